Context: an optimization exercise on an open-source flow, tuned for small area, a short achievable clock period and few clock cycles per item. The choices shown serve that exercise and are no tape-out recipe.
At most, simulation tests tie the RTL to the original design; equivalence was not proved.
Order is by start time. A run may have started before the one above it ended, and the first run may already hold edits.
Some runs may be left out. An edit can pass the tests and still lose a function that they never use.
The RTL of run 2 was laid out without a check of its function.
Power figures rest on the tool's default switching activity, not on a simulated workload.

--- flow/run.sh ---
#!/bin/bash
# synth_recipe.tcl (not shown) runs the flow's synth.tcl, then flattens the netlist and writes it again
# the make line also repeats each setting of config.mk as NAME=value (left out here)
make -C /OpenROAD-flow-scripts/flow DESIGN_CONFIG=/design/flow/config.mk WORK_HOME=/design/flow/orfs CLKGATE_MAP_FILE= SYNTH_SCRIPT=/design/flow/synth_recipe.tcl finish
--- flow/config.mk ---
export PLATFORM = sky130hd
export DESIGN_NAME = rv_core_top
export DESIGN_NICKNAME = rv_core_top
export VERILOG_FILES = /design/flow/design.v
export SDC_FILE = /design/flow/constraint.sdc
export NUM_CORES = 4
export LEC_CHECK = 0
export CAP_MARGIN = 20
export CORE_MARGIN = 2
export CORE_UTILIZATION = 40
export SETUP_SLACK_MARGIN = 0.2
export SLEW_MARGIN = 20
--- flow/constraint.sdc ---
create_clock -name core_clock -period 8.6 [get_ports {clk}]
set_input_delay 1.7200 -clock core_clock [delete_from_list [all_inputs] [get_ports {clk}]]
set_output_delay 1.7200 -clock core_clock [all_outputs]
set_load 0.01 [all_outputs]
--- flow/design.v ---
`default_nettype none
package rv_core_pkg;
  localparam int XLEN = 32;
  localparam logic [XLEN-1:0] RESET_PC = '0;
  localparam logic [4:0] OPCODE_OP     = 5'b01100;
  localparam logic [4:0] OPCODE_OP_IMM = 5'b00100;
  localparam logic [4:0] OPCODE_LUI    = 5'b01101;
  localparam logic [4:0] OPCODE_AUIPC  = 5'b00101;
  localparam logic [4:0] OPCODE_JAL    = 5'b11011;
  localparam logic [4:0] OPCODE_JALR   = 5'b11001;
  localparam logic [4:0] OPCODE_BRANCH = 5'b11000;
  localparam logic [2:0] FUNCT3_ADD  = 3'b000;
  localparam logic [2:0] FUNCT3_SLL  = 3'b001;
  localparam logic [2:0] FUNCT3_SLT  = 3'b010;
  localparam logic [2:0] FUNCT3_SLTU = 3'b011;
  localparam logic [2:0] FUNCT3_XOR  = 3'b100;
  localparam logic [2:0] FUNCT3_SR   = 3'b101;
  localparam logic [2:0] FUNCT3_OR   = 3'b110;
  localparam logic [2:0] FUNCT3_AND  = 3'b111;
  localparam logic [2:0] FUNCT3_BEQ  = 3'b000;
  localparam logic [2:0] FUNCT3_BNE  = 3'b001;
  localparam logic [2:0] FUNCT3_BLT  = 3'b100;
  localparam logic [2:0] FUNCT3_BGE  = 3'b101;
  localparam logic [2:0] FUNCT3_BLTU = 3'b110;
  localparam logic [2:0] FUNCT3_BGEU = 3'b111;
  typedef logic [XLEN-1:0] word_t;
  typedef logic [4:0]      reg_addr_t;
  typedef struct packed {
    word_t pc;
    word_t inst;
  } fetch_t;
  typedef struct packed {
    logic [4:0] opcode;
    logic [2:0] funct3;
    reg_addr_t  rs1_addr;
    reg_addr_t  rs2_addr;
    reg_addr_t  rd_addr;
    logic       rd_wb;
    word_t      imm;
    logic [2:0] alu_op;
    logic       alu_alternate;
    logic       src1_is_pc;
    logic       src1_is_zero;
    logic       src2_is_imm;
  } decoded_t;
  typedef struct packed {
    word_t     pc;
    word_t     inst;
    reg_addr_t rd_addr;
    logic      rd_wb;
    word_t     rd_data;
    word_t     npc;
  } commit_t;
endpackage
`default_nettype wire
`timescale 1ns/1ns
`default_nettype none
module rv_fetch_port (
  input  wire                  clk,
  input  wire                  nrst,
  input  wire                  i_fetch_ack,
  input  rv_core_pkg::word_t   i_fetch_inst,
  input  wire                  i_retired,
  input  rv_core_pkg::word_t   i_npc,
  output logic                 o_fetch_req,
  output rv_core_pkg::word_t   o_fetch_pc,
  output rv_core_pkg::fetch_t  o_fetch,
  output logic                 o_issue
);
  typedef enum logic [1:0] {
    ST_IDLE,
    ST_REQ,
    ST_ACK_LOW,
    ST_BUSY
  } state_t;
  state_t             state;
  rv_core_pkg::word_t pc;
  always_ff @(posedge clk) begin
    if (!nrst) begin
      state   <= ST_IDLE;
      pc      <= rv_core_pkg::RESET_PC;
      o_issue <= 1'b0;
    end else begin
      o_issue <= 1'b0;
      case (state)
        ST_IDLE: state <= ST_REQ;
        ST_REQ: begin
          if (i_fetch_ack) begin
            o_issue <= 1'b1;
            state   <= ST_ACK_LOW;
          end
        end
        ST_ACK_LOW: begin
          if (!i_fetch_ack) begin
            state <= ST_BUSY;
          end
        end
        default: begin
          if (i_retired) begin
            pc    <= i_npc;
            state <= ST_REQ;
          end
        end
      endcase
    end
  end
  always_ff @(posedge clk) begin
    if (state == ST_REQ && i_fetch_ack) begin
      o_fetch.pc   <= pc;
      o_fetch.inst <= i_fetch_inst;
    end
  end
  assign o_fetch_req = (state == ST_REQ);
  assign o_fetch_pc  = pc;
endmodule
`default_nettype wire
`timescale 1ns/1ns
`default_nettype none
module rv_decode (
  input  rv_core_pkg::fetch_t   i_fetch,
  output rv_core_pkg::decoded_t o_decoded
);
  rv_core_pkg::word_t inst;
  logic [4:0]         opcode;
  logic [2:0]         funct3;
  assign inst   = i_fetch.inst;
  assign opcode = inst[6:2];
  assign funct3 = inst[14:12];
  always_comb begin
    o_decoded.opcode   = opcode;
    o_decoded.funct3   = funct3;
    o_decoded.rs1_addr = inst[19:15];
    o_decoded.rs2_addr = inst[24:20];
    o_decoded.rd_addr  = inst[11:7];
    case (opcode)
      rv_core_pkg::OPCODE_LUI, rv_core_pkg::OPCODE_AUIPC:
        o_decoded.imm = {inst[31:12], 12'h000};
      rv_core_pkg::OPCODE_JAL:
        o_decoded.imm = {{12{inst[31]}}, inst[19:12], inst[20], inst[30:21], 1'b0};
      rv_core_pkg::OPCODE_BRANCH:
        o_decoded.imm = {{20{inst[31]}}, inst[7], inst[30:25], inst[11:8], 1'b0};
      default:
        o_decoded.imm = {{20{inst[31]}}, inst[31:20]};
    endcase
    o_decoded.rd_wb = (inst[11:7] != 5'd0) &&
                      ((opcode == rv_core_pkg::OPCODE_OP) || (opcode == rv_core_pkg::OPCODE_OP_IMM) ||
                       (opcode == rv_core_pkg::OPCODE_LUI) || (opcode == rv_core_pkg::OPCODE_AUIPC) ||
                       (opcode == rv_core_pkg::OPCODE_JAL) || (opcode == rv_core_pkg::OPCODE_JALR));
    o_decoded.src1_is_zero = (opcode == rv_core_pkg::OPCODE_LUI);
    o_decoded.src1_is_pc   = (opcode == rv_core_pkg::OPCODE_AUIPC) ||
                             (opcode == rv_core_pkg::OPCODE_JAL);
    o_decoded.src2_is_imm  = (opcode != rv_core_pkg::OPCODE_OP) &&
                             (opcode != rv_core_pkg::OPCODE_BRANCH);
    if (opcode == rv_core_pkg::OPCODE_OP || opcode == rv_core_pkg::OPCODE_OP_IMM) begin
      o_decoded.alu_op = funct3;
    end else if (opcode == rv_core_pkg::OPCODE_BRANCH) begin
      case (funct3)
        rv_core_pkg::FUNCT3_BEQ, rv_core_pkg::FUNCT3_BNE:
          o_decoded.alu_op = rv_core_pkg::FUNCT3_XOR;
        rv_core_pkg::FUNCT3_BLT, rv_core_pkg::FUNCT3_BGE:
          o_decoded.alu_op = rv_core_pkg::FUNCT3_SLT;
        default:
          o_decoded.alu_op = rv_core_pkg::FUNCT3_SLTU;
      endcase
    end else begin
      o_decoded.alu_op = rv_core_pkg::FUNCT3_ADD;
    end
    if (opcode == rv_core_pkg::OPCODE_OP) begin
      o_decoded.alu_alternate = inst[30];
    end else if (opcode == rv_core_pkg::OPCODE_OP_IMM && funct3 == rv_core_pkg::FUNCT3_SR) begin
      o_decoded.alu_alternate = inst[30];
    end else begin
      o_decoded.alu_alternate = 1'b0;
    end
  end
endmodule
`default_nettype wire
`timescale 1ns/1ns
`default_nettype none
module rv_regfile (
  input  wire                     clk,
  input  wire                     nrst,
  input  rv_core_pkg::reg_addr_t  i_rs1_addr,
  input  rv_core_pkg::reg_addr_t  i_rs2_addr,
  input  wire                     i_we,
  input  rv_core_pkg::reg_addr_t  i_rd_addr,
  input  rv_core_pkg::word_t      i_rd_data,
  output rv_core_pkg::word_t      o_rs1_data,
  output rv_core_pkg::word_t      o_rs2_data
);
  rv_core_pkg::word_t regs [1:31];
  always_ff @(posedge clk) begin
    if (!nrst) begin
      for (int i = 1; i < 32; i++) begin
        regs[i] <= '0;
      end
    end else if (i_we && i_rd_addr != 5'd0) begin
      regs[i_rd_addr] <= i_rd_data;
    end
  end
  assign o_rs1_data = (i_rs1_addr == 5'd0) ? '0 : regs[i_rs1_addr];
  assign o_rs2_data = (i_rs2_addr == 5'd0) ? '0 : regs[i_rs2_addr];
endmodule
`default_nettype wire
`timescale 1ns/1ns
`default_nettype none
module rv_execute (
  input  rv_core_pkg::fetch_t   i_fetch,
  input  rv_core_pkg::decoded_t i_decoded,
  input  rv_core_pkg::word_t    i_rs1_data,
  input  rv_core_pkg::word_t    i_rs2_data,
  output rv_core_pkg::commit_t  o_result
);
  rv_core_pkg::word_t src1;
  rv_core_pkg::word_t src2;
  rv_core_pkg::word_t sra_res;
  rv_core_pkg::word_t alu_res;
  rv_core_pkg::word_t pc_plus4;
  logic               is_jump;
  logic               taken;
  assign src1 = i_decoded.src1_is_zero ? '0 :
                i_decoded.src1_is_pc   ? i_fetch.pc : i_rs1_data;
  assign src2 = i_decoded.src2_is_imm ? i_decoded.imm : i_rs2_data;
  assign sra_res  = $signed(src1) >>> src2[4:0];
  assign pc_plus4 = i_fetch.pc + 32'd4;
  always_comb begin
    alu_res = '0;
    case (i_decoded.alu_op)
      rv_core_pkg::FUNCT3_ADD:  alu_res = i_decoded.alu_alternate ? src1 - src2 : src1 + src2;
      rv_core_pkg::FUNCT3_SLL:  alu_res = src1 << src2[4:0];
      rv_core_pkg::FUNCT3_SLT:  alu_res[0] = $signed(src1) < $signed(src2);
      rv_core_pkg::FUNCT3_SLTU: alu_res[0] = src1 < src2;
      rv_core_pkg::FUNCT3_XOR:  alu_res = src1 ^ src2;
      rv_core_pkg::FUNCT3_SR:   alu_res = i_decoded.alu_alternate ? sra_res : src1 >> src2[4:0];
      rv_core_pkg::FUNCT3_OR:   alu_res = src1 | src2;
      default:                  alu_res = src1 & src2;
    endcase
  end
  assign is_jump = (i_decoded.opcode == rv_core_pkg::OPCODE_JAL) ||
                   (i_decoded.opcode == rv_core_pkg::OPCODE_JALR);
  always_comb begin
    if (i_decoded.opcode == rv_core_pkg::OPCODE_BRANCH) begin
      if ((i_decoded.funct3 == rv_core_pkg::FUNCT3_BEQ) || (i_decoded.funct3 == rv_core_pkg::FUNCT3_BGE) ||
          (i_decoded.funct3 == rv_core_pkg::FUNCT3_BGEU)) begin
        taken = ~|alu_res;
      end else begin
        taken = |alu_res;
      end
    end else begin
      taken = is_jump;
    end
  end
  always_comb begin
    o_result.pc      = i_fetch.pc;
    o_result.inst    = i_fetch.inst;
    o_result.rd_addr = i_decoded.rd_addr;
    o_result.rd_wb   = i_decoded.rd_wb;
    o_result.rd_data = is_jump ? pc_plus4 : alu_res;
    if (i_decoded.opcode == rv_core_pkg::OPCODE_JALR) begin
      o_result.npc = {alu_res[rv_core_pkg::XLEN-1:1], 1'b0};
    end else if (taken) begin
      o_result.npc = i_fetch.pc + i_decoded.imm;
    end else begin
      o_result.npc = pc_plus4;
    end
  end
endmodule
`default_nettype wire
`timescale 1ns/1ns
`default_nettype none
module rv_commit_port (
  input  wire                   clk,
  input  wire                   nrst,
  input  wire                   i_issue,
  input  rv_core_pkg::commit_t  i_result,
  input  wire                   i_commit_ack,
  output logic                  o_commit_req,
  output rv_core_pkg::commit_t  o_commit,
  output logic                  o_we,
  output logic                  o_retired,
  output rv_core_pkg::word_t    o_npc
);
  logic wait_ack_low;
  always_ff @(posedge clk) begin
    if (!nrst) begin
      o_commit_req <= 1'b0;
      wait_ack_low <= 1'b0;
      o_retired    <= 1'b0;
    end else begin
      o_retired <= 1'b0;
      if (i_issue) begin
        o_commit_req <= 1'b1;
      end else if (o_commit_req && i_commit_ack) begin
        o_commit_req <= 1'b0;
        wait_ack_low <= 1'b1;
      end else if (wait_ack_low && !i_commit_ack) begin
        wait_ack_low <= 1'b0;
        o_retired    <= 1'b1;
      end
    end
  end
  always_ff @(posedge clk) begin
    if (i_issue) begin
      o_commit <= i_result;
    end
  end
  assign o_we  = i_issue && i_result.rd_wb;
  assign o_npc = o_commit.npc;
endmodule
`default_nettype wire
`timescale 1ns/1ns
`default_nettype none
module rv_core_top (
  input  wire                   clk,
  input  wire                   nrst,
  input  wire                   i_fetch_ack,
  input  rv_core_pkg::word_t    i_fetch_inst,
  input  wire                   i_commit_ack,
  output logic                  o_fetch_req,
  output rv_core_pkg::word_t    o_fetch_pc,
  output logic                  o_commit_req,
  output rv_core_pkg::commit_t  o_commit
);
  rv_core_pkg::fetch_t   fetch_q;
  rv_core_pkg::decoded_t decoded;
  rv_core_pkg::commit_t  result;
  rv_core_pkg::word_t    rs1_data;
  rv_core_pkg::word_t    rs2_data;
  rv_core_pkg::word_t    npc;
  logic                  issue;
  logic                  we;
  logic                  retired;
  rv_fetch_port u_fetch_port (
    .clk          (clk),
    .nrst         (nrst),
    .i_fetch_ack  (i_fetch_ack),
    .i_fetch_inst (i_fetch_inst),
    .i_retired    (retired),
    .i_npc        (npc),
    .o_fetch_req  (o_fetch_req),
    .o_fetch_pc   (o_fetch_pc),
    .o_fetch      (fetch_q),
    .o_issue      (issue)
  );
  rv_decode u_decode (
    .i_fetch   (fetch_q),
    .o_decoded (decoded)
  );
  rv_regfile u_regfile (
    .clk        (clk),
    .nrst       (nrst),
    .i_rs1_addr (decoded.rs1_addr),
    .i_rs2_addr (decoded.rs2_addr),
    .i_we       (we),
    .i_rd_addr  (result.rd_addr),
    .i_rd_data  (result.rd_data),
    .o_rs1_data (rs1_data),
    .o_rs2_data (rs2_data)
  );
  rv_execute u_execute (
    .i_fetch    (fetch_q),
    .i_decoded  (decoded),
    .i_rs1_data (rs1_data),
    .i_rs2_data (rs2_data),
    .o_result   (result)
  );
  rv_commit_port u_commit_port (
    .clk          (clk),
    .nrst         (nrst),
    .i_issue      (issue),
    .i_result     (result),
    .i_commit_ack (i_commit_ack),
    .o_commit_req (o_commit_req),
    .o_commit     (o_commit),
    .o_we         (we),
    .o_retired    (retired),
    .o_npc        (npc)
  );
endmodule
`default_nettype wire
==> flow_metrics.py, run 1 <==
metrics = {
    "pwr": {
        "p_int_mw": 15.9,
        "cellPowerDensity_nw_per_um2": 363,
        "p_comb_share_pct": 55.2,
        "peakVddDrop_uv": 427,
        "p_seq_share_pct": 25.4,
        "power.leakage_nw": 31.8,
        "power_frac_clock_pct": 19.4,
        "p_sw_mw": 14.7,
        "p_sw_share_pct": 48.0,
    },
    "synth": {
        "ys_warn_count": 5,
        "synth_edf_count": 1217,
        "synth_cell_types": 105,
        "ys_ff_latch": 1265,
        "yosysSeqAreaShare_pct": 51.1,
        "yosys_most_used_dff": "edfxtp_1",
        "yosysTopAreaCell": "edfxtp_1",
        "async_flop_share_pct": 0,
        "ys_top_cells_by_area": "edfxtp_1 (50%), mux4_2 (11%), mux2i_1 (7.0%)",
        "syn_area_per_cell_um2": 11.7,
        "synth_common_cells": "nor2_1 (1226), edfxtp_1 (1217), mux2i_1 (515), clkbuf_1 (385), mux4_2 (350)",
        "syn_inst": 6250,
        "yosysMostFrequentCell": "nor2_1",
        "synth_top_area_share_pct": 49.8,
        "synth_area_um2": 73400,
    },
    "cts": {
        "cts_made_buffers": 138,
        "clk_path_buf_depth": 3,
        "path_clk_slew_ns": 0.06,
        "insertion_delay_ns": 0.83,
        "cts_max_level": 4,
        "ctsHoldBuffers": 0,
        "root_buffer": "clkbuf_16",
        "cts_tree": "built",
        "cts.sinks": 1265,
    },
    "setup_path": {
        "start_kind": "flop",
        "path_class": "flop to flop",
        "arrival_ns": 8.80,
        "path_max_fanout": 34,
        "required_ns": 9.20,
        "end_kind": "flop",
    },
    "route": {
        "routed_via_density": 6.51,
        "dr.pass1.iters": 8,
        "drt-total-wl_mm": 315,
        "drt-wirelength-per-cell_um": 35.3,
        "antenna_left": 0,
        "vias": 58282,
        "drt_iter0_markers": 8735,
        "drcViolationCount": 0,
    },
    "floorplan": {
        "core_um2": 183000,
        "initial_core_util_pct": 40.2,
        "rows": 157,
        "die_h_um": 432,
        "io_pins": 204,
        "dieArea_um2": 187000,
        "fp.dieW_um": 432,
    },
    "grt": {
        "grt_antenna_before_repair": 13,
        "grt_use_total_pct": 33.1,
        "grt_pass1_vias": 56100,
        "grt_pass1_wl_mm": 436,
        "grt_overflow_total": 0,
        "grt_max_degree": 108,
    },
    "cells_and_area": {
        "final_util_pct": 46.1,
        "final.fill_count": 16484,
        "area.growth.synth_to_final_pct": 14.7,
        "layout.nets": 6630,
        "postLayoutCellArea_um2": 84200,
        "drive_above_1_share_pct": 18.3,
    },
    "placed_design": {
        "port_buffers": 203,
        "dpl_cell_area_um2": 79800,
        "pre_cts_slack_ns": 0.281,
        "gp_congestion": 1.05,
        "dp_hpwl_mm": 217,
    },
    "timing": {
        "fmax_mhz": 122,
        "finalSetupViolations": 0,
        "max-slew-margin-rel_pct": 9.77,
        "worstMarginPinSlew_ns": 1.34,
        "worst_slack_ns": 0.398,
        "whs_ns": 0.422,
        "tns_ns": 0,
        "finalClockSkew_ns": 0.0521,
        "rsz0062_at_grt": "false",
        "finalMaxSlewViolations": 0,
        "period_minus_slack_ns": 8.20,
        "min_period_over_period_pct": 95.4,
        "final_hold_viol_count": 0,
    },
    "job": {
        "max_cap_viol_count": 0,
    },
    "min_path": {
        "hp-class": "flop to flop",
    },
    "run_status": {
        "status": "finished clean",
    },
}
==> layer usage <==
layer	routed length, µm	part of all wire (%)	vias to the layer above	GRT usage, %
met5	72	0.023	-	0
met4	22500	7.1	10	20.2
met3	35000	11	957	8.51
met2	143000	45	3937	51.8
met1	115000	36	29442	41.2
li1	-	-	23936	-
==> layout by cell type (no fill, tap or decap), drive strengths merged, types with 31 or more instances in the layout <==
| cell | n |
|---|---|
| nor2 | 1228 |
| edfxtp | 1217 |
| mux2i | 517 |
| buf | 390 |
| mux4 | 350 |
| nand2 | 347 |
| a21oi | 240 |
| clkdlybuf4s50 | 202 |
| clkbuf | 176 |
| inv | 173 |
| o21ai | 159 |
| ha | 139 |
| o22ai | 105 |
| a22oi | 103 |
| mux2 | 95 |
| nor3 | 91 |
| nand3 | 58 |
| a221oi | 54 |
| dfxtp | 48 |
| clkinv | 48 |
| a22o | 46 |
| o21bai | 42 |
| xnor2 | 39 |
| a211oi | 39 |
| a21boi | 39 |
| nor2b | 38 |
| o211ai | 35 |
| xor2 | 32 |
| nand2b | 32 |
| conb | 32 |
| a31oi | 31 |
| o221ai | 31 |
==> power groups by stage <==
| stage | logic (mW) | clock network, mW | registers, mW |
|---|---|---|---|
| 2_1_floorplan | 9.00 | 0 | 7.67 |
| 3_3_place_gp | 16.3 | 0 | 7.88 |
| 3_5_place_dp | 16.3 | 0 | 7.89 |
| 4_1_cts | 16.3 | 5.97 | 7.77 |
| 5_1_grt | 17.4 | 6.19 | 7.80 |
| 6_report | 16.9 | 5.93 | 7.78 |
==> worst paths after layout <==
kind / start / to / slack, ns / cells past startpoint
setup / recovery: flop / u_commit_port.o_commit[2]$_DFFE_PP_ / 0.40 / 22
hold / removal: u_fetch_port.o_fetch[1]$_DFFE_PP_ / u_commit_port.o_commit[71]$_DFFE_PP_ / 0.42 / 0
setup reg to reg: flop / u_commit_port.o_commit[2]$_DFFE_PP_ / 0.40 / 22
hold reg to reg: u_fetch_port.o_fetch[1]$_DFFE_PP_ / u_commit_port.o_commit[71]$_DFFE_PP_ / 0.42 / 0
==> cells by family (layout without fill, tap and decap cells) <==
group / after synthesis / in the layout / share of synthesized area [%]
other cells: 1 / 39 / 0.00511
flops: 1265 / 1265 / 51.1
buf+inv: 730 / 1006 / 4.45
compound gates: 1140 / 1140 / 10.8
xor+xnor: 71 / 71 / 0.847
mux: 962 / 962 / 19.2
fa+ha+maj: 142 / 142 / 2.45
simple gates: 1939 / 1939 / 11.1
==> sequential cells by signal, summed over array words and instances, names as in the netlist, named ones only <==
| register | cells |
|---|---|
| u_fetch_port.pc | 32 |
| u_commit_port.wait_ack_low | 1 |
| u_commit_port.o_commit | 129 |
| u_commit_port.o_commit_req | 1 |
| u_commit_port.o_retired | 1 |
| u_fetch_port.o_issue | 1 |
| u_fetch_port.o_fetch | 64 |
| u_regfile.regs | 1024 |
| u_fetch_port.state | 2 |
==> through the flow <==
stage	total power, mW	std cells
finish	30.6	8949
global placement	24.1	8695
CTS	30.1	8941
floorplan	16.7	6281
detailed placement	24.1	8696
global route	31.4	8944
==> layout make-up <==
| cell class | count | area [µm²] | share of cell area [%] |
|---|---|---|---|
| clock inverters | 69 | 649 | 0.771 |
| well taps | 2385 | 2980 | 3.54 |
| inverters | 169 | 641 | 0.760 |
| flip-flops and latches | 1265 | 37500 | 44.6 |
| multi-input cells | 4286 | 33400 | 39.7 |
| repair buffers | 592 | 5260 | 6.25 |
| diodes | 7 | 17.5 | 0.0208 |
| clock buffers | 176 | 3710 | 4.41 |
==> critical path, cell delays in order (launching register included) <==
cell,delay [ns]
dfxtp_4,0.80
buf_4,0.47
mux4_2,0.37
mux4_2,0.58
mux2i_2,0.40
o22ai_1,0.27
ha_1,0.49
nor4_1,0.40
a21boi_1,0.26
and3_1,0.18
a211oi_1,0.10
o221ai_1,0.33
nand4bb_1,0.25
a32oi_1,0.30
mux2i_1,0.15
o32a_1,0.33
nand2b_1,0.15
or4b_1,0.46
or3_1,0.42
or3_1,0.44
buf_4,0.21
and2_4,0.24
a311oi_1,0.32
==> what timing repair did <==
action                                  in CTS  in global routing
setup buffers                                0                  1
gates resized for setup                      0                 13
endpoints found under the setup margin       0                 32
Testbench counts, summed over its fixed seeds: cycles 38,376, insts 4,800.
==> inputs of run 2 (changes only) <==
==> flow/design.v (replaced) <==
`default_nettype none
package rv_core_pkg;
  localparam int XLEN = 32;
  localparam logic [XLEN-1:0] RESET_PC = '0;
  localparam logic [4:0] OPCODE_OP     = 5'b01100;
  localparam logic [4:0] OPCODE_OP_IMM = 5'b00100;
  localparam logic [4:0] OPCODE_LUI    = 5'b01101;
  localparam logic [4:0] OPCODE_AUIPC  = 5'b00101;
  localparam logic [4:0] OPCODE_JAL    = 5'b11011;
  localparam logic [4:0] OPCODE_JALR   = 5'b11001;
  localparam logic [4:0] OPCODE_BRANCH = 5'b11000;
  localparam logic [2:0] FUNCT3_ADD  = 3'b000;
  localparam logic [2:0] FUNCT3_SLL  = 3'b001;
  localparam logic [2:0] FUNCT3_SLT  = 3'b010;
  localparam logic [2:0] FUNCT3_SLTU = 3'b011;
  localparam logic [2:0] FUNCT3_XOR  = 3'b100;
  localparam logic [2:0] FUNCT3_SR   = 3'b101;
  localparam logic [2:0] FUNCT3_OR   = 3'b110;
  localparam logic [2:0] FUNCT3_AND  = 3'b111;
  localparam logic [2:0] FUNCT3_BEQ  = 3'b000;
  localparam logic [2:0] FUNCT3_BNE  = 3'b001;
  localparam logic [2:0] FUNCT3_BLT  = 3'b100;
  localparam logic [2:0] FUNCT3_BGE  = 3'b101;
  localparam logic [2:0] FUNCT3_BLTU = 3'b110;
  localparam logic [2:0] FUNCT3_BGEU = 3'b111;
  typedef logic [XLEN-1:0] word_t;
  typedef logic [4:0]      reg_addr_t;
  typedef struct packed {
    word_t pc;
    word_t inst;
  } fetch_t;
  typedef struct packed {
    logic [4:0] opcode;
    logic [2:0] funct3;
    reg_addr_t  rs1_addr;
    reg_addr_t  rs2_addr;
    reg_addr_t  rd_addr;
    logic       rd_wb;
    word_t      imm;
    logic [2:0] alu_op;
    logic       alu_alternate;
    logic       src1_is_pc;
    logic       src1_is_zero;
    logic       src2_is_imm;
  } decoded_t;
  typedef struct packed {
    word_t     pc;
    word_t     inst;
    reg_addr_t rd_addr;
    logic      rd_wb;
    word_t     rd_data;
    word_t     npc;
  } commit_t;
endpackage
`default_nettype wire
`timescale 1ns/1ns
`default_nettype none
module rv_regfile (
  input  wire                     clk,
  input  wire                     nrst,
  input  rv_core_pkg::reg_addr_t  i_rs1_addr,
  input  wire                     i_rs1_en,
  input  rv_core_pkg::reg_addr_t  i_rs2_addr,
  input  wire                     i_rs2_en,
  input  wire                     i_we,
  input  rv_core_pkg::reg_addr_t  i_rd_addr,
  input  rv_core_pkg::word_t      i_rd_data,
  output rv_core_pkg::word_t      o_rs1_data,
  output rv_core_pkg::word_t      o_rs2_data
);
  rv_core_pkg::word_t regs [1:31];
  logic [31:1]        valid;
  logic [31:1]        sel1, sel2, wsel;
  always_comb begin
    for (int i = 1; i < 32; i++) begin
      sel1[i] = i_rs1_en && valid[i] && (i_rs1_addr == 5'(i));
      sel2[i] = i_rs2_en && valid[i] && (i_rs2_addr == 5'(i));
      wsel[i] = i_we && (i_rd_addr == 5'(i));
    end
  end
  always_ff @(posedge clk) begin
    if (!nrst) begin
      valid <= '0;
    end else begin
      valid <= valid | wsel;
    end
  end
  always_ff @(posedge clk) begin
    for (int i = 1; i < 32; i++) begin
      if (wsel[i]) begin
        regs[i] <= i_rd_data;
      end
    end
  end
  always_comb begin
    o_rs1_data = '0;
    o_rs2_data = '0;
    for (int i = 1; i < 32; i++) begin
      o_rs1_data = o_rs1_data | ({32{sel1[i]}} & regs[i]);
      o_rs2_data = o_rs2_data | ({32{sel2[i]}} & regs[i]);
    end
  end
endmodule
`default_nettype wire
`timescale 1ns/1ns
`default_nettype none
module rv_execute (
  input  rv_core_pkg::word_t  i_inst,
  input  rv_core_pkg::word_t  i_pc,
  input  rv_core_pkg::word_t  i_a,
  input  rv_core_pkg::word_t  i_b,
  input  wire                 i_cin,
  output logic                o_rd_wb,
  output rv_core_pkg::word_t  o_rd_data,
  output rv_core_pkg::word_t  o_npc
);
  rv_core_pkg::word_t inst;
  logic [2:0]         f3;
  logic [32:0]        sum;
  logic               ltu, lts, eq, cond, taken;
  logic               is_jal, is_jalr, is_br;
  rv_core_pkg::word_t imm_t, tgt, pc4, shr, shl, alu;
  assign inst = i_inst;
  assign f3   = inst[14:12];
  assign is_jal  = inst[3];
  assign is_jalr = inst[6] & ~inst[3] & inst[2];
  assign is_br   = inst[6] & ~inst[2];
  assign sum = {1'b0, i_a} + {1'b0, i_b} + {32'd0, i_cin};
  assign ltu = ~sum[32];
  assign lts = ltu ^ i_a[31] ^ ~i_b[31];
  assign eq  = &(i_a ^ i_b);
  always_comb begin
    cond  = f3[2] ? (f3[1] ? ltu : lts) : eq;
    taken = cond ^ f3[0];
  end
  always_comb begin
    if (!inst[2]) imm_t = {{20{inst[31]}}, inst[7], inst[30:25], inst[11:8], 1'b0};
    else if (inst[3]) imm_t = {{12{inst[31]}}, inst[19:12], inst[20], inst[30:21], 1'b0};
    else imm_t = {inst[31:12], 12'h000};
  end
  assign tgt = i_pc + imm_t;
  assign pc4 = i_pc + 32'd4;
  assign shr = $unsigned($signed({inst[30] & i_a[31], i_a}) >>> i_b[4:0]);
  always_comb begin
    for (int i = 0; i < 32; i++) shl[i] = shr[31 - i];
  end
  always_comb begin
    case (f3)
      3'b000:  alu = sum[31:0];
      3'b001:  alu = shl;
      3'b010:  alu = {31'd0, lts};
      3'b011:  alu = {31'd0, ltu};
      3'b100:  alu = i_a ^ i_b;
      3'b101:  alu = shr;
      3'b110:  alu = i_a | i_b;
      default: alu = i_a & i_b;
    endcase
  end
  always_comb begin
    if (!inst[2]) o_rd_data = alu;
    else if (inst[6]) o_rd_data = pc4;
    else if (inst[5]) o_rd_data = sum[31:0];
    else o_rd_data = tgt;
  end
  always_comb begin
    if (is_jalr) o_npc = {sum[31:1], 1'b0};
    else if (is_jal || (is_br && taken)) o_npc = tgt;
    else o_npc = pc4;
  end
  assign o_rd_wb = (inst[11:7] != 5'd0) && !is_br;
endmodule
`default_nettype wire
`timescale 1ns/1ns
`default_nettype none
module rv_core_top (
  input  wire                   clk,
  input  wire                   nrst,
  input  wire                   i_fetch_ack,
  input  rv_core_pkg::word_t    i_fetch_inst,
  input  wire                   i_commit_ack,
  output logic                  o_fetch_req,
  output rv_core_pkg::word_t    o_fetch_pc,
  output logic                  o_commit_req,
  output rv_core_pkg::commit_t  o_commit
);
  logic               s_commit;
  rv_core_pkg::word_t pc;
  rv_core_pkg::word_t inst_q;
  rv_core_pkg::word_t a_q, b_q;
  logic               cin_q;
  rv_core_pkg::word_t x;
  rv_core_pkg::word_t rs1_data, rs2_data;
  rv_core_pkg::word_t a_d, b_d, imm_b;
  logic               is_lui, rs2_en, alu_ins, sub, sll;
  logic [2:0]         f3;
  logic               rd_wb;
  rv_core_pkg::word_t rd_data, npc;
  assign o_fetch_req  = !s_commit && !i_fetch_ack && !i_commit_ack;
  assign o_commit_req = s_commit && !i_commit_ack;
  always_ff @(posedge clk) begin
    if (!nrst) begin
      s_commit <= 1'b0;
    end else if (!s_commit && i_fetch_ack) begin
      s_commit <= 1'b1;
    end else if (s_commit && i_commit_ack) begin
      s_commit <= 1'b0;
    end
  end
  assign x       = i_fetch_inst;
  assign f3      = x[14:12];
  assign is_lui  = x[5] & x[4] & x[2];
  assign rs2_en  = x[5] & ~x[2];           
  assign alu_ins = x[4] & ~x[2];           
  assign sll     = alu_ins && (f3 == 3'b001);
  assign sub     = (x[6] & ~x[2]) ||
                   (alu_ins && (f3 == 3'b010 || f3 == 3'b011)) ||
                   (rs2_en && x[4] && f3 == 3'b000 && x[30]);
  rv_regfile u_regfile (
    .clk        (clk),
    .nrst       (nrst),
    .i_rs1_addr (x[19:15]),
    .i_rs1_en   (!is_lui),
    .i_rs2_addr (x[24:20]),
    .i_rs2_en   (rs2_en),
    .i_we       (s_commit && rd_wb),
    .i_rd_addr  (inst_q[11:7]),
    .i_rd_data  (rd_data),
    .o_rs1_data (rs1_data),
    .o_rs2_data (rs2_data)
  );
  assign imm_b = (x[2] && !x[6]) ? {x[31:12], 12'h000} : {{20{x[31]}}, x[31:20]};
  always_comb begin
    for (int i = 0; i < 32; i++) a_d[i] = sll ? rs1_data[31 - i] : rs1_data[i];
    b_d = (rs2_en ? rs2_data : imm_b) ^ {32{sub}};
  end
  always_ff @(posedge clk) begin
    if (!s_commit) begin
      inst_q <= x;
      a_q    <= a_d;
      b_q    <= b_d;
      cin_q  <= sub;
    end
  end
  rv_execute u_execute (
    .i_inst    (inst_q),
    .i_pc      (pc),
    .i_a       (a_q),
    .i_b       (b_q),
    .i_cin     (cin_q),
    .o_rd_wb   (rd_wb),
    .o_rd_data (rd_data),
    .o_npc     (npc)
  );
  always_ff @(posedge clk) begin
    if (!nrst) begin
      pc <= rv_core_pkg::RESET_PC;
    end else if (s_commit && i_commit_ack) begin
      pc <= {npc[31:1], 1'b0};
    end
  end
  assign o_fetch_pc       = pc;
  assign o_commit.pc      = pc;
  assign o_commit.inst    = inst_q;
  assign o_commit.rd_addr = inst_q[11:7];
  assign o_commit.rd_wb   = rd_wb;
  assign o_commit.rd_data = rd_data;
  assign o_commit.npc     = npc;
endmodule
`default_nettype wire
==> run 2 against run 1 <==
  * Still clean on timing, DRC and antenna
  * Global-route usage grew 5.6 points
  * Synthesized area shrank 22%
  * Sequential share of layout area grew 7.2 points
  * Routed wire length shrank 7.1%
  * First-iteration DRC count grew 39%
  * Clock power shrank about 10%
  * Critical path depth shrank 5
  * Non-clock buffer count shrank 196
  * Largest power group is now registers
  * Highest routed layer unchanged
==> flow_metrics.py, run 2 <==
metrics = {
    "run_status": {
        "status": "finished clean",
    },
    "cells_and_area": {
        "postLayoutCellArea_um2": 65700,
        "fin_cells": 6718,
        "drive_above_1_share_pct": 12.1,
        "area.growth.synth_to_final_pct": 15.2,
        "final_cell_mix": "edfxtp_1 (1089), a22oi_1 (367), a22o_1 (320)",
        "layout.nets": 4854,
        "largest_register_ffs": 992,
        "layout_commonest_cell": "edfxtp_1",
        "regMostFlops": "u_regfile.regs",
    },
    "cts": {
        "path_clk_slew_ns": 0.06,
        "post_cts_buffers": 0,
        "cts_max_level": 3,
        "cts.sinks": 1152,
        "insertion_delay_ns": 0.81,
        "clk_path_buf_depth": 3,
        "cts_tree": "built",
        "cts_made_buffers": 118,
        "root_buffer": "clkbuf_16",
        "ctsHoldBuffers": 0,
        "cts.repair.resized": 0,
    },
    "floorplan": {
        "core_um2": 141000,
        "initial_core_util_pct": 40.3,
        "fp.dieW_um": 381,
        "dieArea_um2": 145000,
        "die_h_um": 381,
        "rows": 138,
        "io_pins": 204,
    },
    "timing": {
        "worstMarginPinSlew_ns": 1.27,
        "fmax_mhz": 122,
        "finalClockSkew_ns": 0.0957,
        "max-slew-margin-rel_pct": 14.8,
        "whs_ns": 0.482,
        "finalMaxSlewViolations": 0,
        "min_period_over_period_pct": 95.6,
        "tns_ns": 0,
        "worst_slack_ns": 0.383,
        "final_hold_viol_count": 0,
        "rsz0062_at_grt": "false",
        "period_minus_slack_ns": 8.22,
        "finalSetupViolations": 0,
    },
    "placed_design": {
        "port_buffers": 200,
        "dpl_cell_area_um2": 61600,
        "dp_hpwl_mm": 170,
        "pre_cts_slack_ns": 1.39,
        "gp_congestion": 0.985,
        "placed_cells": 6490,
    },
    "setup_path": {
        "worstPathCellList": "inv_2 -> nor2_1 -> buf_4 -> nor2b_1 -> ha_1 -> nand4_1 -> nor4b_1 -> o21ai_0 -> a211o_1 -> a31o_2 -> mux2i_1 -> a2111oi_0 -> a211oi_1 -> o21ai_0 -> nand4_1 -> buf_4 -> clkdlybuf4s50_1",
        "required_ns": 6.88,
        "rrSetupSlack_ns": 3.07,
        "path_max_fanout": 32,
        "start_kind": "flop",
        "path_class": "flop to primary output",
        "end_kind": "primary output",
        "critPathMaxStageDelay_ns": 0.70,
        "arrival_ns": 6.50,
        "cp_slowest_cell": "a2111oi_0",
    },
    "synth": {
        "yosys_most_used_dff": "edfxtp_1",
        "yosysTopAreaCell": "edfxtp_1",
        "synth_cell_types": 92,
        "syn_inst": 4629,
        "async_flop_share_pct": 0,
        "ys_warn_count": 4,
        "syn_area_per_cell_um2": 12.3,
        "ys_ff_latch": 1152,
        "synth_area_um2": 57000,
        "ys_top_cells_by_area": "edfxtp_1 (57%), a22o_1 (4.9%), a22oi_1 (4.8%)",
        "synth_edf_count": 1089,
        "synth_top_area_share_pct": 57.4,
        "synth_common_cells": "edfxtp_1 (1089), a22oi_1 (367), clkbuf_1 (330), a22o_1 (320), a221oi_1 (296)",
        "yosysSeqAreaShare_pct": 59.6,
        "yosysMostFrequentCell": "edfxtp_1",
    },
    "grt": {
        "grt_overflow_total": 0,
        "grt_pass1_vias": 46819,
        "grt_max_degree": 59,
        "grt_antenna_before_repair": 22,
        "grt_use_total_pct": 38.7,
        "grt_pass1_wl_mm": 390,
    },
    "route": {
        "routed_via_density": 7.65,
        "drt-wirelength-per-cell_um": 43.6,
        "dr.pass1.iters": 10,
        "antenna_left": 0,
        "drt-total-wl_mm": 293,
        "drt_iter0_markers": 12157,
        "vias": 51379,
        "drcViolationCount": 0,
    },
    "pwr": {
        "power.leakage_nw": 22.1,
        "peakVddDrop_uv": 189,
        "cellPowerDensity_nw_per_um2": 215,
    },
    "min_path": {
        "hp-class": "flop to flop",
    },
    "job": {
        "max_cap_viol_count": 0,
    },
}
==> run 2: cell types whose count changed after synthesis, moves of 128 or more <==
cell      change
edfxtp_1    -128
mux4_2      -321
a22o_1      +274
a22oi_1     +264
a221oi_1    +251
mux2i_1     -485
nor2_1      -943
==> run 2: cell families (layout without fill, tap and decap cells) <==
kind of cell,Yosys count,after routing,synth area share (%)
compound gates,1622,1622,21.9
flops,1152,1152,59.6
simple gates,1039,1039,8.76
buf+inv,527,709,3.80
xor+xnor,122,122,1.91
fa+ha+maj,98,98,2.19
mux,68,68,1.86
other cells,1,18,0.00658
==> run 2: cell type report <==
cell class,instances,area [µm²]
tap,1890,2360
multi-input combinational,2952,21400
timing repair buffer,396,3560
fill,12575,75800
antenna,15,37.5
inverter,100,378
sequential,1152,34000
clock inverter,68,827
clock buffer,145,3120
==> run 2: per-layer routing <==
layer,wire [µm],global-route usage [%],part of all wire [%],up-vias
li1,-,-,-,18958
met1,96500,46.4,33,24886
met2,119000,54.8,41,5750
met3,50100,17.7,17,1761
met4,27400,27.4,9.4,24
met5,212,0.496,0.072,-
==> run 2: stage by stage <==
| step | utilization (%) | power, mW |
|---|---|---|
| after detailed placement | 43.6 | 8.87 |
| after global placement | 43.6 | 8.86 |
| after CTS | 46.4 | 14.1 |
| final | 46.4 | 14.1 |
| after global routing | 46.4 | 14.4 |
| after floorplan | - | 7.87 |
==> run 2: path summary, 6_finish.rpt <==
kind	start	end	cells past startpoint
min	u_regfile.valid[21]$_SDFF_PN0_	u_regfile.valid[21]$_SDFF_PN0_	1
max reg2reg	inst_q[2]$_DFFE_PN_	u_regfile.regs[30][29]$_DFFE_PP_	16
max	inst_q[2]$_DFFE_PN_	o_commit[60]	17
min reg2reg	u_regfile.valid[21]$_SDFF_PN0_	u_regfile.valid[21]$_SDFF_PN0_	1
==> run 2: worst max-delay path: cells and delay by family (launching register included) <==
family / cells / cell delay, ns
AOI/OAI and AO/OA: 6 / 1.93
buffers and inverters: 4 / 1.26
and+or+nand+nor: 5 / 1.26
DFF: 1 / 0.68
adders and majority gates: 1 / 0.43
muxes: 1 / 0.13
==> run 2: report_power, final <==
part	internal [mW]	switching [mW]	leakage, nW	total, mW
Sequential	6.48	0.112	10.5	6.59
Clock	2.97	2.34	1.90	5.31
Combinational	0.711	1.53	9.70	2.24
==> inputs of run 3 (changes only) <==
--- a/flow/design.v
+++ b/flow/design.v
@@ -111,4 +111,2 @@
   input  rv_core_pkg::word_t  i_b,
-  input  wire                 i_cin,
-  output logic                o_rd_wb,
   output rv_core_pkg::word_t  o_rd_data,
@@ -116,17 +114,46 @@
 );
-  rv_core_pkg::word_t inst;
+  rv_core_pkg::word_t x;
   logic [2:0]         f3;
-  logic [32:0]        sum;
-  logic               ltu, lts, eq, cond, taken;
-  logic               is_jal, is_jalr, is_br;
-  rv_core_pkg::word_t imm_t, tgt, pc4, shr, shl, alu;
-  assign inst = i_inst;
-  assign f3   = inst[14:12];
-  assign is_jal  = inst[3];
-  assign is_jalr = inst[6] & ~inst[3] & inst[2];
-  assign is_br   = inst[6] & ~inst[2];
-  assign sum = {1'b0, i_a} + {1'b0, i_b} + {32'd0, i_cin};
-  assign ltu = ~sum[32];
-  assign lts = ltu ^ i_a[31] ^ ~i_b[31];
-  assign eq  = &(i_a ^ i_b);
+  logic               is_op, is_br, is_jal, is_jalr, sub, sra;
+  rv_core_pkg::word_t a, b, b_add, imm_u, imm_t, sum, tgt, pc4;
+  rv_core_pkg::word_t shr, shl, alu;
+  logic signed [32:0] shr_x;
+  logic [31:0]        lt_t [0:5];
+  logic [31:0]        eq_t [0:5];
+  logic               ltu, lts, eq, cond, taken, slt;
+  assign x  = i_inst;
+  assign f3 = x[14:12];
+  assign is_op   = x[5] & x[4] & ~x[2];
+  assign is_br   = x[6] & ~x[2];
+  assign is_jal  = x[3];
+  assign is_jalr = x[6] & ~x[3] & x[2];
+  assign sub     = is_op && f3 == 3'b000 && x[30];
+  assign sra     = x[30];
+  assign imm_u = {x[31:12], 12'h000};
+  always_comb begin
+    if (!x[2]) imm_t = {{20{x[31]}}, x[7], x[30:25], x[11:8], 1'b0};
+    else if (x[3]) imm_t = {{12{x[31]}}, x[19:12], x[20], x[30:21], 1'b0};
+    else imm_t = imm_u;
+  end
+  assign a     = i_a;
+  assign b     = i_b;
+  assign b_add = b ^ {32{sub}};
+  assign sum   = a + b_add + {31'd0, sub};
+  assign tgt   = i_pc + imm_t;
+  always_comb begin
+    lt_t[0] = {1'b0, ~a[30:0] & b[30:0]};
+    eq_t[0] = {1'b1, ~(a[30:0] ^ b[30:0])};
+    for (int l = 0; l < 5; l++) begin
+      lt_t[l + 1] = '0;
+      eq_t[l + 1] = '0;
+      for (int k = 0; k < (32 >> (l + 1)); k++) begin
+        lt_t[l + 1][k] = lt_t[l][2 * k + 1] | (eq_t[l][2 * k + 1] & lt_t[l][2 * k]);
+        eq_t[l + 1][k] = eq_t[l][2 * k + 1] & eq_t[l][2 * k];
+      end
+    end
+  end
+  assign eq  = ~(a[31] ^ b[31]) & eq_t[5][0];
+  assign ltu = (~a[31] & b[31]) | (~(a[31] ^ b[31]) & lt_t[5][0]);
+  assign lts = (a[31] & ~b[31]) | (~(a[31] ^ b[31]) & lt_t[5][0]);
+  assign slt = f3[0] ? ltu : lts;
   always_comb begin
@@ -135,29 +162,22 @@
   end
-  always_comb begin
-    if (!inst[2]) imm_t = {{20{inst[31]}}, inst[7], inst[30:25], inst[11:8], 1'b0};
-    else if (inst[3]) imm_t = {{12{inst[31]}}, inst[19:12], inst[20], inst[30:21], 1'b0};
-    else imm_t = {inst[31:12], 12'h000};
-  end
-  assign tgt = i_pc + imm_t;
+  assign shr_x = $signed({sra & a[31], a}) >>> b[4:0];
+  assign shr   = shr_x[31:0];
+  assign shl = a << b[4:0];
+  always_comb begin
+    case (f3)
+      3'b000:  alu = sum;
+      3'b001:  alu = shl;
+      3'b010:  alu = {31'd0, slt};
+      3'b011:  alu = {31'd0, slt};
+      3'b100:  alu = a ^ b;
+      3'b101:  alu = shr;
+      3'b110:  alu = a | b;
+      default: alu = a & b;
+    endcase
+  end
   assign pc4 = i_pc + 32'd4;
-  assign shr = $unsigned($signed({inst[30] & i_a[31], i_a}) >>> i_b[4:0]);
-  always_comb begin
-    for (int i = 0; i < 32; i++) shl[i] = shr[31 - i];
-  end
-  always_comb begin
-    case (f3)
-      3'b000:  alu = sum[31:0];
-      3'b001:  alu = shl;
-      3'b010:  alu = {31'd0, lts};
-      3'b011:  alu = {31'd0, ltu};
-      3'b100:  alu = i_a ^ i_b;
-      3'b101:  alu = shr;
-      3'b110:  alu = i_a | i_b;
-      default: alu = i_a & i_b;
-    endcase
-  end
-  always_comb begin
-    if (!inst[2]) o_rd_data = alu;
-    else if (inst[6]) o_rd_data = pc4;
-    else if (inst[5]) o_rd_data = sum[31:0];
+  always_comb begin
+    if (!x[2]) o_rd_data = alu;
+    else if (x[6]) o_rd_data = pc4;
+    else if (x[5]) o_rd_data = imm_u;
     else o_rd_data = tgt;
@@ -169,3 +189,2 @@
   end
-  assign o_rd_wb = (inst[11:7] != 5'd0) && !is_br;
 endmodule
@@ -185,15 +204,8 @@
 );
-  logic               s_commit;
+  logic               s_exec, s_commit;
   rv_core_pkg::word_t pc;
-  rv_core_pkg::word_t inst_q;
-  rv_core_pkg::word_t a_q, b_q;
-  logic               cin_q;
-  rv_core_pkg::word_t x;
-  rv_core_pkg::word_t rs1_data, rs2_data;
-  rv_core_pkg::word_t a_d, b_d, imm_b;
-  logic               is_lui, rs2_en, alu_ins, sub, sll;
-  logic [2:0]         f3;
-  logic               rd_wb;
-  rv_core_pkg::word_t rd_data, npc;
-  assign o_fetch_req  = !s_commit && !i_fetch_ack && !i_commit_ack;
+  rv_core_pkg::word_t inst_q, a_q, b_q, rd_q, npc_q;
+  rv_core_pkg::word_t x, rs1_data, rs2_data, b_d, rd_data, npc;
+  logic               rs2_en, rd_wb;
+  assign o_fetch_req  = !s_exec && !s_commit && !i_fetch_ack && !i_commit_ack;
   assign o_commit_req = s_commit && !i_commit_ack;
@@ -201,18 +213,15 @@
     if (!nrst) begin
+      s_exec   <= 1'b0;
       s_commit <= 1'b0;
-    end else if (!s_commit && i_fetch_ack) begin
-      s_commit <= 1'b1;
-    end else if (s_commit && i_commit_ack) begin
-      s_commit <= 1'b0;
-    end
-  end
-  assign x       = i_fetch_inst;
-  assign f3      = x[14:12];
-  assign is_lui  = x[5] & x[4] & x[2];
-  assign rs2_en  = x[5] & ~x[2];           
-  assign alu_ins = x[4] & ~x[2];           
-  assign sll     = alu_ins && (f3 == 3'b001);
-  assign sub     = (x[6] & ~x[2]) ||
-                   (alu_ins && (f3 == 3'b010 || f3 == 3'b011)) ||
-                   (rs2_en && x[4] && f3 == 3'b000 && x[30]);
+    end else begin
+      s_exec <= !s_exec && !s_commit && i_fetch_ack;
+      if (s_exec) begin
+        s_commit <= 1'b1;
+      end else if (s_commit && i_commit_ack) begin
+        s_commit <= 1'b0;
+      end
+    end
+  end
+  assign x      = i_fetch_inst;
+  assign rs2_en = x[5] & ~x[2];                  
   rv_regfile u_regfile (
@@ -221,3 +230,3 @@
     .i_rs1_addr (x[19:15]),
-    .i_rs1_en   (!is_lui),
+    .i_rs1_en   (1'b1),
     .i_rs2_addr (x[24:20]),
@@ -226,3 +235,3 @@
     .i_rd_addr  (inst_q[11:7]),
-    .i_rd_data  (rd_data),
+    .i_rd_data  (rd_q),
     .o_rs1_data (rs1_data),
@@ -230,13 +239,8 @@
   );
-  assign imm_b = (x[2] && !x[6]) ? {x[31:12], 12'h000} : {{20{x[31]}}, x[31:20]};
-  always_comb begin
-    for (int i = 0; i < 32; i++) a_d[i] = sll ? rs1_data[31 - i] : rs1_data[i];
-    b_d = (rs2_en ? rs2_data : imm_b) ^ {32{sub}};
-  end
-  always_ff @(posedge clk) begin
-    if (!s_commit) begin
+  assign b_d = rs2_en ? rs2_data : {{20{x[31]}}, x[31:20]};
+  always_ff @(posedge clk) begin
+    if (!s_exec && !s_commit) begin
       inst_q <= x;
-      a_q    <= a_d;
+      a_q    <= rs1_data;
       b_q    <= b_d;
-      cin_q  <= sub;
     end
@@ -248,4 +252,2 @@
     .i_b       (b_q),
-    .i_cin     (cin_q),
-    .o_rd_wb   (rd_wb),
     .o_rd_data (rd_data),
@@ -254,2 +256,9 @@
   always_ff @(posedge clk) begin
+    if (!s_commit) begin
+      rd_q  <= rd_data;
+      npc_q <= npc;
+    end
+  end
+  assign rd_wb = (inst_q[11:7] != 5'd0) && !(inst_q[6] && !inst_q[2]);
+  always_ff @(posedge clk) begin
     if (!nrst) begin
@@ -257,3 +266,3 @@
     end else if (s_commit && i_commit_ack) begin
-      pc <= {npc[31:1], 1'b0};
+      pc <= {npc_q[31:1], 1'b0};
     end
@@ -265,4 +274,4 @@
   assign o_commit.rd_wb   = rd_wb;
-  assign o_commit.rd_data = rd_data;
-  assign o_commit.npc     = npc;
+  assign o_commit.rd_data = rd_q;
+  assign o_commit.npc     = npc_q;
 endmodule
--- a/flow/config.mk
+++ b/flow/config.mk
@@ -9,4 +9,5 @@
 export CORE_MARGIN = 2
-export CORE_UTILIZATION = 40
-export SETUP_SLACK_MARGIN = 0.2
+export CORE_UTILIZATION = 50
+export SETUP_SLACK_MARGIN = 4.6
 export SLEW_MARGIN = 20
+export TNS_END_PERCENT = 5
==> run 3 against run 2 <==
  * Combinational power up 2%
  * Highest routed layer unchanged
  * Clock power up 11%
  * Die area down 15%
  * Core utilization up 13 points
  * First-iteration DRC count up 1.6%
  * Register-to-register slack better by 1.2 ns
  * Sequential cell count up 63
  * Clock-buffer cell count up 13
  * Sequential power up 7.4%
  * Still clean
  * Critical path depth down 6
  * Largest cell class unchanged
  * Global-route usage up 9.7 points
  * Final area up 8.5%
==> flow_metrics.py, run 3 <==
metrics = {
    "floorplan": {
        "core_um2": 120000,
        "io_pins": 204,
        "die_h_um": 352,
        "rows": 127,
        "initial_core_util_pct": 50.5,
        "dieArea_um2": 124000,
        "fp.dieW_um": 352,
    },
    "timing": {
        "fmax_mhz": 229,
        "max-slew-margin-rel_pct": 12.3,
        "period_minus_slack_ns": 4.36,
        "worstMarginPinSlew_ns": 1.32,
        "min_period_over_period_pct": 50.7,
        "final_hold_viol_count": 0,
        "finalSetupViolations": 0,
        "worst_slack_ns": 4.24,
        "tns_ns": 0,
        "finalClockSkew_ns": 0.0363,
        "finalMaxSlewViolations": 0,
        "rsz0062_at_grt": "true",
    },
    "synth": {
        "ys_warn_count": 6,
        "ys_ff_latch": 1215,
        "synth_edf_count": 1151,
        "synth_area_um2": 60600,
        "syn_inst": 4846,
        "yosys_most_used_dff": "edfxtp_1",
        "synth_top_area_share_pct": 57.0,
        "ys_top_cells_by_area": "edfxtp_1 (57%), a22oi_1 (6.2%), a221oi_1 (3.5%)",
        "yosysSeqAreaShare_pct": 59.1,
        "syn_area_per_cell_um2": 12.5,
        "yosysTopAreaCell": "edfxtp_1",
        "async_flop_share_pct": 0,
        "synth_common_cells": "edfxtp_1 (1151), a22oi_1 (504), clkbuf_1 (319), nand2_1 (276), a221oi_1 (243)",
        "synth_cell_types": 92,
        "yosysMostFrequentCell": "edfxtp_1",
    },
    "route": {
        "vias": 54021,
        "antenna_left": 0,
        "drt_iter0_markers": 12353,
        "drt-wirelength-per-cell_um": 46.3,
        "drt-total-wl_mm": 314,
        "dr.pass1.iters": 11,
        "routed_via_density": 7.98,
        "drcViolationCount": 0,
    },
    "placed_design": {
        "dp_hpwl_mm": 176,
        "pre_cts_slack_ns": 2.47,
        "dpl_cell_area_um2": 64500,
        "gp_congestion": 1.01,
        "port_buffers": 200,
    },
    "pwr": {
        "peakVddDrop_uv": 199,
        "power_mw": 15.3,
        "power.leakage_nw": 24.8,
        "cellPowerDensity_nw_per_um2": 214,
    },
    "setup_path": {
        "arrival_ns": 4.86,
        "path_max_fanout": 3,
        "start_kind": "flop",
        "end_kind": "flop",
        "path_class": "flop to flop",
        "required_ns": 9.10,
    },
    "cells_and_area": {
        "largest_register_ffs": 992,
        "postLayoutCellArea_um2": 71300,
        "layout.nets": 5239,
        "final.fill_count": 9672,
        "layout_commonest_cell": "edfxtp_1",
        "area.growth.synth_to_final_pct": 17.6,
        "final_cell_mix": "edfxtp_1 (1151), a22oi_1 (504), nand2_1 (268)",
        "drive_above_1_share_pct": 15.7,
        "final_util_pct": 59.3,
        "seqCellArea_um2": 35800,
        "regMostFlops": "u_regfile.regs",
        "multiInputGateArea_um2": 24000,
    },
    "grt": {
        "grt_overflow_total": 0,
        "grt_antenna_before_repair": 11,
        "use_met1_pct": 58.5,
        "grt_pass1_wl_mm": 413,
        "grt_max_degree": 65,
        "grt_use_total_pct": 48.4,
        "grt_pass1_vias": 49019,
        "use_met3_pct": 20.2,
        "busiest_layer": "met2",
        "met2_usage_pct": 69.7,
    },
    "cts": {
        "cts_max_level": 4,
        "cts.sinks": 1215,
        "clk_path_buf_depth": 3,
        "path_clk_slew_ns": 0.07,
        "cts_made_buffers": 131,
        "ctsHoldBuffers": 0,
        "insertion_delay_ns": 0.78,
        "root_buffer": "clkbuf_16",
        "cts_tree": "built",
    },
    "run_status": {
        "status": "finished clean",
    },
    "job": {
        "max_cap_viol_count": 0,
    },
    "min_path": {
        "hp-class": "flop to flop",
    },
}
## run 3: changes by cell type after synthesis, moves of 21 or more
| cell | before | now |
|---|---|---|
| a22oi_1 | 367 | 504 |
| nor2_1 | 283 | 182 |
| nand3_1 | 150 | 237 |
| a22o_1 | 320 | 240 |
| ha_1 | 95 | 159 |
| edfxtp_1 | 1089 | 1151 |
| mux2i_1 | 30 | 92 |
| a221oi_1 | 296 | 243 |
| a21boi_0 | 0 | 44 |
| nand4_1 | 120 | 78 |
| xor2_1 | 65 | 24 |
| or4_1 | 21 | 57 |
| nand2_1 | 244 | 276 |
| xnor2_1 | 56 | 77 |
## run 3: per-layer routing
layer | part of all wire, % | vias to the layer above
met3 | 17 | 1878
met5 | 0.10 | -
met4 | 9.9 | 14
li1 | - | 20040
met2 | 41 | 6010
met1 | 32 | 26079
## run 3: area by class of cell
type                            instances  area share (%)
Timing Repair Buffer                  475            6.28
Sequential cell                      1215            50.3
Antenna cell                           13          0.0456
Clock inverter                         80            1.28
Tap cell                             1612            2.83
Clock buffer                          158            4.96
Inverter                              119           0.639
Multi-Input combinational cell       3100            33.7
## run 3: worst max-delay path: stages (launching register included)
cell and delay (ns):
edfxtp_1 0.71, inv_1 0.16, ha_1 0.36, inv_1 0.08, a2111oi_0 0.64, o21ai_0 0.26
nor4_1 0.39, o221ai_1 0.21, a211oi_1 0.90, nor3b_1 0.10, a21oi_1 0.17, a21oi_1 0.08
## run 3: path summary, 6_finish.rpt
path / start / endpoint / slack, ns / cells past startpoint
setup / recovery: b_q[26]$_DFFE_PP_ / rd_q[0]$_SDFFCE_PP0N_ / 4.24 / 11
hold / removal: u_regfile.valid[23]$_SDFF_PN0_ / u_regfile.valid[23]$_SDFF_PN0_ / 0.50 / 1
setup reg to reg: b_q[26]$_DFFE_PP_ / rd_q[0]$_SDFFCE_PP0N_ / 4.24 / 11
hold reg to reg: u_regfile.valid[23]$_SDFF_PN0_ / u_regfile.valid[23]$_SDFF_PN0_ / 0.50 / 1
## run 3: repair_timing
| action | in CTS | in global routing |
|---|---|---|
| setup buffers | 67 | 33 |
| cloned | 4 | 3 |
| pin swaps | 50 | 44 |
| resized for setup | 208 | 111 |
| setup endpoints to repair | 157 | 161 |
## run 3: cell families (layout without fill, tap and decap cells)
logic type / after synthesis / after routing / share of synthesized area, %
simple gates: 1055 / 1060 / 8.66
mux: 151 / 151 / 3.40
buf+inv: 538 / 832 / 3.67
compound gates: 1624 / 1624 / 20.3
xor+xnor: 101 / 101 / 1.46
other cells: 1 / 16 / 0.00619
flops: 1215 / 1215 / 59.1
fa+ha+maj: 161 / 161 / 3.35
## run 3: through the flow
stage	hold slack (ns)	std cells
global route	0.506	6760
floorplan	0.446	4848
CTS	0.481	6721
detailed placement	0.463	6412
finish	0.502	6772
global placement	0.457	6411
## run 3: report_power, final
group | switching, mW | leakage, nW | internal (mW) | total [mW]
sequential | 0.217 | 11.2 | 6.86 | 7.08
combinational | 1.52 | 11.5 | 0.768 | 2.29
clock | 2.57 | 2.16 | 3.35 | 5.91
total | 4.30 | 24.8 | 11.0 | 15.3
Testbench counts for the RTL of run 3, summed over its fixed seeds: cycles 23,992, insts 4,800.
==> inputs of run 4 (changes only) <==
--- a/flow/design.v
+++ b/flow/design.v
@@ -111,2 +111,4 @@
   input  rv_core_pkg::word_t  i_b,
+  input  wire                 i_sub,
+  input  wire                 i_sll,
   output rv_core_pkg::word_t  o_rd_data,
@@ -119,2 +121,3 @@
   rv_core_pkg::word_t shr, shl, alu;
+  rv_core_pkg::word_t sh_in;
   logic signed [32:0] shr_x;
@@ -129,3 +132,3 @@
   assign is_jalr = x[6] & ~x[3] & x[2];
-  assign sub     = is_op && f3 == 3'b000 && x[30];
+  assign sub     = i_sub;
   assign sra     = x[30];
@@ -162,5 +165,10 @@
   end
-  assign shr_x = $signed({sra & a[31], a}) >>> b[4:0];
+  always_comb begin
+    for (int i = 0; i < 32; i++) sh_in[i] = i_sll ? a[31 - i] : a[i];
+  end
+  assign shr_x = $signed({sra & a[31], sh_in}) >>> b[4:0];
   assign shr   = shr_x[31:0];
-  assign shl = a << b[4:0];
+  always_comb begin
+    for (int i = 0; i < 32; i++) shl[i] = shr[31 - i];
+  end
   always_comb begin
@@ -204,3 +212,3 @@
 );
-  logic               s_exec, s_commit;
+  logic               s_idle, s_exec, s_commit;
   rv_core_pkg::word_t pc;
@@ -208,4 +216,4 @@
   rv_core_pkg::word_t x, rs1_data, rs2_data, b_d, rd_data, npc;
-  logic               rs2_en, rd_wb;
-  assign o_fetch_req  = !s_exec && !s_commit && !i_fetch_ack && !i_commit_ack;
+  logic               rs2_en, rd_wb, sub_q, sll_q;
+  assign o_fetch_req  = s_idle && !i_fetch_ack && !i_commit_ack;
   assign o_commit_req = s_commit && !i_commit_ack;
@@ -213,2 +221,3 @@
     if (!nrst) begin
+      s_idle   <= 1'b1;
       s_exec   <= 1'b0;
@@ -216,3 +225,8 @@
     end else begin
-      s_exec <= !s_exec && !s_commit && i_fetch_ack;
+      s_exec <= s_idle && i_fetch_ack;
+      if (s_idle && i_fetch_ack) begin
+        s_idle <= 1'b0;
+      end else if (s_commit && i_commit_ack) begin
+        s_idle <= 1'b1;
+      end
       if (s_exec) begin
@@ -232,3 +246,3 @@
     .i_rs2_addr (x[24:20]),
-    .i_rs2_en   (rs2_en),
+    .i_rs2_en   (1'b1),
     .i_we       (s_commit && rd_wb),
@@ -241,3 +255,3 @@
   always_ff @(posedge clk) begin
-    if (!s_exec && !s_commit) begin
+    if (s_idle) begin
       inst_q <= x;
@@ -245,2 +259,5 @@
       b_q    <= b_d;
+      sub_q  <= x[5] && x[4] && !x[2] && x[14:12] == 3'b000 && x[30];    
+      sll_q  <= x[4] && !x[2] && x[14:12] == 3'b001;
+      rd_wb  <= (x[11:7] != 5'd0) && !(x[6] && !x[2]);
     end
@@ -252,2 +269,4 @@
     .i_b       (b_q),
+    .i_sub     (sub_q),
+    .i_sll     (sll_q),
     .o_rd_data (rd_data),
@@ -256,8 +275,5 @@
   always_ff @(posedge clk) begin
-    if (!s_commit) begin
-      rd_q  <= rd_data;
-      npc_q <= npc;
-    end
-  end
-  assign rd_wb = (inst_q[11:7] != 5'd0) && !(inst_q[6] && !inst_q[2]);
+    rd_q  <= rd_data;
+    npc_q <= npc;
+  end
   always_ff @(posedge clk) begin
==> flow/flow/run.sh (new file) <==
#!/bin/bash
# Own flow: the standard layout (standard.sh, every step unchanged) except
# that the ports are buffered with sky130_fd_sc_hd__buf_4 cells, which the
# timing repair may resize within the buf family, instead of the default
# delay-buffer cells, which it cannot swap for faster ones. Every port still
# gets its own buffer. make's full output goes to standard_flow.log here; each
# ORFS step keeps its own log under orfs/logs/.
set -euo pipefail
W="$(cd "$(dirname "${BASH_SOURCE[0]}")/.." && pwd)"
cd "$W"
bash "$W/standard.sh" "BUFFER_PORTS_ARGS=-buffer_cell sky130_fd_sc_hd__buf_4" finish > "$W/standard_flow.log" 2>&1
==> flow/standard.sh (new file) <==
#!/bin/bash
# synth_recipe.tcl (not shown) runs the flow's synth.tcl, then flattens the netlist and writes it again
# the make line also repeats each setting of config.mk as NAME=value (left out here)
make -C /OpenROAD-flow-scripts/flow DESIGN_CONFIG=/design/flow/config.mk WORK_HOME=/design/flow/orfs CLKGATE_MAP_FILE= SYNTH_SCRIPT=/design/flow/synth_recipe.tcl "${@:-finish}"
--- a/flow/config.mk
+++ b/flow/config.mk
@@ -10,3 +10,3 @@
 export CORE_UTILIZATION = 50
-export SETUP_SLACK_MARGIN = 4.6
+export SETUP_SLACK_MARGIN = 4.9
 export SLEW_MARGIN = 20
removed: flow/run.sh
==> run 4 against run 3 <==
  * Still clean
  * Final area shrank 2.9%
  * Register-to-register slack improved by 0.38 ns
  * Cell count down 2.2%
  * Fmax rose by 5.2%
  * Sequential share of layout area is 0.77 points higher
  * Non-clock buffer count shrank 5
  * Setup slack gained 0.22 ns
  * First-iteration DRC count down 1.7%
  * Clock power decreased by 3.4%
  * Hold slack lost 0.057 ns
  * Largest power group unchanged
==> flow_metrics.py, run 4 <==
metrics = {
    "run_status": {
        "status": "finished clean",
    },
    "timing": {
        "finalClockSkew_ns": 0.0381,
        "tns_ns": 0,
        "final_hold_viol_count": 0,
        "period_minus_slack_ns": 4.14,
        "finalMaxSlewViolations": 0,
        "finalSetupViolations": 0,
        "fmax_mhz": 241,
        "rsz0062_at_grt": "true",
        "max-slew-margin-rel_pct": 4.70,
        "whs_ns": 0.445,
        "min_period_over_period_pct": 48.2,
        "worstMarginPinSlew_ns": 1.41,
    },
    "placed_design": {
        "dp_hpwl_mm": 168,
        "dpl_cell_area_um2": 63000,
        "gp_congestion": 0.998,
        "port_buffers": 200,
    },
    "synth": {
        "syn_inst": 4780,
        "synth_common_cells": "edfxtp_1 (1091), a22oi_1 (464), clkbuf_1 (310), a221oi_1 (253), a22o_1 (244)",
        "synth_area_um2": 59800,
        "ys_ff_latch": 1219,
        "ys_top_cells_by_area": "edfxtp_1 (55%), a22oi_1 (5.8%), dfxtp_1 (4.3%)",
        "syn_area_per_cell_um2": 12.5,
        "yosys_most_used_dff": "edfxtp_1",
        "synth_edf_count": 1091,
        "async_flop_share_pct": 0,
        "synth_top_area_share_pct": 54.8,
        "synth_cell_types": 82,
        "yosysSeqAreaShare_pct": 59.1,
        "yosysTopAreaCell": "edfxtp_1",
        "ys_warn_count": 6,
        "yosysMostFrequentCell": "edfxtp_1",
    },
    "route": {
        "antenna_left": 0,
        "dr.pass1.iters": 18,
        "drt_iter0_markers": 12146,
        "drt-total-wl_mm": 303,
        "drcViolationCount": 0,
        "wl_met3_mm": 51.3,
        "routed_via_density": 7.99,
        "wl_met2_mm": 123,
        "highest_layer": "met5",
        "wl_met1_mm": 98.3,
        "drt-wirelength-per-cell_um": 45.7,
        "vias": 52951,
    },
    "pwr": {
        "peakVddDrop_uv": 213,
        "cellPowerDensity_nw_per_um2": 223,
        "power.leakage_nw": 24.6,
    },
    "cells_and_area": {
        "final_cell_mix": "edfxtp_1 (1091), a22oi_1 (464), buf_4 (430)",
        "postLayoutCellArea_um2": 69200,
        "layout_commonest_cell": "edfxtp_1",
        "layout.nets": 5160,
        "drive_above_1_share_pct": 18.7,
        "regMostFlops": "u_regfile.regs",
        "area.growth.synth_to_final_pct": 15.8,
        "largest_register_ffs": 992,
    },
    "floorplan": {
        "dieArea_um2": 122000,
        "fp.dieW_um": 350,
        "core_um2": 118000,
        "rows": 126,
        "die_h_um": 350,
        "io_pins": 204,
        "initial_core_util_pct": 50.5,
    },
    "setup_path": {
        "arrival_ns": 4.61,
        "end_kind": "flop",
        "path_max_fanout": 27,
        "required_ns": 9.07,
        "start_kind": "input pin",
        "path_class": "input pin to flop",
    },
    "cts": {
        "clk_path_buf_depth": 3,
        "root_buffer": "clkbuf_16",
        "cts.sinks": 1219,
        "cts_made_buffers": 131,
        "cts_max_level": 4,
        "cts_tree": "built",
        "insertion_delay_ns": 0.79,
        "path_clk_slew_ns": 0.06,
        "ctsHoldBuffers": 0,
    },
    "min_path": {
        "hp-class": "flop to flop",
    },
    "grt": {
        "grt_pass1_wl_mm": 402,
        "grt_max_degree": 66,
        "grt_use_total_pct": 48.2,
        "grt_antenna_before_repair": 24,
        "grt_overflow_total": 0,
        "grt_pass1_vias": 48556,
    },
    "job": {
        "max_cap_viol_count": 0,
    },
}
## run 4: changes by cell type in the layout (fill, tap and decap cells not counted), sizes merged, moves of 28 or more
cell,before,now
clkdlybuf4s50,187,0
buf,276,462
dfxtp,64,128
edfxtp,1151,1091
a22oi,505,464
xor2,24,64
nand2,277,238
nand3,237,199
mux2i,92,61
a21oi,143,172
xnor2,77,49
## run 4: metrics by stage
stage / utilization (%) / total power [mW] / setup slack (ns) / instances
6_report: 58.5 / 15.4 / 4.46 / 6625
5_1_grt: 58.5 / 15.7 / 4.64 / 6609
4_1_cts: 58.0 / 15.2 / 4.73 / 6577
3_5_place_dp: 53.3 / 9.44 / 3.59 / 6256
3_3_place_gp: 53.2 / 9.44 / 3.50 / 6254
2_1_floorplan: - / 8.35 / 4.86 / 4782
## run 4: layout make-up
class	instances	area (µm²)
Fill cell	9569	49000
Clock inverter	71	689
Inverter	110	499
Antenna cell	17	42.5
Timing Repair Buffer	470	4000
Tap cell	1536	1920
Sequential cell	1219	35300
Clock buffer	170	3570
Multi-Input combinational cell	3032	23100
## run 4: worst paths after layout
check | cells after the start | slack [ns] | end | from
worst max-delay path | 8 | 4.46 | b_q[3]$_DFFE_PP_ | i_fetch_inst[23]
worst min-delay path | 1 | 0.45 | s_commit$_SDFFE_PN0P_ | s_exec$_SDFF_PN0_
worst max register to register | 10 | 4.62 | rd_q[3]$_DFF_P_ | sll_q$_DFFE_PP_
worst min register to register | 1 | 0.45 | s_commit$_SDFFE_PN0P_ | s_exec$_SDFF_PN0_
## run 4: critical path, stage by stage
cell and delay [ns]:
buf_4 0.17, nor2b_1 0.35, and3_2 0.49, buf_4 0.80, a22o_1 0.23, a221oi_1 0.05
nand3_1 0.12, o32a_1 0.65
## run 4: repair_timing
action | 4_1_cts | 5_1_grt
setup buffers | 73 | 29
pin swaps | 7 | 34
resized for setup | 105 | 79
setup endpoints to repair | 112 | 114
gates cloned | 7 | 2
## run 4: kinds of logic (layout without fill, tap and decap cells)
| group | Yosys count | after routing | synth area share, % |
|---|---|---|---|
| flops | 1219 | 1219 | 59.1 |
| mux | 141 | 141 | 3.47 |
| simple gates | 1014 | 1014 | 8.50 |
| fa+ha+maj | 160 | 160 | 3.37 |
| other cells | 1 | 20 | 0.00627 |
| xor+xnor | 113 | 113 | 1.66 |
| compound gates | 1601 | 1601 | 20.2 |
| buf+inv | 531 | 821 | 3.64 |
## run 4: where the power goes
part / switching, mW / internal (mW)
registers: 0.297 / 6.86
clock network: 2.52 / 3.18
logic: 1.68 / 0.886
## run 4: layer usage
layer,up-vias,track usage (%)
li1,19685,-
met1,25599,58.0
met2,5799,67.4
met3,1836,21.7
met4,32,36.2
met5,-,2.55
Testbench counts for the RTL of run 4, summed over its fixed seeds: cycles 23,992, insts 4,800.
==> inputs of run 5 (changes only) <==
--- a/flow/flow/run.sh
+++ b/flow/flow/run.sh
@@ -2,3 +2,3 @@
 # Own flow: the standard layout (standard.sh, every step unchanged) except
-# that the ports are buffered with sky130_fd_sc_hd__buf_4 cells, which the
+# that the ports are buffered with sky130_fd_sc_hd__buf_1 cells, which the
 # timing repair may resize within the buf family, instead of the default
@@ -10,2 +10,2 @@
 cd "$W"
-bash "$W/standard.sh" "BUFFER_PORTS_ARGS=-buffer_cell sky130_fd_sc_hd__buf_4" finish > "$W/standard_flow.log" 2>&1
+bash "$W/standard.sh" "BUFFER_PORTS_ARGS=-buffer_cell sky130_fd_sc_hd__buf_1" finish > "$W/standard_flow.log" 2>&1
==> run 5 against run 4 <==
  * Sequential power grew 1%
  * Power about the same
  * Setup slack improved by 0.061 ns
  * Routed wire length shrank 1.9%
  * Global-route usage shrank 0.86 points
  * Clock power is 1% higher
==> flow_metrics.py, run 5 <==
metrics = {
    "run_status": {
        "status": "finished clean",
    },
    "route": {
        "antenna_left": 0,
        "drt-wirelength-per-cell_um": 44.6,
        "drcViolationCount": 0,
        "drt_iter0_markers": 11928,
        "routed_via_density": 7.95,
        "dr.pass1.iters": 13,
        "vias": 52936,
        "drt-total-wl_mm": 297,
    },
    "synth": {
        "ys_ff_latch": 1219,
        "syn_area_per_cell_um2": 12.5,
        "ys_warn_count": 6,
        "synth_top_area_share_pct": 54.8,
        "yosysTopAreaCell": "edfxtp_1",
        "yosysMostFrequentCell": "edfxtp_1",
        "async_flop_share_pct": 0,
        "synth_common_cells": "edfxtp_1 (1091), a22oi_1 (464), clkbuf_1 (310), a221oi_1 (253), a22o_1 (244)",
        "synth_area_um2": 59800,
        "synth_cell_types": 82,
        "syn_inst": 4780,
        "synth_edf_count": 1091,
        "yosys_most_used_dff": "edfxtp_1",
        "yosysSeqAreaShare_pct": 59.1,
        "ys_top_cells_by_area": "edfxtp_1 (55%), a22oi_1 (5.8%), dfxtp_1 (4.3%)",
    },
    "cells_and_area": {
        "layout.nets": 5190,
        "regMostFlops": "u_regfile.regs",
        "seqCellArea_um2": 35300,
        "largest_register_ffs": 992,
        "final_cell_mix": "edfxtp_1 (1091), a22oi_1 (464), a221oi_1 (251)",
        "fin_cells": 6656,
        "area.growth.synth_to_final_pct": 15.6,
        "multiInputGateArea_um2": 23400,
        "drive_above_1_share_pct": 16.0,
        "postLayoutCellArea_um2": 69100,
        "layout_commonest_cell": "edfxtp_1",
        "final.fill_count": 9523,
        "final_util_pct": 58.4,
    },
    "setup_path": {
        "cpMostUsedCell": "nor2b_1",
        "path_max_fanout": 18,
        "worstPathCellList": "buf_1 -> nor2b_1 -> nor2b_1 -> and3_4 -> buf_4 -> a22o_1 -> a221oi_1 -> nand3_1 -> or4_1",
        "start_kind": "input pin",
        "end_kind": "flop",
        "cp_slowest_cell": "and3_4",
        "required_ns": 9.16,
        "path_class": "input pin to flop",
        "arrival_ns": 4.65,
        "critPathMaxStageDelay_ns": 0.63,
        "crit_family": "simple AND/OR/NAND/NOR gates",
        "path_buf_inv": 2,
    },
    "grt": {
        "grt_use_total_pct": 47.3,
        "grt_overflow_total": 0,
        "grt_pass1_vias": 48125,
        "met2_usage_pct": 66.6,
        "grt_antenna_before_repair": 26,
        "grt_pass1_wl_mm": 395,
        "busiest_layer": "met2",
        "grt_max_degree": 66,
        "use_met1_pct": 57.4,
        "use_met3_pct": 21.6,
    },
    "timing": {
        "min_period_over_period_pct": 47.5,
        "rsz0062_at_grt": "true",
        "finalSetupViolations": 0,
        "finalClockSkew_ns": 0.0496,
        "finalMaxSlewViolations": 0,
        "fmax_mhz": 245,
        "period_minus_slack_ns": 4.08,
        "final_hold_viol_count": 0,
        "max-slew-margin-rel_pct": 20.2,
        "tns_ns": 0,
        "worstMarginPinSlew_ns": 1.20,
    },
    "floorplan": {
        "dieArea_um2": 122000,
        "core_um2": 118000,
        "initial_core_util_pct": 50.5,
        "fp.dieW_um": 350,
        "io_pins": 204,
        "rows": 126,
        "die_h_um": 350,
    },
    "placed_design": {
        "gp_congestion": 1.01,
        "port_buffers": 200,
        "placed_cells": 6244,
        "dpl_cell_area_um2": 62100,
        "dp_hpwl_mm": 163,
    },
    "pwr": {
        "peakVddDrop_uv": 229,
        "cellPowerDensity_nw_per_um2": 223,
        "power_mw": 15.4,
        "power.leakage_nw": 24.1,
    },
    "cts": {
        "ctsHoldBuffers": 0,
        "cts.sinks": 1219,
        "cts_tree": "built",
        "clk_path_buf_depth": 3,
        "cts_max_level": 4,
        "root_buffer": "clkbuf_16",
        "insertion_delay_ns": 0.80,
        "cts_made_buffers": 132,
        "path_clk_slew_ns": 0.07,
    },
    "min_path": {
        "hp-class": "flop to flop",
    },
    "job": {
        "max_cap_viol_count": 0,
    },
}
## run 5: cell count changes in the layout (fill, tap and decap cells not counted), sizes merged
cell      previous run  this run
clkinvlp             5         3
bufbuf               7         6
clkinv              54        48
clkbuf             171       192
inv                115       111
and3                87        88
buf                462       483
bufinv               7         8
## run 5: path summary, 6_finish.rpt
check	cells past startpoint	endpoint	startpoint	slack, ns
worst min register to register	1	s_commit$_SDFFE_PN0P_	s_exec$_SDFF_PN0_	0.45
worst min-delay path	1	s_commit$_SDFFE_PN0P_	s_exec$_SDFF_PN0_	0.45
worst max register to register	13	rd_q[10]$_DFF_P_	sub_q$_DFFE_PP_	4.64
worst max-delay path	9	a_q[11]$_DFFE_PP_	i_fetch_inst[19]	4.52
## run 5: cell families (layout without fill, tap and decap cells)
group / Yosys count / after routing / synth area share [%]
compound gates: 1601 / 1601 / 20.2
flops: 1219 / 1219 / 59.1
simple gates: 1014 / 1015 / 8.50
buf+inv: 531 / 851 / 3.64
fa+ha+maj: 160 / 160 / 3.37
mux: 141 / 141 / 3.47
xor+xnor: 113 / 113 / 1.66
other cells: 1 / 20 / 0.00627
## run 5: final cells by class
class	count	share of cell area [%]
Multi-Input combinational cell	3033	33.8
Inverter	110	0.750
Timing Repair Buffer	498	5.10
Clock buffer	183	5.34
Clock inverter	60	0.958
Tap cell	1536	2.78
Antenna cell	17	0.0616
Sequential cell	1219	51.2
## run 5: timing repair
action	4_1_cts	5_1_grt
resized for setup	135	127
gates cloned	8	2
pin swaps	23	40
setup endpoints to repair	143	132
setup buffers	96	45
## run 5: power by group
part	internal [mW]	switching (mW)
Clock	3.28	2.50
Sequential	6.86	0.355
Combinational	0.836	1.59
Total	11.0	4.44
## run 5: stage by stage
step / worst slack (ns) / hold slack (ns)
3_3_place_gp: 3.50 / 0.436
2_1_floorplan: 4.86 / 0.418
3_5_place_dp: 3.45 / 0.436
4_1_cts: 4.56 / 0.450
6_report: 4.52 / 0.450
5_1_grt: 4.63 / 0.472
## run 5: metal layers
layer / vias to the layer above / routed length, µm
met2: 5914 / 120000
li1: 19732 / -
met4: 30 / 28300
met3: 1778 / 51800
met1: 25482 / 96500
met5: - / 272

-- separate check: timing with driven ports --
Ports are ideal in the flow. The routed layouts listed here were re-timed in OpenROAD.
Step 1 assumes that a clkbuf_16 drives the clock port and a buf_2 every other input.
Step 2 also shifts input and output timing later by t, the mid clock arrival at the registers, as if the neighbouring blocks saw the same clock.
Three values: no drivers, after step 1, after step 2; two values: the first two.
| run | shift t [ns] | slack for setup (ns) | hold WS [ns] | worst setup path at the end | worst slew at a driven data input, ns |
|---|---|---|---|---|---|
| run 1 | 0.904 | 0.398 / 0.398 / 0.398 | 0.422 / 0.422 / 0.422 | register to register | 0.08 |
| run 2 | 0.844 | 0.383 / 0.300 / 1.144 | 0.482 / 0.482 / 0.482 | register to output | 0.06 |
| run 3 | 0.842 | 4.241 / 4.241 / 3.463 | 0.502 / 0.502 / 0.502 | input to register | 0.13 |
| run 4 | 0.845 | 4.458 / 4.508 / 3.663 | 0.445 / 0.445 / 0.445 | input to register | 0.05 |
| run 5 | 0.849 | 4.519 / 4.569 / 3.719 | 0.450 / 0.450 / 0.450 | input to register | 0.04 |
After both steps every run listed still meets setup and hold. The setup slack of run 5, which loses most, moves by +0.050 ns with the drivers and by -0.800 ns with both steps.
